Context: an optimization exercise on an open-source flow, tuned for small area. The choices shown serve that exercise and are no tape-out recipe. The RTL was checked by simulation tests, not by an equivalence proof against the original design. Order is by start time. A run may have started before the one above it ended, and the first run may already hold edits. Not every run is shown, and edits may drop behaviour that the tests do not exercise. Power figures rest on the tool's default switching activity, not on a simulated workload.

==> design.v <==
package pulses_pkg;
  typedef enum logic {FLD_START = 1'b0, FLD_STOP = 1'b1} field_e;
  localparam int unsigned DEF_NUM_CH     = 2;
  localparam int unsigned DEF_NUM_PULSE  = 4;
  localparam int unsigned ADDR_PERIOD    = 0;
  localparam int unsigned ADDR_SYNC      = 1;
  localparam int unsigned ADDR_SLOT_BASE = 2;
  localparam int unsigned ADDR_REP_BASE  = ADDR_SLOT_BASE + 2 * DEF_NUM_CH * DEF_NUM_PULSE;
  function automatic int unsigned addr_slot(int unsigned ch, int unsigned p, field_e fld,
                                            int unsigned num_pulse);
    addr_slot = ADDR_SLOT_BASE + 2 * (ch * num_pulse + p) + 32'(fld);
  endfunction
  function automatic int unsigned addr_rep(int unsigned ch, logic sel, int unsigned num_ch,
                                           int unsigned num_pulse);
    addr_rep = ADDR_SLOT_BASE + 2 * num_ch * num_pulse + 2 * ch + 32'(sel);
  endfunction
  function automatic int unsigned num_regs(int unsigned num_ch, int unsigned num_pulse);
    num_regs = ADDR_SLOT_BASE + 2 * num_ch * num_pulse + 2 * num_ch;
  endfunction
  function automatic int unsigned addr_width(int unsigned num_ch, int unsigned num_pulse);
    addr_width = $clog2(num_regs(num_ch, num_pulse));
  endfunction
endpackage
import pulses_pkg::*;
module pulse_window_ch
#(
  parameter int unsigned NUM_PULSE = 4,
  parameter int unsigned TW        = 32
) (
  input  logic                           clk,
  input  logic                           rst,
  input  logic                           restart,
  input  logic [7:0]                     rep_count,
  input  logic [TW-1:0]                  rep_interval,
  input  logic [TW-1:0]                  period_eff,
  input  logic [TW-1:0]                  counter,
  input  logic [NUM_PULSE*TW-1:0]        start,
  input  logic [NUM_PULSE*TW-1:0]        stop,
  output logic                           win_c,
  output logic                           slot0_c
);
  logic [NUM_PULSE-1:0] en;
  logic [NUM_PULSE-1:0] hit;
  for (genvar p = 0; p < NUM_PULSE; p++) begin : g_slot
    assign en[p]  = start[p*TW +: TW] < stop[p*TW +: TW];
    assign hit[p] = en[p] && (counter >= start[p*TW +: TW]) && (counter < stop[p*TW +: TW]);
  end
  assign slot0_c = hit[0];
  localparam int unsigned TW1 = TW + 1;
  localparam int unsigned TW2 = TW + 2;
  for (genvar p = 0; p < NUM_PULSE; p++) begin : g_last
    logic [TW-1:0] ls;
    logic [TW-1:0] le;
    logic          any;
    if (p == 0) begin : g_head
      assign ls  = start[0*TW +: TW];
      assign le  = stop[0*TW +: TW];
      assign any = en[0];
    end else begin : g_tail
      assign ls  = en[p] ? start[p*TW +: TW] : g_last[p-1].ls;
      assign le  = en[p] ? stop[p*TW +: TW]  : g_last[p-1].le;
      assign any = en[p] | g_last[p-1].any;
    end
  end
  logic [TW:0]    off;
  logic [7:0]     n_rep;
  logic [TW2-1:0] cstart_c;
  logic [TW2-1:0] cstop_c;
  logic           rep_hit_c;
  logic           advance_c;
  always_comb begin
    cstart_c  = TW2'(g_last[NUM_PULSE-1].ls) + TW2'(off);
    cstop_c   = TW2'(g_last[NUM_PULSE-1].le) + TW2'(off);
    rep_hit_c = g_last[NUM_PULSE-1].any && (n_rep != 8'd0) &&
                (cstart_c < TW2'(period_eff) - TW2'(1)) &&
                (TW2'(counter) >= cstart_c) && (TW2'(counter) < cstop_c);
    advance_c = g_last[NUM_PULSE-1].any && (n_rep < rep_count) &&
                (TW2'(counter) == cstop_c);
  end
  always_ff @(posedge clk or posedge rst) begin
    if (rst) begin
      off   <= '0;
      n_rep <= '0;
    end else if (restart) begin
      off   <= '0;
      n_rep <= '0;
    end else if (advance_c) begin
      off   <= off + TW1'(rep_interval);
      n_rep <= n_rep + 8'd1;
    end
  end
  assign win_c = (|hit) | rep_hit_c;
endmodule
import pulses_pkg::*;
module pulse_seq_multi
#(
  parameter int unsigned NUM_CH    = 2,
  parameter int unsigned NUM_PULSE = 4,
  parameter int unsigned TW        = 32,
  parameter int unsigned ATT_W     = 7,
  parameter int unsigned ATT_STEP  = 6,
  parameter int unsigned GUARD     = 20,
  parameter int unsigned AW        = $clog2(pulses_pkg::ADDR_SLOT_BASE + 2 * NUM_CH * NUM_PULSE + 2 * NUM_CH)
) (
  input  logic              clk,
  input  logic              rst,
  input  logic              cfg_we,
  input  logic [AW-1:0]     cfg_addr,
  input  logic [TW-1:0]     cfg_wdata,
  input  logic              cfg_commit,
  input  logic              run,
  input  logic              cw_mode,
  input  logic [NUM_CH-1:0] cw_sel,
  input  logic [ATT_W-1:0]  pr_att,
  output logic              sync_on,
  output logic [NUM_CH-1:0] pulse_on,
  output logic [ATT_W-1:0]  pre_att,
  output logic              pre_block,
  output logic              cycle_start
);
  localparam int unsigned TW1      = TW + 1;
  localparam int unsigned AW1      = ATT_W + 1;
  localparam int unsigned REP_BASE = ADDR_SLOT_BASE + 2 * NUM_CH * NUM_PULSE;
  localparam int unsigned NREG     = REP_BASE + 2 * NUM_CH;
  logic [TW-1:0]     sh_reg  [NREG];
  logic [TW-1:0]     act_reg [NREG];
  logic              pending;
  logic              run_q;
  logic [TW-1:0]     counter;
  logic [TW-1:0]     period_eff_c;
  logic              boundary_c;
  logic              take_c;
  logic              guard_c;
  logic [AW1-1:0]    att_sum_c;
  logic [ATT_W-1:0]  att_hi_c;
  logic [NUM_CH-1:0] win_c;
  logic [NUM_CH-1:0] slot0_c;
  always_comb begin
    period_eff_c = (act_reg[ADDR_PERIOD] < TW'(2)) ? TW'(2) : act_reg[ADDR_PERIOD];
    boundary_c   = run && (counter >= period_eff_c - TW'(1));
    take_c       = (pending || cfg_commit) && (boundary_c || !run || !run_q);
    guard_c      = (TW1'(counter) + TW1'(GUARD)) >= TW1'(period_eff_c);
    att_sum_c    = AW1'(pr_att) + AW1'(ATT_STEP);
    att_hi_c     = att_sum_c[ATT_W] ? {ATT_W{1'b1}} : att_sum_c[ATT_W-1:0];
  end
  always_ff @(posedge clk or posedge rst) begin
    if (rst) begin
      for (int i = 0; i < NREG; i++) begin
        sh_reg[i]  <= '0;
        act_reg[i] <= '0;
      end
      pending <= 1'b0;
    end else begin
      if (cfg_we && (32'(cfg_addr) < NREG)) sh_reg[cfg_addr] <= cfg_wdata;
      if (take_c) begin
        for (int i = 0; i < NREG; i++) act_reg[i] <= sh_reg[i];
        pending <= 1'b0;
      end else if (cfg_commit) begin
        pending <= 1'b1;
      end
    end
  end
  logic restart_c;
  assign restart_c = !run || boundary_c;
  for (genvar c = 0; c < NUM_CH; c++) begin : g_ch
    logic [NUM_PULSE*TW-1:0] start_w;
    logic [NUM_PULSE*TW-1:0] stop_w;
    for (genvar p = 0; p < NUM_PULSE; p++) begin : g_p
      assign start_w[p*TW +: TW] = act_reg[ADDR_SLOT_BASE + 2 * (c * NUM_PULSE + p)];
      assign stop_w[p*TW +: TW]  = act_reg[ADDR_SLOT_BASE + 2 * (c * NUM_PULSE + p) + 1];
    end
    pulse_window_ch #(
      .NUM_PULSE(NUM_PULSE),
      .TW       (TW)
    ) u_win (
      .clk         (clk),
      .rst         (rst),
      .restart     (restart_c),
      .rep_count   (act_reg[REP_BASE + 2 * c][7:0]),
      .rep_interval(act_reg[REP_BASE + 2 * c + 1]),
      .period_eff  (period_eff_c),
      .counter     (counter),
      .start       (start_w),
      .stop        (stop_w),
      .win_c       (win_c[c]),
      .slot0_c     (slot0_c[c])
    );
  end
  always_ff @(posedge clk or posedge rst) begin
    if (rst) begin
      counter     <= '0;
      run_q       <= 1'b0;
      sync_on     <= 1'b0;
      pulse_on    <= '0;
      pre_att     <= '0;
      pre_block   <= 1'b0;
      cycle_start <= 1'b0;
    end else begin
      run_q   <= run;
      counter <= (!run || boundary_c) ? '0 : counter + TW'(1);
      if (!run) begin
        sync_on     <= 1'b0;
        pulse_on    <= '0;
        pre_att     <= pr_att;
        pre_block   <= 1'b0;
        cycle_start <= 1'b0;
      end else begin
        cycle_start <= (counter == '0);
        sync_on     <= counter < act_reg[ADDR_SYNC];
        if (cw_mode) begin
          pulse_on  <= cw_sel;
          pre_block <= 1'b1;
          pre_att   <= pr_att;
        end else begin
          pulse_on  <= win_c;
          pre_block <= |pulse_on;
          pre_att   <= (guard_c || (|slot0_c)) ? att_hi_c : pr_att;
        end
      end
    end
  end
endmodule
==> run.sh <==
#!/bin/bash
# synth_recipe.tcl (not shown) runs the flow's synth.tcl, then flattens the netlist and writes it again
# the make line also repeats each setting of config.mk as NAME=value (left out here)
make -C /OpenROAD-flow-scripts/flow DESIGN_CONFIG=/design/flow/config.mk WORK_HOME=/design/flow/orfs CLKGATE_MAP_FILE= SYNTH_SCRIPT=/design/flow/synth_recipe.tcl finish
==> config.mk <==
export PLATFORM = sky130hd
export DESIGN_NAME = pulse_seq_multi
export DESIGN_NICKNAME = pulse_seq_multi
export VERILOG_FILES = /design/flow/design.v
export SDC_FILE = /design/flow/constraint.sdc
export NUM_CORES = 4
export LEC_CHECK = 0
export CAP_MARGIN = 20
export CORE_MARGIN = 2
export CORE_UTILIZATION = 40
export SLEW_MARGIN = 20
==> constraint.sdc <==
create_clock -name core_clock -period 12.0 [get_ports {clk}]
set_input_delay 2.4000 -clock core_clock [delete_from_list [all_inputs] [get_ports {clk}]]
set_output_delay 2.4000 -clock core_clock [all_outputs]
set_load 0.01 [all_outputs]
==> flow_metrics.tcl, run 1 <==
set metrics [dict create \
    antenna_found_initial 29 \
    clk_pin_slew_ns 0.06 \
    synth_warnings 6 \
    grt_pass1_wl_um 470600 \
    drive_gt1_frac 0.2155 \
    postSynthRegisterBits 1440 \
    ys.flop_type "dfrtp_1" \
    dpl_cell_area_um2 97910 \
    mostFrequentLayoutCell "dfrtp_1" \
    power.sequential.fraction 0.322 \
    post_cts_buffers 0 \
    drv_cap 0 \
    critPathArrivalTime_ns 10.51 \
    finalNetCount 10190 \
    ir_worst_vdd_mv 0.1436 \
    finalCritPeriodShare 0.8126 \
    coreArea_um2 232300 \
    syn_avg_cell_area_um2 10.59 \
    first_iter_violations 5919 \
    drc_errors 0 \
    swShare 0.3976 \
    grt_remaining_overflow 0 \
    skew_ns 0.05432 \
    clk_latency_ns 0.85 \
    cts.path.max_buffers 3 \
    cts_resized 0 \
    ant_nets 0 \
    fillers 21440 \
    p_total_mw 20.83 \
    clock-sinks 1440 \
    grt_pass1_vias 70810 \
    internal-power_mw 12.55 \
    grt_usage 0.2654 \
    wl_per_cell_um 26.36 \
    synthCells 8810 \
    end_kind "flip-flop" \
    vias 70400 \
    routed_wl_um 318300 \
    p_per_area_nw_per_um2 200.1 \
    cts_tree "done" \
    synth_seq_area_share 0.3863 \
    hpwl_um 236500 \
    gp_congestion 0.9983 \
    synth_edf_count 0 \
    final_core_util 0.4480 \
    p_switching_mw 8.280 \
    relSlewSlack 0.1707 \
    start_util 0.4015 \
    status "no timing/DRC/antenna violations" \
    start_kind "flip-flop" \
    yosys.cell_types.count 81 \
    fmax_mhz 102.6 \
    ioPinCount 64 \
    multi_input_comb_area_um2 53450 \
    fin_tns_setup_ns 0 \
    htreeDepth 4 \
    async_reset_ff_frac 1.000 \
    clock-root-buffer "clkbuf_16" \
    power.share.combinational 0.408 \
    ctsHoldBuffers 0 \
    mostFrequentLayoutCells "dfrtp_1 (1435), mux2_2 (1383), ha_1 (1257)" \
    hold_violations 0 \
    hold_class "reg2reg" \
    maxSlewViolCount 0 \
    port_buffers 63 \
    grt_max_degree 168 \
    area_delta_synth_final_pct 11.58 \
    grt_setup_unrepaired "false" \
    dieArea_um2 237100 \
    cp_slowest_stage_delay_ns 0.78 \
    worst-path-max-fanout 45 \
    worst_ep_required_time_ns 12.76 \
    fin_crit_ns 9.751 \
    synth_area_um2 93280 \
    cts-buffers-inserted 169 \
    syn_nets 10130 \
    slowest_stage "nand3_2" \
    rows 177 \
    setup_viol 0 \
    crit_type "reg2reg" \
    p_leak_nw 51.11 \
    worst_pin_slew_ns 1.231 \
    seq_area_um2 36040 \
    drtPass1Iterations 5 \
    die_w_um 486.9 \
    die_h_um 486.9 \
    post-route-cell-area_um2 104100 \
    viasPerCell 5.831 \
    clkPwrFrac 0.270 \
]
==> worst max-delay path, delay by kind of cell, from the launching register on <==
kind	cells	cell delay, ns
muxes	2	0.39
adders and majority gates	4	1.10
buffers and inverters	3	0.72
AOI/OAI and AO/OA	16	4.75
DFF	1	0.37
and+or+nand+nor	8	2.12
xor gates and xnor gates	1	0.16
==> area by class of cell <==
cell class | instances | share of cell area
inverter | 719 | 0.02597
clock buffer | 229 | 0.04657
clock inverter | 86 | 0.01229
multi-input combinational | 6320 | 0.5136
sequential | 1440 | 0.3463
antenna | 13 | 0.0003126
timing repair buffer | 224 | 0.01844
tap | 3043 | 0.03658
==> worst paths after layout <==
| path | from | endpoint | slack [ns] | cells after the start |
|---|---|---|---|---|
| worst max-delay path | act_reg[5][1] | g_ch[0].u_win.off[14] | 2.25 | 34 |
| worst min-delay path | sh_reg[21][13] | act_reg[21][13] | 0.48 | 1 |
| worst max register to register | act_reg[5][1] | g_ch[0].u_win.off[14] | 2.25 | 34 |
| worst min register to register | sh_reg[21][13] | act_reg[21][13] | 0.48 | 1 |
| max in group asynchronous | rst | sh_reg[3][22] | 7.17 | 5 |
| min in group asynchronous | rst | act_reg[11][7] | 2.00 | 2 |
==> layer usage <==
layer | track usage | part of all wire | vias up
met2 | 0.4253 | 0.46 | 2031
met3 | 0.03639 | 0.053 | 590
met4 | 0.1262 | 0.052 | 6
met1 | 0.3536 | 0.44 | 35790
li1 | - | - | 31980
met5 | 0 | 0.00011 | -
==> cell usage after synthesis, types with 8 or more instances <==
| library cell | count | share of area |
|---|---|---|
| a21o_1 | 341 | 0.027 |
| ha_1 | 1257 | 0.17 |
| nand2_1 | 451 | 0.018 |
| nor2_1 | 372 | 0.015 |
| o41ai_1 | 13 | 0.0012 |
| a211oi_1 | 68 | 0.0055 |
| o21a_1 | 58 | 0.0047 |
| and2_1 | 18 | 0.0012 |
| xnor2_1 | 164 | 0.015 |
| buf_1 | 55 | 0.0022 |
| nor4_1 | 36 | 0.0024 |
| a21oi_1 | 495 | 0.027 |
| o211ai_1 | 111 | 0.0089 |
| a221oi_1 | 10 | 0.00094 |
| clkbuf_1 | 200 | 0.0080 |
| nor2b_1 | 76 | 0.0051 |
| xor2_1 | 98 | 0.0092 |
| o31ai_1 | 23 | 0.0019 |
| o21bai_1 | 30 | 0.0024 |
| or4_1 | 13 | 0.0010 |
| or2_2 | 20 | 0.0013 |
| a31oi_1 | 33 | 0.0022 |
| o2111ai_1 | 19 | 0.0018 |
| o21ai_0 | 466 | 0.025 |
| a31o_2 | 11 | 0.0010 |
| and3_1 | 36 | 0.0024 |
| or3_1 | 33 | 0.0022 |
| a221o_1 | 8 | 0.00086 |
| a2111oi_0 | 30 | 0.0028 |
| a211o_1 | 16 | 0.0015 |
| and4_1 | 24 | 0.0023 |
| dfrtp_1 | 1440 | 0.39 |
| nand2b_1 | 64 | 0.0043 |
| nand3_1 | 111 | 0.0060 |
| inv_1 | 719 | 0.029 |
| a21boi_0 | 13 | 0.0010 |
| buf_2 | 73 | 0.0039 |
| mux2_2 | 1383 | 0.17 |
| mux2i_1 | 47 | 0.0050 |
| nand4_1 | 178 | 0.012 |
| nor3_1 | 76 | 0.0041 |
| a41oi_1 | 9 | 0.00085 |
==> through the flow <==
stage                     setup WS (ns)  hold WS, ns  std cells
final                             2.249       0.4784      12070
after detailed placement          2.286       0.4845      11750
after global routing              1.575       0.4958      12070
after floorplan                  -10.33       0.4500       8810
after global placement            2.095       0.4785      11740
after CTS                         2.289       0.4735      12060
==> kinds of logic after synthesis <==
| kind of cell | count (synthesis) | share of synthesized area |
|---|---|---|
| compound gates | 1823 | 0.1234 |
| xor+xnor | 262 | 0.02460 |
| fa+ha+maj | 1263 | 0.1699 |
| buf+inv | 1050 | 0.04335 |
| flops | 1440 | 0.3863 |
| mux | 1430 | 0.1720 |
| simple gates | 1542 | 0.08045 |
==> power groups by stage <==
stage          combinational (mW)  sequential [mW]  clock, mW
3_3_place_gp                 8.13             6.72          0
4_1_cts                      8.41             6.69       5.73
3_5_place_dp                 8.35             6.77          0
6_report                     8.50             6.70       5.63
5_1_grt                      9.28             6.83       5.93
2_1_floorplan                5.68             6.47          0
==> inputs of run 2 (changes only) <==
==> design.v (replaced) <==
package pulses_pkg;
  typedef enum logic {FLD_START = 1'b0, FLD_STOP = 1'b1} field_e;
  localparam int unsigned DEF_NUM_CH     = 2;
  localparam int unsigned DEF_NUM_PULSE  = 4;
  localparam int unsigned ADDR_PERIOD    = 0;
  localparam int unsigned ADDR_SYNC      = 1;
  localparam int unsigned ADDR_SLOT_BASE = 2;
  localparam int unsigned ADDR_REP_BASE  = ADDR_SLOT_BASE + 2 * DEF_NUM_CH * DEF_NUM_PULSE;
  function automatic int unsigned addr_slot(int unsigned ch, int unsigned p, field_e fld,
                                            int unsigned num_pulse);
    addr_slot = ADDR_SLOT_BASE + 2 * (ch * num_pulse + p) + 32'(fld);
  endfunction
  function automatic int unsigned addr_rep(int unsigned ch, logic sel, int unsigned num_ch,
                                           int unsigned num_pulse);
    addr_rep = ADDR_SLOT_BASE + 2 * num_ch * num_pulse + 2 * ch + 32'(sel);
  endfunction
  function automatic int unsigned num_regs(int unsigned num_ch, int unsigned num_pulse);
    num_regs = ADDR_SLOT_BASE + 2 * num_ch * num_pulse + 2 * num_ch;
  endfunction
  function automatic int unsigned addr_width(int unsigned num_ch, int unsigned num_pulse);
    addr_width = $clog2(num_regs(num_ch, num_pulse));
  endfunction
endpackage
import pulses_pkg::*;
module pulse_window_ch
#(
  parameter int unsigned NUM_PULSE = 4,
  parameter int unsigned TW        = 32
) (
  input  logic                    clk,
  input  logic                    rst,
  input  logic                    restart,     
  input  logic                    at_last,     
  input  logic                    cnt_zero,    
  input  logic [TW-1:0]           counter,
  input  logic [NUM_PULSE*TW-1:0] start,
  input  logic [NUM_PULSE*TW-1:0] stop,
  input  logic [NUM_PULSE-1:0]    start_v,     
  input  logic [NUM_PULSE-1:0]    stop_v,
  input  logic [7:0]              rep_count,
  input  logic                    rep_count_v,
  input  logic [TW-1:0]           rep_interval,
  input  logic                    rep_interval_v,
  output logic                    win_c,
  output logic                    slot0_c
);
  function automatic logic cge(input logic [TW-1:0] a, input logic [TW-1:0] b, input logic cin);
    logic c;
    c = cin;
    for (int i = 0; i < TW; i++) c = (a[i] & ~b[i]) | ((a[i] | ~b[i]) & c);
    cge = c;
  endfunction
  logic [NUM_PULSE-1:0] en, ge_s, lt_e, hit, last;
  for (genvar p = 0; p < NUM_PULSE; p++) begin : g_slot
    wire [TW-1:0] s = start[p*TW +: TW];
    wire [TW-1:0] e = stop[p*TW +: TW];
    assign ge_s[p] = ~start_v[p] | cge(counter, s, 1'b1);
    assign lt_e[p] = stop_v[p] & ~cge(counter, e, 1'b1);
    assign hit[p]  = ge_s[p] & lt_e[p];
    assign en[p]   = stop_v[p] & (start_v[p] ? ~cge(s, e, 1'b1) : (|e));
  end
  assign slot0_c = hit[0];
  always_comb begin
    for (int p = 0; p < NUM_PULSE; p++) begin
      last[p] = en[p];
      for (int q = p + 1; q < NUM_PULSE; q++) last[p] = last[p] & ~en[q];
    end
  end
  logic          any;
  logic          lt_last;
  logic [TW-1:0] ls, le, len;
  always_comb begin
    any     = |en;
    lt_last = |(last & lt_e);
    ls      = '0;
    le      = '0;
    for (int p = 0; p < NUM_PULSE; p++) begin
      ls = ls | ({TW{last[p] & start_v[p]}} & start[p*TW +: TW]);
      le = le | ({TW{last[p]}} & stop[p*TW +: TW]);
    end
    len = le - ls;
  end
  logic [7:0]    n_rep;
  logic [TW-1:0] d;
  logic          prev_lt;    
  logic          nz, at_stop, advance, rep_hit;
  logic [TW-1:0] d_src;
  always_comb begin
    nz      = |n_rep;
    at_stop = nz ? ~|d : (prev_lt & ~lt_last);
    advance = any & rep_count_v & (n_rep < rep_count) & at_stop;
    rep_hit = any & nz & (|d) & cge(len, d, ~at_last);
    d_src   = ({TW{advance & rep_interval_v}} & rep_interval) | ({TW{~advance}} & d);
  end
  always_ff @(posedge clk or posedge rst) begin
    if (rst)          n_rep <= '0;
    else if (restart) n_rep <= '0;
    else if (advance) n_rep <= n_rep + 8'd1;
  end
  always_ff @(posedge clk) begin
    d       <= d_src - TW'(1);
    prev_lt <= cnt_zero | lt_last;
  end
  assign win_c = (|hit) | rep_hit;
endmodule
import pulses_pkg::*;
module pulse_seq_multi
#(
  parameter int unsigned NUM_CH    = 2,
  parameter int unsigned NUM_PULSE = 4,
  parameter int unsigned TW        = 32,
  parameter int unsigned ATT_W     = 7,
  parameter int unsigned ATT_STEP  = 6,
  parameter int unsigned GUARD     = 20,
  parameter int unsigned AW        = $clog2(pulses_pkg::ADDR_SLOT_BASE + 2 * NUM_CH * NUM_PULSE + 2 * NUM_CH)
) (
  input  logic              clk,
  input  logic              rst,
  input  logic              cfg_we,
  input  logic [AW-1:0]     cfg_addr,
  input  logic [TW-1:0]     cfg_wdata,
  input  logic              cfg_commit,
  input  logic              run,
  input  logic              cw_mode,
  input  logic [NUM_CH-1:0] cw_sel,
  input  logic [ATT_W-1:0]  pr_att,
  output logic              sync_on,
  output logic [NUM_CH-1:0] pulse_on,
  output logic [ATT_W-1:0]  pre_att,
  output logic              pre_block,
  output logic              cycle_start
);
  localparam int unsigned AW1      = ATT_W + 1;
  localparam int unsigned REP_BASE = ADDR_SLOT_BASE + 2 * NUM_CH * NUM_PULSE;
  localparam int unsigned NREG     = REP_BASE + 2 * NUM_CH;
  function automatic logic cge(input logic [TW-1:0] a, input logic [TW-1:0] b, input logic cin);
    logic c;
    c = cin;
    for (int i = 0; i < TW; i++) c = (a[i] & ~b[i]) | ((a[i] | ~b[i]) & c);
    cge = c;
  endfunction
  logic [TW-1:0]   sh_reg  [NREG];
  logic [TW-1:0]   act_reg [NREG];
  logic [NREG-1:0] sh_v;
  logic [NREG-1:0] act_v;
  logic [NREG-1:0] wr_sel;
  logic            pending;
  logic            run_q;
  logic [TW-1:0]   counter;
  logic [TW-1:0]     per;
  logic [TW-1:0]     cinc;
  logic              per_small;
  logic              at_last;
  logic              boundary_c;
  logic              take_c;
  logic              restart_c;
  logic              cnt_zero;
  logic              guard_c;
  logic [AW1-1:0]    att_sum_c;
  logic [ATT_W-1:0]  att_hi_c;
  logic [NUM_CH-1:0] win_c;
  logic [NUM_CH-1:0] slot0_c;
  always_comb begin
    per        = act_reg[ADDR_PERIOD];
    per_small  = ~act_v[ADDR_PERIOD] | ~|per[TW-1:1];
    cinc       = counter + TW'(1);
    cnt_zero   = ~|counter;
    at_last    = per_small ? counter[0] : cge(cinc, per, 1'b1);
    boundary_c = run & at_last;
    restart_c  = ~run | at_last;
    take_c     = (pending | cfg_commit) & (at_last | ~run | ~run_q);
    guard_c    = per_small | ((TW+1)'(counter) + (TW+1)'(GUARD) >= (TW+1)'(per));
    att_sum_c  = AW1'(pr_att) + AW1'(ATT_STEP);
    att_hi_c   = att_sum_c[ATT_W] ? {ATT_W{1'b1}} : att_sum_c[ATT_W-1:0];
    for (int i = 0; i < NREG; i++) wr_sel[i] = cfg_we & (cfg_addr == AW'(i));
  end
  always_ff @(posedge clk) begin
    for (int i = 0; i < NREG; i++) begin
      if (wr_sel[i]) sh_reg[i] <= cfg_wdata;
      if (take_c)    act_reg[i] <= sh_reg[i];
    end
  end
  always_ff @(posedge clk or posedge rst) begin
    if (rst) begin
      sh_v    <= '0;
      act_v   <= '0;
      pending <= 1'b0;
    end else begin
      sh_v <= sh_v | wr_sel;
      if (take_c) begin
        act_v   <= sh_v;
        pending <= 1'b0;
      end else if (cfg_commit) begin
        pending <= 1'b1;
      end
    end
  end
  for (genvar c = 0; c < NUM_CH; c++) begin : g_ch
    logic [NUM_PULSE*TW-1:0] start_w;
    logic [NUM_PULSE*TW-1:0] stop_w;
    logic [NUM_PULSE-1:0]    start_v;
    logic [NUM_PULSE-1:0]    stop_v;
    for (genvar p = 0; p < NUM_PULSE; p++) begin : g_p
      assign start_w[p*TW +: TW] = act_reg[ADDR_SLOT_BASE + 2 * (c * NUM_PULSE + p)];
      assign stop_w[p*TW +: TW]  = act_reg[ADDR_SLOT_BASE + 2 * (c * NUM_PULSE + p) + 1];
      assign start_v[p]          = act_v[ADDR_SLOT_BASE + 2 * (c * NUM_PULSE + p)];
      assign stop_v[p]           = act_v[ADDR_SLOT_BASE + 2 * (c * NUM_PULSE + p) + 1];
    end
    pulse_window_ch #(
      .NUM_PULSE(NUM_PULSE),
      .TW       (TW)
    ) u_win (
      .clk           (clk),
      .rst           (rst),
      .restart       (restart_c),
      .at_last       (at_last),
      .cnt_zero      (cnt_zero),
      .counter       (counter),
      .start         (start_w),
      .stop          (stop_w),
      .start_v       (start_v),
      .stop_v        (stop_v),
      .rep_count     (act_reg[REP_BASE + 2 * c][7:0]),
      .rep_count_v   (act_v[REP_BASE + 2 * c]),
      .rep_interval  (act_reg[REP_BASE + 2 * c + 1]),
      .rep_interval_v(act_v[REP_BASE + 2 * c + 1]),
      .win_c         (win_c[c]),
      .slot0_c       (slot0_c[c])
    );
  end
  always_ff @(posedge clk or posedge rst) begin
    if (rst) begin
      counter     <= '0;
      run_q       <= 1'b0;
      sync_on     <= 1'b0;
      pulse_on    <= '0;
      pre_att     <= '0;
      pre_block   <= 1'b0;
      cycle_start <= 1'b0;
    end else begin
      run_q   <= run;
      counter <= restart_c ? '0 : cinc;
      if (!run) begin
        sync_on     <= 1'b0;
        pulse_on    <= '0;
        pre_att     <= pr_att;
        pre_block   <= 1'b0;
        cycle_start <= 1'b0;
      end else begin
        cycle_start <= cnt_zero;
        sync_on     <= act_v[ADDR_SYNC] & ~cge(counter, act_reg[ADDR_SYNC], 1'b1);
        if (cw_mode) begin
          pulse_on  <= cw_sel;
          pre_block <= 1'b1;
          pre_att   <= pr_att;
        end else begin
          pulse_on  <= win_c;
          pre_block <= |pulse_on;
          pre_att   <= (guard_c || (|slot0_c)) ? att_hi_c : pr_att;
        end
      end
    end
  end
endmodule
==> flow_metrics.tcl, run 2 <==
set metrics [dict create \
    synth.area.top_cells "edfxtp_1 (55%), dfrtp_1 (3.7%), maj3_1 (2.6%)" \
    viasPerCell 6.263 \
    drtPass1Iterations 9 \
    synth_area_um2 71910 \
    antenna_found_initial 21 \
    syn_nets 6273 \
    synth_top_cell_by_area "edfxtp_1" \
    cts_tree "done" \
    coreArea_um2 178600 \
    grt_max_degree 133 \
    layout.cells.non_filler 8727 \
    yosysMostFrequentCell "edfxtp_1" \
    cts_resized 0 \
    mostFrequentLayoutCells "edfxtp_1 (1312), nor2_1 (430), inv_1 (418)" \
    syn_avg_cell_area_um2 11.79 \
    cpLargestDelayFamily "compound AO/OA/AOI/OAI gates" \
    die_h_um 428.0 \
    first_iter_violations 8147 \
    place_inst 8417 \
    slowest_stage "a222oi_1" \
    synth_edf_count 1312 \
    dieArea_um2 183200 \
    end_kind "flip-flop" \
    vias 54660 \
    fillers 16270 \
    final_core_util 0.4554 \
    ioPinCount 64 \
    hold_class "reg2reg" \
    seq_area_um2 43370 \
    multi_input_comb_area_um2 26220 \
    die_w_um 428.0 \
    rows 155 \
    grt_setup_unrepaired "false" \
    drc_errors 0 \
    synth_warnings 6 \
    setup_viol 0 \
    gp_congestion 0.9890 \
    critPathArrivalTime_ns 10.99 \
    mostFrequentLayoutCell "edfxtp_1" \
    clock-sinks 1484 \
    fin_crit_ns 10.28 \
    p_total_mw 16.37 \
    worst_pin_slew_ns 1.332 \
    finalNetCount 6400 \
    clk_pin_slew_ns 0.07 \
    port_buffers 63 \
    area_delta_synth_final_pct 13.12 \
    cpMostUsedCell "maj3_1" \
    yosys.cell_types.count 102 \
    grt_pass1_wl_um 377700 \
    hold_slack_ns 0.4048 \
    clk_latency_ns 0.83 \
    ctsHoldBuffers 0 \
    status "no timing/DRC/antenna violations" \
    worst_ep_required_time_ns 12.71 \
    cp_num_buf_inv 0 \
    start_util 0.4026 \
    routed_wl_um 265100 \
    hold_violations 0 \
    drv_cap 0 \
    htreeDepth 4 \
    cp_slowest_stage_delay_ns 0.66 \
    finalCritPeriodShare 0.8570 \
    fmax_mhz 97.24 \
    async_reset_ff_frac 0.07143 \
    crit_type "reg2reg" \
    wl_per_cell_um 30.38 \
    ys.flop_type "edfxtp_1" \
    fin_tns_setup_ns 0 \
    p_leak_nw 28.29 \
    maxSlewViolCount 0 \
    post_cts_buffers 0 \
    cts-buffers-inserted 162 \
    clock-root-buffer "clkbuf_16" \
    drive_gt1_frac 0.08970 \
    grt_remaining_overflow 0 \
    ir_worst_vdd_mv 0.1539 \
    hpwl_um 188100 \
    relSlewSlack 0.1005 \
    skew_ns 0.02935 \
    grt_pass1_vias 51110 \
    p_per_area_nw_per_um2 201.2 \
    grt_usage 0.2827 \
    ant_nets 0 \
    cts.path.max_buffers 3 \
    synth_common_cells "edfxtp_1 (1312), nor2_1 (446), inv_1 (420), nand2_1 (413), a21oi_1 (301)" \
    postSynthRegisterBits 1484 \
    synth_seq_area_share 0.6031 \
    worst-path-max-fanout 14 \
    start_kind "flip-flop" \
    synthCells 6099 \
    synth_top_area_share 0.5479 \
]
run 2: worst reg2reg max path: cells and delay by family (launching register included):
kind / cells / cell delay [ns]
adders and majority gates: 9 / 3.19
AOI/OAI and AO/OA: 18 / 4.81
DFF: 1 / 0.47
and+or+nand+nor: 8 / 1.69
run 2: per-stage QoR:
stage | instance area [µm²] | setup slack (ns)
after CTS | 81310 | 1.857
after floorplan | 71910 | 0.3348
final | 81340 | 1.716
after global routing | 81330 | 0.9431
after detailed placement | 75910 | 1.951
after global placement | 75890 | 2.079
run 2: final timing paths:
path / from / to / slack (ns) / cells past startpoint
max: act_reg[5][0] / pulse_on[0] / 1.72 / 35
min: sh_reg[10][30] / act_reg[10][30] / 0.40 / 0
max reg2reg: act_reg[5][0] / pulse_on[0] / 1.72 / 35
min reg2reg: sh_reg[10][30] / act_reg[10][30] / 0.40 / 0
max in group asynchronous: rst / counter[9] / 8.62 / 3
min in group asynchronous: rst / g_ch[0].u_win.n_rep[5] / 2.08 / 2
run 2: where the power goes:
part / total (mW) / internal, mW / switching (mW)
registers: 6.58 / 6.04 / 0.533
clock network: 5.08 / 2.94 / 2.15
logic: 4.71 / 1.78 / 2.93
run 2: layout make-up:
cell class / count / share of cell area
antenna: 6 / 0.0001846
clock buffer: 205 / 0.05411
clock inverter: 99 / 0.01228
inverter: 429 / 0.01995
multi-input combinational: 3933 / 0.3223
sequential: 1484 / 0.5332
tap: 2355 / 0.03623
timing repair buffer: 216 / 0.02172
run 2: logic make-up (layout without fill, tap and decap cells):
group | after synthesis | count (layout) | share of synthesized area
other cells | 0 | 6 | 0
simple gates | 1714 | 1714 | 0.1181
buf+inv | 682 | 949 | 0.03600
xor+xnor | 168 | 168 | 0.02046
fa+ha+maj | 318 | 318 | 0.04889
compound gates | 1688 | 1688 | 0.1668
mux | 45 | 45 | 0.006612
flops | 1484 | 1484 | 0.6031
run 2: layer usage:
metal / part of all wire / vias up / track usage
met3: 0.10 / 423 / 0.06809
met5: 0.00034 / - / 0
li1: - / 23860 / -
met2: 0.43 / 3015 / 0.4141
met4: 0.029 / 14 / 0.08528
met1: 0.44 / 27350 / 0.4132
==> inputs of run 3 (changes only) <==
==> design.v (replaced) <==
package pulses_pkg;
  localparam int unsigned DEF_NUM_CH     = 2;
  localparam int unsigned DEF_NUM_PULSE  = 4;
  localparam int unsigned ADDR_PERIOD    = 0;
  localparam int unsigned ADDR_SYNC      = 1;
  localparam int unsigned ADDR_SLOT_BASE = 2;
  localparam int unsigned ADDR_REP_BASE  = ADDR_SLOT_BASE + 2 * DEF_NUM_CH * DEF_NUM_PULSE;
endpackage
import pulses_pkg::*;
module pulse_window_ch
#(
  parameter int unsigned NUM_PULSE = 4,
  parameter int unsigned TW        = 32
) (
  input  logic                    clk,
  input  logic                    rst,
  input  logic                    restart,     
  input  logic                    at_last,     
  input  logic                    cnt_zero,    
  input  logic                    act_zero,    
  input  logic [TW-1:0]           counter,
  input  logic [NUM_PULSE*TW-1:0] start_n,     
  input  logic [NUM_PULSE*TW-1:0] stop,
  input  logic [7:0]              rep_count,
  input  logic [TW-1:0]           rep_interval,
  output logic                    win_c,
  output logic                    slot0_c
);
  function automatic logic cmp_ge(input logic [31:0] a, input logic [31:0] b, input logic cin);
    logic [3:0] g, p;
    logic       c;
    for (int k = 0; k < 4; k++) begin
      c = 1'b0;
      p[k] = 1'b1;
      for (int i = 8 * k; i < 8 * k + 8; i++) begin
        c    = (a[i] & ~b[i]) | ((a[i] | ~b[i]) & c);
        p[k] = p[k] & (a[i] | ~b[i]);
      end
      g[k] = c;
    end
    c = cin;
    for (int k = 0; k < 4; k++) c = g[k] | (p[k] & c);
    cmp_ge = c;
  endfunction
  function automatic logic [31:0] inc_fast(input logic [31:0] a);
    logic [31:0] r;
    logic [7:0]  all1;
    logic        cb, ci;
    for (int k = 0; k < 8; k++) all1[k] = &a[4*k +: 4];
    cb = 1'b1;
    for (int k = 0; k < 8; k++) begin
      ci = cb;
      for (int i = 4 * k; i < 4 * k + 4; i++) begin
        r[i] = a[i] ^ ci;
        ci   = ci & a[i];
      end
      cb = cb & all1[k];
    end
    inc_fast = r;
  endfunction
  function automatic logic [31:0] dec_fast(input logic [31:0] a);
    logic [31:0] r;
    logic [7:0]  all0;
    logic        bb, bi;
    for (int k = 0; k < 8; k++) all0[k] = ~|a[4*k +: 4];
    bb = 1'b1;
    for (int k = 0; k < 8; k++) begin
      bi = bb;
      for (int i = 4 * k; i < 4 * k + 4; i++) begin
        r[i] = a[i] ^ bi;
        bi   = bi & ~a[i];
      end
      bb = bb & all0[k];
    end
    dec_fast = r;
  endfunction
  logic [NUM_PULSE-1:0] en, lt_e, hit, last;
  logic [NUM_PULSE-1:0] last_q;    
  for (genvar p = 0; p < NUM_PULSE; p++) begin : g_slot
    wire [TW-1:0] sn = start_n[p*TW +: TW];
    wire [TW-1:0] e  = stop[p*TW +: TW];
    assign lt_e[p] = cmp_ge(e, counter, 1'b0);
    assign hit[p]  = ~act_zero & cmp_ge(counter, ~sn, 1'b1) & lt_e[p];
    assign en[p]   = ~act_zero & cmp_ge(e, ~sn, 1'b0);
  end
  assign slot0_c = hit[0];
  always_comb begin
    for (int p = 0; p < NUM_PULSE; p++) begin
      last[p] = en[p];
      for (int q = p + 1; q < NUM_PULSE; q++) last[p] = last[p] & ~en[q];
    end
  end
  logic          any;
  logic          lt_last;
  logic [TW-1:0] lsn, le;
  always_comb begin
    any     = |en;
    lt_last = |(last & lt_e);
    lsn     = '0;
    le      = '0;
    for (int p = 0; p < NUM_PULSE; p++) begin
      lsn = lsn | ({TW{last_q[p]}} & start_n[p*TW +: TW]);
      le = le | ({TW{last_q[p]}} & stop[p*TW +: TW]);
    end
  end
  logic [7:0]    n_rep;
  logic [TW-1:0] d;
  logic          prev_lt;    
  logic          nz, d_zero, at_stop, advance, in_copy, rep_hit;
  logic [TW-1:0] d_src;
  logic [TW-1:0] cs_s, cs_c;
  logic [TW:0]   sx, sy;
  always_comb begin
    for (int i = 0; i < TW; i++) begin
      cs_s[i] = le[i] ^ ~d[i] ^ lsn[i];
      cs_c[i] = (le[i] & ~d[i]) | (le[i] & lsn[i]) | (~d[i] & lsn[i]);
    end
    sx = {1'b0, cs_s};
    sy = {cs_c, 1'b1};
    in_copy = cmp_ge(sx[TW-1:0], ~sy[TW-1:0], ~at_last);
    in_copy = sy[TW] & in_copy;
  end
  always_comb begin
    nz      = |n_rep;
    d_zero  = ~|d;
    at_stop = nz ? d_zero : (prev_lt & ~lt_last);
    advance = any & (n_rep < rep_count) & at_stop;
    rep_hit = any & nz & ~d_zero & in_copy;
    d_src   = advance ? rep_interval : d;
  end
  always_ff @(posedge clk or posedge rst) begin
    if (rst)          n_rep <= '0;
    else if (restart) n_rep <= '0;
    else if (advance) n_rep <= n_rep + 8'd1;
  end
  always_ff @(posedge clk) begin
    d       <= dec_fast(d_src);
    prev_lt <= cnt_zero | lt_last;
    last_q  <= last;
  end
  assign win_c = (|hit) | rep_hit;
endmodule
import pulses_pkg::*;
module pulse_seq_multi
#(
  parameter int unsigned NUM_CH    = 2,
  parameter int unsigned NUM_PULSE = 4,
  parameter int unsigned TW        = 32,
  parameter int unsigned ATT_W     = 7,
  parameter int unsigned ATT_STEP  = 6,
  parameter int unsigned GUARD     = 20,
  parameter int unsigned AW        = $clog2(pulses_pkg::ADDR_SLOT_BASE + 2 * NUM_CH * NUM_PULSE + 2 * NUM_CH)
) (
  input  logic              clk,
  input  logic              rst,
  input  logic              cfg_we,
  input  logic [AW-1:0]     cfg_addr,
  input  logic [TW-1:0]     cfg_wdata,
  input  logic              cfg_commit,
  input  logic              run,
  input  logic              cw_mode,
  input  logic [NUM_CH-1:0] cw_sel,
  input  logic [ATT_W-1:0]  pr_att,
  output logic              sync_on,
  output logic [NUM_CH-1:0] pulse_on,
  output logic [ATT_W-1:0]  pre_att,
  output logic              pre_block,
  output logic              cycle_start
);
  function automatic logic cmp_ge(input logic [31:0] a, input logic [31:0] b, input logic cin);
    logic [3:0] g, p;
    logic       c;
    for (int k = 0; k < 4; k++) begin
      c = 1'b0;
      p[k] = 1'b1;
      for (int i = 8 * k; i < 8 * k + 8; i++) begin
        c    = (a[i] & ~b[i]) | ((a[i] | ~b[i]) & c);
        p[k] = p[k] & (a[i] | ~b[i]);
      end
      g[k] = c;
    end
    c = cin;
    for (int k = 0; k < 4; k++) c = g[k] | (p[k] & c);
    cmp_ge = c;
  endfunction
  function automatic logic [31:0] sub_rc(input logic [31:0] a, input logic [31:0] b);
    logic [31:0] r;
    logic        c;
    c = 1'b1;
    for (int i = 0; i < 32; i++) begin
      r[i] = a[i] ^ ~b[i] ^ c;
      c    = (a[i] & ~b[i]) | ((a[i] | ~b[i]) & c);
    end
    sub_rc = r;
  endfunction
  function automatic logic [31:0] inc_fast(input logic [31:0] a);
    logic [31:0] r;
    logic [7:0]  all1;
    logic        cb, ci;
    for (int k = 0; k < 8; k++) all1[k] = &a[4*k +: 4];
    cb = 1'b1;
    for (int k = 0; k < 8; k++) begin
      ci = cb;
      for (int i = 4 * k; i < 4 * k + 4; i++) begin
        r[i] = a[i] ^ ci;
        ci   = ci & a[i];
      end
      cb = cb & all1[k];
    end
    inc_fast = r;
  endfunction
  function automatic logic [31:0] dec_fast(input logic [31:0] a);
    logic [31:0] r;
    logic [7:0]  all0;
    logic        bb, bi;
    for (int k = 0; k < 8; k++) all0[k] = ~|a[4*k +: 4];
    bb = 1'b1;
    for (int k = 0; k < 8; k++) begin
      bi = bb;
      for (int i = 4 * k; i < 4 * k + 4; i++) begin
        r[i] = a[i] ^ bi;
        bi   = bi & ~a[i];
      end
      bb = bb & all0[k];
    end
    dec_fast = r;
  endfunction
  localparam int unsigned AW1      = ATT_W + 1;
  localparam int unsigned REP_BASE = ADDR_SLOT_BASE + 2 * NUM_CH * NUM_PULSE;
  localparam int unsigned NREG     = REP_BASE + 2 * NUM_CH;
  logic [TW-1:0]   sh_reg  [NREG];
  logic [TW-1:0]   act_reg [NREG];
  logic [NREG-1:0] sh_v;
  logic [NREG-1:0] wr_sel;
  logic [NREG-1:0] ld_sel;
  logic [NREG-1:0] ld_one;
  logic [NREG-1:0] inv_reg;
  logic            act_zero;
  logic            pending;
  logic            run_q;
  logic [TW-1:0]   counter;
  logic [TW-1:0]     per;
  logic [TW-1:0]     cinc;
  logic [TW-1:0]     per_g;
  logic              per_small;
  logic              at_last;
  logic              take_c;
  logic              restart_c;
  logic              cnt_zero;
  logic              guard_c;
  logic [AW1-1:0]    att_sum_c;
  logic [ATT_W-1:0]  att_hi_c;
  logic [NUM_CH-1:0] win_c;
  logic [NUM_CH-1:0] slot0_c;
  always_comb begin
    per        = act_reg[ADDR_PERIOD];
    per_small  = act_zero | ~|per[TW-1:1];
    cinc       = inc_fast(counter);
    cnt_zero   = ~|counter;
    at_last    = per_small ? counter[0] : cmp_ge(cinc, per, 1'b1);
    restart_c  = ~run | at_last;
    take_c     = (pending | cfg_commit) & (at_last | ~run | ~run_q);
    per_g      = sub_rc(per, TW'(GUARD));
    guard_c    = per_small | (per < TW'(GUARD)) | cmp_ge(counter, per_g, 1'b1);
    att_sum_c  = AW1'(pr_att) + AW1'(ATT_STEP);
    att_hi_c   = att_sum_c[ATT_W] ? {ATT_W{1'b1}} : att_sum_c[ATT_W-1:0];
    for (int i = 0; i < NREG; i++) begin
      wr_sel[i] = cfg_we & (cfg_addr == AW'(i));
      ld_sel[i] = take_c & sh_v[i];
      ld_one[i] = take_c & ~sh_v[i] & inv_reg[i];
    end
  end
  always_ff @(posedge clk) begin
    for (int i = 0; i < NREG; i++) begin
      if (wr_sel[i]) sh_reg[i] <= inv_reg[i] ? ~cfg_wdata : cfg_wdata;
      act_reg[i] <= ({TW{ld_sel[i]}} & sh_reg[i]) | {TW{ld_one[i]}} | ({TW{~take_c}} & act_reg[i]);
    end
  end
  always_ff @(posedge clk or posedge rst) begin
    if (rst) begin
      sh_v     <= '0;
      act_zero <= 1'b1;
      pending  <= 1'b0;
    end else begin
      sh_v <= sh_v | wr_sel;
      if (take_c) begin
        act_zero <= 1'b0;
        pending  <= 1'b0;
      end else if (cfg_commit) begin
        pending  <= 1'b1;
      end
    end
  end
  always_comb begin
    inv_reg = '0;
    for (int i = 0; i < NUM_CH * NUM_PULSE; i++) inv_reg[ADDR_SLOT_BASE + 2 * i] = 1'b1;
  end
  for (genvar c = 0; c < NUM_CH; c++) begin : g_ch
    logic [NUM_PULSE*TW-1:0] start_w;
    logic [NUM_PULSE*TW-1:0] stop_w;
    for (genvar p = 0; p < NUM_PULSE; p++) begin : g_p
      assign start_w[p*TW +: TW] = act_reg[ADDR_SLOT_BASE + 2 * (c * NUM_PULSE + p)];
      assign stop_w[p*TW +: TW]  = act_reg[ADDR_SLOT_BASE + 2 * (c * NUM_PULSE + p) + 1];
    end
    pulse_window_ch #(
      .NUM_PULSE(NUM_PULSE),
      .TW       (TW)
    ) u_win (
      .clk         (clk),
      .rst         (rst),
      .restart     (restart_c),
      .at_last     (at_last),
      .cnt_zero    (cnt_zero),
      .act_zero    (act_zero),
      .counter     (counter),
      .start_n     (start_w),
      .stop        (stop_w),
      .rep_count   (act_reg[REP_BASE + 2 * c][7:0]),
      .rep_interval(act_reg[REP_BASE + 2 * c + 1]),
      .win_c       (win_c[c]),
      .slot0_c     (slot0_c[c])
    );
  end
  always_ff @(posedge clk or posedge rst) begin
    if (rst) begin
      counter     <= '0;
      run_q       <= 1'b0;
      sync_on     <= 1'b0;
      pulse_on    <= '0;
      pre_att     <= '0;
      pre_block   <= 1'b0;
      cycle_start <= 1'b0;
    end else begin
      run_q   <= run;
      counter <= restart_c ? '0 : cinc;
      if (!run) begin
        sync_on     <= 1'b0;
        pulse_on    <= '0;
        pre_att     <= pr_att;
        pre_block   <= 1'b0;
        cycle_start <= 1'b0;
      end else begin
        cycle_start <= cnt_zero;
        sync_on     <= ~act_zero & cmp_ge(act_reg[ADDR_SYNC], counter, 1'b0);
        if (cw_mode) begin
          pulse_on  <= cw_sel;
          pre_block <= 1'b1;
          pre_att   <= pr_att;
        end else begin
          pulse_on  <= win_c;
          pre_block <= |pulse_on;
          pre_att   <= (guard_c || (|slot0_c)) ? att_hi_c : pr_att;
        end
      end
    end
  end
endmodule
==> flow/run.sh (new file) <==
#!/bin/bash
set -euo pipefail
W=$PWD
HERE=$(cd "$(dirname "${BASH_SOURCE[0]}")" && pwd)
export MY_ABC_SCRIPT=$HERE/abc.script
SS=$(grep -o 'SYNTH_SCRIPT=[^ ]*' "$W/standard.sh" | head -1 | cut -d= -f2)
[[ -n "$SS" ]]
cat > "$W/own_synth.tcl" <<TCL
proc abc {args} {
  set i [lsearch -exact \$args -script]
  if { \$i >= 0 } { lset args [expr {\$i + 1}] \$::env(MY_ABC_SCRIPT) }
  yosys abc {*}\$args
}
source $SS
TCL
CTS=""
if [[ -s "$HERE/cts.args" ]]; then CTS="CTS_ARGS='$(cat "$HERE/cts.args")' "; fi
sed -e "s#SYNTH_SCRIPT=$SS #SYNTH_SCRIPT=$W/own_synth.tcl ${CTS}#" "$W/standard.sh" > "$W/own_standard.sh"
grep -q own_synth.tcl "$W/own_standard.sh"
bash "$W/own_standard.sh" > "$W/flow_make.log" 2>&1
==> flow/abc.script (new file) <==
&get -n; &st; &dch; &nf -R 1000; &put
==> flow/cts.args (new file) <==
-sink_clustering_enable -repair_clock_nets -dont_use_dummy_load -buf_list sky130_fd_sc_hd__clkbuf_16 -sink_clustering_size 24 -sink_clustering_max_diameter 80
==> standard.sh (new file) <==
#!/bin/bash
# synth_recipe.tcl (not shown) runs the flow's synth.tcl, then flattens the netlist and writes it again
# the make line also repeats each setting of config.mk as NAME=value (left out here)
make -C /OpenROAD-flow-scripts/flow DESIGN_CONFIG=/design/flow/config.mk WORK_HOME=/design/flow/orfs CLKGATE_MAP_FILE= SYNTH_SCRIPT=/design/flow/synth_recipe.tcl "${@:-finish}"
--- a/config.mk
+++ b/config.mk
@@ -7,5 +7,5 @@
 export LEC_CHECK = 0
 export CAP_MARGIN = 20
 export CORE_MARGIN = 2
-export CORE_UTILIZATION = 40
+export CORE_UTILIZATION = 55
 export SLEW_MARGIN = 20
removed: run.sh
==> flow_metrics.tcl, run 3 <==
set metrics [dict create \
    rows 122 \
    drtPass1Iterations 12 \
    muxShareOfSynthArea 0.006521 \
    r2r_start "counter[1]" \
    synth_top_area_share 0.3208 \
    grt_remaining_overflow 0 \
    synthSimpleGateAreaFrac 0.07861 \
    fmax_mhz 106.4 \
    relSlewSlack 0.2266 \
    setup_viol 0 \
    start_kind "flip-flop" \
    hpwl_um 144500 \
    synth_xor_area_frac 0.005278 \
    port_buffers 63 \
    cp_slowest_stage_delay_ns 0.73 \
    yosys.cell_types.count 56 \
    grt_max_degree 188 \
    dpl_cell_area_um2 65110 \
    worst_ep_required_time_ns 12.65 \
    synthCells 5161 \
    async_reset_ff_frac 0.05778 \
    synth_top_cell_by_area "edfxtp_1" \
    clock-root-buffer "clkbuf_16" \
    status "no timing/DRC/antenna violations" \
    cts.path.max_buffers 3 \
    clk_pin_slew_ns 0.10 \
    grt_pass1_vias 46050 \
    ioPinCount 64 \
    worst_pin_slew_ns 1.160 \
    drive_gt1_frac 0.04443 \
    synth_compound_area_frac 0.2339 \
    hold_class "reg2reg" \
    grt_setup_unrepaired "false" \
    ctsHoldBuffers 0 \
    fillers 9094 \
    dieArea_um2 114300 \
    vias 48520 \
    crit_type "reg2reg" \
    coreArea_um2 110700 \
    syn_nets 5384 \
    ir_worst_vdd_mv 0.1514 \
    wl_per_cell_um 30.18 \
    post-route-cell-area_um2 66970 \
    htreeDepth 3 \
    area_delta_synth_final_pct 9.066 \
    end_kind "flip-flop" \
    routed_wl_um 208700 \
    hold_violations 0 \
    mostFrequentLayoutCells "dfxtp_1 (722), edfxtp_1 (656), nand2_1 (479)" \
    p_leak_nw 23.71 \
    finalCritPeriodShare 0.7833 \
    synth_common_cells "dfxtp_1 (730), edfxtp_1 (656), nand2_1 (482), clkinv_1 (310), a22o_1 (298)" \
    die_w_um 338.1 \
    gp_congestion 0.9909 \
    cts_tree "done" \
    ant_nets 0 \
    cts-buffers-inserted 74 \
    critPathArrivalTime_ns 10.05 \
    clk_latency_ns 0.70 \
    synth_warnings 6 \
    use_met3 0.06963 \
    yosysMostFrequentCell "dfxtp_1" \
    worst-path-max-fanout 26 \
    cp-startpoint "counter[1]" \
    cpMostUsedCell "maj3_1" \
    ys.flop_type "dfxtp_1" \
    synth.area.top_cells "edfxtp_1 (32%), dfxtp_1 (24%), a22o_1 (4.3%)" \
    die_h_um 338.1 \
    grt_pass1_wl_um 307700 \
    use_met2 0.5289 \
    skew_ns 0.05422 \
    fin_crit_ns 9.400 \
    clock-sinks 1471 \
    postSynthRegisterBits 1471 \
    slowest_stage "nand3_2" \
    drv_cap 0 \
    synth_comb_area_leader "compound AO/OA/AOI/OAI gates" \
    first_iter_violations 6926 \
    finalNetCount 5649 \
    min_from "sh_reg[16][8]" \
    syn_avg_cell_area_um2 11.90 \
    synth_seq_area_share 0.5935 \
    grt_usage 0.3575 \
    start_util 0.5548 \
    mostFrequentLayoutCell "dfxtp_1" \
    drc_errors 0 \
    globalRouteMet1Util 0.5269 \
    synth_edf_count 656 \
    post_cts_buffers 0 \
    antenna_found_initial 9 \
    cts_resized 0 \
    synth_fa_ha_area_frac 0.06321 \
    p_per_area_nw_per_um2 206.2 \
    synth_area_um2 61400 \
    viasPerCell 7.017 \
    grt_most_used_layer "met2" \
    fin_tns_setup_ns 0 \
    maxSlewViolCount 0 \
]
-- run 3: final timing paths --
kind,to,slack (ns),depth (start not counted)
max in group asynchronous,sync_on,8.59,3
worst min-delay path,act_reg[16][8],0.43,1
worst max register to register,g_ch[0].u_win.d[30],2.60,30
worst min register to register,act_reg[16][8],0.43,1
min in group asynchronous,g_ch[0].u_win.n_rep[7],2.15,2
worst max-delay path,g_ch[0].u_win.d[30],2.60,30
-- run 3: routing by layer --
| metal | vias to the layer above | wire, µm |
|---|---|---|
| met4 | 2 | 7875 |
| met1 | 24210 | 87420 |
| li1 | 21140 | - |
| met3 | 382 | 23570 |
| met5 | - | 13 |
| met2 | 2795 | 89840 |
-- run 3: worst max-delay path: cells and delay by family (launching register included) --
kind            cells  cell delay [ns]
compound gates      6             1.93
simple gates       11             3.06
buf+inv             3             0.73
fa+ha+maj          10             3.26
flops               1             0.34
-- run 3: where the power goes --
group,internal (mW),switching (mW)
clock,1.11,1.55
sequential,5.76,0.843
combinational,1.89,2.66
total,8.75,5.05
-- run 3: stage by stage --
step                      power, mW  hold WS, ns  setup slack [ns]  instances    util
after detailed placement      11.14       0.4285             2.657       6838  0.5883
after global routing          14.48       0.4448             2.066       6912  0.6051
final                         13.81       0.4267             2.600       6915  0.6051
after floorplan               9.491       0.4178             1.564       5161       -
after global placement        11.04       0.4223             2.762       6835  0.5879
after CTS                     13.74       0.4122             2.641       6912  0.6051
-- run 3: kinds of logic (layout without fill, tap and decap cells) --
logic type / Yosys count / in the layout
other: 0 / 3
adder cells (fa/ha/maj): 297 / 297
XOR/XNOR: 37 / 37
flip-flops: 1471 / 1471
buffers and inverters: 310 / 573
AND/OR/NAND/NOR: 1085 / 1085
AO/OA/AOI/OAI: 1921 / 1921
multiplexers: 40 / 40
-- run 3: area by class of cell --
| class | count | area [µm²] | share of cell area |
|---|---|---|---|
| diodes | 3 | 7.507 | 0.0001121 |
| clock buffers | 74 | 1852 | 0.02765 |
| multi-input cells | 3380 | 23990 | 0.3583 |
| well taps | 1488 | 1862 | 0.02780 |
| repair buffers | 189 | 1637 | 0.02444 |
| inverters | 310 | 1166 | 0.01741 |
| flip-flops and latches | 1471 | 36450 | 0.5443 |
==> inputs of run 4 (changes only) <==
--- a/design.v
+++ b/design.v
@@ -19,7 +19,7 @@
   input  logic                    cnt_zero,    
   input  logic                    act_zero,    
   input  logic [TW-1:0]           counter,
-  input  logic [NUM_PULSE*TW-1:0] start_n,     
+  input  logic [NUM_PULSE*TW-1:0] start,
   input  logic [NUM_PULSE*TW-1:0] stop,
   input  logic [7:0]              rep_count,
   input  logic [TW-1:0]           rep_interval,
@@ -77,11 +77,11 @@
   logic [NUM_PULSE-1:0] en, lt_e, hit, last;
   logic [NUM_PULSE-1:0] last_q;    
   for (genvar p = 0; p < NUM_PULSE; p++) begin : g_slot
-    wire [TW-1:0] sn = start_n[p*TW +: TW];
-    wire [TW-1:0] e  = stop[p*TW +: TW];
+    wire [TW-1:0] s = start[p*TW +: TW];
+    wire [TW-1:0] e = stop[p*TW +: TW];
     assign lt_e[p] = cmp_ge(e, counter, 1'b0);
-    assign hit[p]  = ~act_zero & cmp_ge(counter, ~sn, 1'b1) & lt_e[p];
-    assign en[p]   = ~act_zero & cmp_ge(e, ~sn, 1'b0);
+    assign hit[p]  = ~act_zero & ~cmp_ge(s, counter, 1'b0) & lt_e[p];
+    assign en[p]   = ~act_zero & cmp_ge(e, s, 1'b0);
   end
   assign slot0_c = hit[0];
   always_comb begin
@@ -92,14 +92,14 @@
   end
   logic          any;
   logic          lt_last;
-  logic [TW-1:0] lsn, le;
+  logic [TW-1:0] ls, le;
   always_comb begin
     any     = |en;
     lt_last = |(last & lt_e);
-    lsn     = '0;
+    ls      = '0;
     le      = '0;
     for (int p = 0; p < NUM_PULSE; p++) begin
-      lsn = lsn | ({TW{last_q[p]}} & start_n[p*TW +: TW]);
+      ls = ls | ({TW{last_q[p]}} & start[p*TW +: TW]);
       le = le | ({TW{last_q[p]}} & stop[p*TW +: TW]);
     end
   end
@@ -112,8 +112,8 @@
   logic [TW:0]   sx, sy;
   always_comb begin
     for (int i = 0; i < TW; i++) begin
-      cs_s[i] = le[i] ^ ~d[i] ^ lsn[i];
-      cs_c[i] = (le[i] & ~d[i]) | (le[i] & lsn[i]) | (~d[i] & lsn[i]);
+      cs_s[i] = le[i] ^ ~d[i] ^ ~ls[i];
+      cs_c[i] = (le[i] & ~d[i]) | (le[i] & ~ls[i]) | (~d[i] & ~ls[i]);
     end
     sx = {1'b0, cs_s};
     sy = {cs_c, 1'b1};
@@ -233,8 +233,6 @@
   logic [NREG-1:0] sh_v;
   logic [NREG-1:0] wr_sel;
   logic [NREG-1:0] ld_sel;
-  logic [NREG-1:0] ld_one;
-  logic [NREG-1:0] inv_reg;
   logic            act_zero;
   logic            pending;
   logic            run_q;
@@ -267,13 +265,12 @@
     for (int i = 0; i < NREG; i++) begin
       wr_sel[i] = cfg_we & (cfg_addr == AW'(i));
       ld_sel[i] = take_c & sh_v[i];
-      ld_one[i] = take_c & ~sh_v[i] & inv_reg[i];
     end
   end
   always_ff @(posedge clk) begin
     for (int i = 0; i < NREG; i++) begin
-      if (wr_sel[i]) sh_reg[i] <= inv_reg[i] ? ~cfg_wdata : cfg_wdata;
-      act_reg[i] <= ({TW{ld_sel[i]}} & sh_reg[i]) | {TW{ld_one[i]}} | ({TW{~take_c}} & act_reg[i]);
+      if (wr_sel[i]) sh_reg[i] <= cfg_wdata;
+      act_reg[i] <= ({TW{ld_sel[i]}} & sh_reg[i]) | ({TW{~take_c}} & act_reg[i]);
     end
   end
   always_ff @(posedge clk or posedge rst) begin
@@ -291,10 +288,6 @@
       end
     end
   end
-  always_comb begin
-    inv_reg = '0;
-    for (int i = 0; i < NUM_CH * NUM_PULSE; i++) inv_reg[ADDR_SLOT_BASE + 2 * i] = 1'b1;
-  end
   for (genvar c = 0; c < NUM_CH; c++) begin : g_ch
     logic [NUM_PULSE*TW-1:0] start_w;
     logic [NUM_PULSE*TW-1:0] stop_w;
@@ -313,7 +306,7 @@
       .cnt_zero    (cnt_zero),
       .act_zero    (act_zero),
       .counter     (counter),
-      .start_n     (start_w),
+      .start       (start_w),
       .stop        (stop_w),
       .rep_count   (act_reg[REP_BASE + 2 * c][7:0]),
       .rep_interval(act_reg[REP_BASE + 2 * c + 1]),
--- a/config.mk
+++ b/config.mk
@@ -7,5 +7,5 @@
 export LEC_CHECK = 0
 export CAP_MARGIN = 20
 export CORE_MARGIN = 2
-export CORE_UTILIZATION = 55
+export CORE_UTILIZATION = 40
 export SLEW_MARGIN = 20
removed: flow/cts.args
==> flow_metrics.tcl, run 4 <==
set metrics [dict create \
    status "no timing/DRC/antenna violations" \
    start_util 0.4016 \
    synth_warnings 6 \
    ant_nets 0 \
    power.share.combinational 0.271 \
    synth_top_cell_by_area "edfxtp_1" \
    drc_errors 0 \
    layout.cells.non_filler 8138 \
    port_buffers 63 \
    routed_wl_um 201100 \
    yosys.cell_types.count 60 \
    synth_xor_area_frac 0.005184 \
    grt_usage 0.2495 \
    hold_class "reg2reg" \
    swShare 0.3336 \
    grt_pass1_vias 46180 \
    ys.flop_type "dfxtp_1" \
    power.sequential.fraction 0.414 \
    synthSimpleGateAreaFrac 0.08702 \
    min_from "sh_reg[0][16]" \
    post_cts_buffers 0 \
    die_w_um 399.3 \
    grt_pass1_wl_um 301900 \
    crit_type "reg2reg" \
    p_switching_mw 5.168 \
    synth_comb_area_leader "compound AO/OA/AOI/OAI gates" \
    synth_edf_count 656 \
    postSynthRegisterBits 1471 \
    first_iter_violations 5425 \
    drv_cap 0 \
    worst-path-max-fanout 61 \
    gp_congestion 0.9313 \
    fin_tns_setup_ns 0 \
    synth_common_cells "dfxtp_1 (730), nand2_1 (687), edfxtp_1 (656), clkinv_1 (531), o21ai_0 (483)" \
    critPathArrivalTime_ns 10.58 \
    grt_remaining_overflow 0 \
    synth_fa_ha_area_frac 0.07458 \
    mostFrequentLayoutCells "dfxtp_1 (722), nand2_1 (687), edfxtp_1 (656)" \
    mostFrequentLayoutCell "dfxtp_1" \
    internal-power_mw 10.32 \
    synthCells 5587 \
    setup_viol 0 \
    cpMostUsedCell "maj3_1" \
    hold_end "act_reg[0][16]" \
    clock-root-buffer "clkbuf_16" \
    relSlewSlack 0.2011 \
    p_per_area_nw_per_um2 214.8 \
    area_delta_synth_final_pct 15.37 \
    clkPwrFrac 0.315 \
    dieArea_um2 159500 \
    start_kind "flip-flop" \
    synth_area_um2 62510 \
    clk_pin_slew_ns 0.06 \
    rows 145 \
    cts-buffers-inserted 159 \
    syn_nets 5810 \
    drive_gt1_frac 0.06613 \
    worst_ep_required_time_ns 12.72 \
    synth_top_area_share 0.3151 \
    coreArea_um2 155700 \
    end_kind "flip-flop" \
    antenna_found_initial 3 \
    worst_pin_slew_ns 1.183 \
    synth.area.top_cells "edfxtp_1 (32%), dfxtp_1 (23%), a22o_1 (4.4%)" \
    cts_resized 0 \
    skew_ns 0.02927 \
    clock-sinks 1471 \
    yosysMostFrequentCell "dfxtp_1" \
    fmax_mhz 101.3 \
    syn_avg_cell_area_um2 11.19 \
    muxShareOfSynthArea 0.006905 \
    slowest_stage "buf_4" \
    htreeDepth 4 \
    r2r_start "counter[1]" \
    wl_per_cell_um 24.71 \
    vias 48190 \
    finalCritPeriodShare 0.8223 \
    synth_seq_area_share 0.5829 \
    place_inst 7837 \
    grt_setup_unrepaired "false" \
    async_reset_ff_frac 0.05778 \
    grt_max_degree 138 \
    synth_compound_area_frac 0.2115 \
    die_h_um 399.3 \
    clk_latency_ns 0.81 \
    cts_tree "done" \
    ctsHoldBuffers 0 \
    finalNetCount 6167 \
    ir_worst_vdd_mv 0.1688 \
    maxSlewViolCount 0 \
    viasPerCell 5.922 \
    fillers 14390 \
    holdPathStages 2 \
    cts.path.max_buffers 3 \
    p_leak_nw 25.33 \
    rrSetupSlack_ns 2.13 \
    fin_crit_ns 9.868 \
    r2r-end "g_ch[0].u_win.d[31]" \
    hold_violations 0 \
    cp_slowest_stage_delay_ns 0.57 \
    drtPass1Iterations 10 \
    ioPinCount 64 \
    reg2regPathDepth 35 \
    hpwl_um 142000 \
]
[run 4: changes by cell type in the layout (fill, tap and decap cells not counted), sizes merged, moves of 69 or more]
cell	change
clkbuf	+174
maj3	+78
nand2	+205
a22oi	-77
a21oi	+69
o22a	-265
clkinv	+251
o21ai	+197
[run 4: power groups by stage]
stage / logic [mW] / registers [mW] / clock network (mW)
global route: 4.63 / 6.48 / 5.16
global placement: 4.04 / 6.50 / 0
CTS: 4.14 / 6.40 / 4.96
detailed placement: 4.10 / 6.50 / 0
floorplan: 2.82 / 6.33 / 0
finish: 4.19 / 6.41 / 4.88
[run 4: worst max path at each step]
stage                      from             endpoint  slack [ns]  cells after the start
detailed placement   counter[1]  g_ch[0].u_win.d[31]        2.24                     35
floorplan           counter[19]       act_reg[1][11]        1.11                     20
global route         counter[1]  g_ch[0].u_win.d[31]        1.59                     35
CTS                  counter[1]  g_ch[0].u_win.d[31]        2.21                     35
finish               counter[1]  g_ch[0].u_win.d[31]        2.13                     35
global placement     counter[1]  g_ch[0].u_win.d[31]        2.29                     35
[run 4: worst max-delay path: cells and delay by family (launching register included)]
kind | cells | cell delay [ns]
flops | 1 | 0.32
compound gates | 8 | 2.27
xor+xnor | 1 | 0.11
buf+inv | 4 | 1.18
simple gates | 11 | 2.51
fa+ha+maj | 11 | 3.30
[run 4: stage by stage]
step / worst slack (ns) / hold WS (ns) / total power, mW / cell area (µm²) / util
finish: 2.132 / 0.4317 / 15.49 / 72120 / 0.4633
global route: 1.592 / 0.4514 / 16.26 / 72120 / 0.4633
CTS: 2.214 / 0.4304 / 15.50 / 72030 / 0.4627
detailed placement: 2.240 / 0.4273 / 10.60 / 66860 / 0.4295
global placement: 2.288 / 0.4215 / 10.54 / 66860 / 0.4295
floorplan: 1.111 / 0.4178 / 9.150 / 62530 / -
[run 4: cell families after synthesis]
logic type / count (synthesis)
buf+inv: 531
mux: 43
compound gates: 1885
simple gates: 1245
flops: 1471
xor+xnor: 37
fa+ha+maj: 375
[run 4: final cells by class]
| class | instances | area, µm² | share of cell area |
|---|---|---|---|
| antenna | 1 | 2.502 | 0.00003470 |
| clock buffer | 248 | 4737 | 0.06568 |
| clock inverter | 48 | 435.4 | 0.006037 |
| inverter | 531 | 1996 | 0.02767 |
| multi-input combinational | 3585 | 24270 | 0.3365 |
| sequential | 1471 | 36450 | 0.5054 |
| tap | 2058 | 2575 | 0.03570 |
| timing repair buffer | 196 | 1659 | 0.02300 |
[run 4: routing by layer]
metal,global-route usage,part of all wire
met1,0.3467,0.45
met2,0.3971,0.46
met3,0.03755,0.062
met4,0.08660,0.034
met5,0,0.000065
==> inputs of run 5 (changes only) <==
==> design.v: back to that of run 3 <==
==> flow/cts.args (new file) <==
-sink_clustering_enable -repair_clock_nets -dont_use_dummy_load -buf_list sky130_fd_sc_hd__clkbuf_8 -sink_clustering_size 16 -sink_clustering_max_diameter 60
--- a/config.mk
+++ b/config.mk
@@ -7,5 +7,5 @@
 export LEC_CHECK = 0
 export CAP_MARGIN = 20
 export CORE_MARGIN = 2
-export CORE_UTILIZATION = 40
+export CORE_UTILIZATION = 55
 export SLEW_MARGIN = 20
==> flow_metrics.tcl, run 5 <==
set metrics [dict create \
    grt_usage 0.3575 \
    worst_ep_required_time_ns 12.75 \
    internal-power_mw 8.517 \
    ir_worst_vdd_mv 0.1393 \
    cpLargestDelayFamily "adder cells" \
    synth_edf_count 656 \
    dpl_cell_area_um2 65110 \
    grt_pass1_wl_um 307700 \
    cp_num_buf_inv 2 \
    yosysMostFrequentCell "dfxtp_1" \
    ys.flop_type "dfxtp_1" \
    vias 48800 \
    swShare 0.3724 \
    cp_slowest_stage_delay_ns 0.73 \
    synth_area_um2 61400 \
    port_buffers 63 \
    fmax_mhz 106.0 \
    gp_congestion 0.9909 \
    dieArea_um2 114300 \
    drc_errors 0 \
    start_kind "flip-flop" \
    cts_tree "done" \
    drive_gt1_frac 0.05212 \
    first_iter_violations 6944 \
    grt_remaining_overflow 0 \
    power.share.combinational 0.334 \
    status "no timing/DRC/antenna violations" \
    end_kind "flip-flop" \
    mostFrequentLayoutCells "dfxtp_1 (722), edfxtp_1 (656), nand2_1 (479)" \
    clock-sinks 1471 \
    syn_avg_cell_area_um2 11.90 \
    yosys.cell_types.count 56 \
    routed_wl_um 209000 \
    syn_nets 5384 \
    synth_common_cells "dfxtp_1 (730), edfxtp_1 (656), nand2_1 (482), clkinv_1 (310), a22o_1 (298)" \
    rows 122 \
    area_delta_synth_final_pct 8.695 \
    maxSlewViolCount 0 \
    finalCritPeriodShare 0.7865 \
    postSynthRegisterBits 1471 \
    hold_slack_ns 0.4087 \
    slowest_stage "nand3_2" \
    htreeDepth 3 \
    wl_per_cell_um 30.04 \
    coreArea_um2 110700 \
    hpwl_um 144500 \
    drtPass1Iterations 13 \
    hold_class "reg2reg" \
    synth_top_cell_by_area "edfxtp_1" \
    synth.area.top_cells "edfxtp_1 (32%), dfxtp_1 (24%), a22o_1 (4.3%)" \
    viasPerCell 7.012 \
    cts.path.max_buffers 3 \
    critPathArrivalTime_ns 10.19 \
    die_h_um 338.1 \
    grt_max_degree 188 \
    finalNetCount 5693 \
    p_switching_mw 5.055 \
    cts-buffers-inserted 118 \
    grt_setup_unrepaired "false" \
    relSlewSlack 0.2379 \
    start_util 0.5548 \
    crit_type "reg2reg" \
    hold_violations 0 \
    worst_pin_slew_ns 1.143 \
    clk_pin_slew_ns 0.10 \
    synth_warnings 6 \
    power.sequential.fraction 0.487 \
    async_reset_ff_frac 0.05778 \
    grt_pass1_vias 46160 \
    p_per_area_nw_per_um2 203.3 \
    fin_tns_setup_ns 0 \
    fin_crit_ns 9.438 \
    synthCells 5161 \
    die_w_um 338.1 \
    clock-root-buffer "clkbuf_8" \
    p_leak_nw 23.64 \
    ant_nets 0 \
    drv_cap 0 \
    ctsHoldBuffers 0 \
    cts_resized 0 \
    worst-path-max-fanout 26 \
    mostFrequentLayoutCell "dfxtp_1" \
    post_cts_buffers 0 \
    skew_ns 0.08058 \
    post-route-cell-area_um2 66740 \
    synth_top_area_share 0.3208 \
    antenna_found_initial 10 \
    cpMostUsedCell "maj3_1" \
    clkPwrFrac 0.179 \
    synth_seq_area_share 0.5935 \
    setup_viol 0 \
    clk_latency_ns 0.86 \
    ioPinCount 64 \
]
run 5: path summary, 6_finish.rpt:
path	slack [ns]	to	start	depth (start not counted)
setup / recovery	2.56	g_ch[0].u_win.d[31]	counter[1]	30
hold reg to reg	0.41	act_reg[2][29]	sh_reg[2][29]	1
min in group asynchronous	2.01	g_ch[1].u_win.n_rep[4]	rst	2
setup reg to reg	2.56	g_ch[0].u_win.d[31]	counter[1]	30
hold / removal	0.41	act_reg[2][29]	sh_reg[2][29]	1
max in group asynchronous	8.69	sh_v[3]	rst	3
run 5: area by class of cell:
class	count	area, µm²
well taps	1488	1862
diodes	3	7.507
clock buffers	118	1624
repair buffers	189	1637
flip-flops and latches	1471	36450
multi-input cells	3380	23990
fillers	9145	43930
inverters	310	1166
run 5: power groups by stage:
stage               combinational (mW)  clock, mW  sequential [mW]
finish                            4.54       2.43             6.61
floorplan                         3.10          0             6.39
CTS                               4.49       2.46             6.56
global placement                  4.37          0             6.67
detailed placement                4.47          0             6.67
global route                      4.98       2.63             6.65
run 5: cell families after synthesis:
group,synth area share
buffers and inverters,0.01895
multiplexers,0.006521
AND/OR/NAND/NOR,0.07861
XOR/XNOR,0.005278
AO/OA/AOI/OAI,0.2339
adder cells (fa/ha/maj),0.06321
flip-flops,0.5935
run 5: metrics by stage:
stage	total power, mW	util	instances	setup WS (ns)
2_1_floorplan	9.491	-	5161	1.564
3_3_place_gp	11.04	0.5879	6835	2.762
3_5_place_dp	11.14	0.5883	6838	2.657
4_1_cts	13.51	0.6030	6956	2.611
5_1_grt	14.26	0.6030	6957	2.032
6_report	13.57	0.6031	6959	2.562
run 5: routing by layer:
layer | track usage | share of wire | routed length (µm)
met1 | 0.5281 | 0.42 | 88520
met2 | 0.5251 | 0.43 | 89800
met3 | 0.06997 | 0.11 | 22700
met4 | 0.1259 | 0.038 | 7992
met5 | 0 | 0.000062 | 13
==> inputs of run 6 (changes only) <==
--- a/flow/run.sh
+++ b/flow/run.sh
@@ -13,8 +13,13 @@
 }
 source $SS
 TCL
-CTS=""
-if [[ -s "$HERE/cts.args" ]]; then CTS="CTS_ARGS='$(cat "$HERE/cts.args")' "; fi
-sed -e "s#SYNTH_SCRIPT=$SS #SYNTH_SCRIPT=$W/own_synth.tcl ${CTS}#" "$W/standard.sh" > "$W/own_standard.sh"
+EXTRA=""
+if [[ -f "$HERE/make.vars" ]]; then
+  while IFS= read -r line; do
+    [[ -z "$line" ]] && continue
+    EXTRA+="${line%%=*}='${line#*=}' "
+  done < "$HERE/make.vars"
+fi
+sed -e "s#SYNTH_SCRIPT=$SS #SYNTH_SCRIPT=$W/own_synth.tcl ${EXTRA}#" "$W/standard.sh" > "$W/own_standard.sh"
 grep -q own_synth.tcl "$W/own_standard.sh"
 bash "$W/own_standard.sh" > "$W/flow_make.log" 2>&1
==> flow/abc.script (replaced) <==
&get -n; &st; &dch; &nf -R 1000; &dch; &nf -R 1000; &put
==> flow/make.vars (new file) <==
CTS_ARGS=-sink_clustering_enable -repair_clock_nets -dont_use_dummy_load -buf_list sky130_fd_sc_hd__clkbuf_8 -sink_clustering_size 16 -sink_clustering_max_diameter 60
BUFFER_PORTS_ARGS=-buffer_cell sky130_fd_sc_hd__buf_1
--- a/config.mk
+++ b/config.mk
@@ -5,7 +5,7 @@
 export SDC_FILE = /design/flow/constraint.sdc
 export NUM_CORES = 4
 export LEC_CHECK = 0
-export CAP_MARGIN = 20
+export CAP_MARGIN = 10
 export CORE_MARGIN = 2
-export CORE_UTILIZATION = 55
-export SLEW_MARGIN = 20
+export CORE_UTILIZATION = 62
+export SLEW_MARGIN = 10
removed: flow/cts.args
==> flow_metrics.tcl, run 6 <==
set metrics [dict create \
    synth_seq_area_share 0.5988 \
    synth_top_cell_by_area "edfxtp_1" \
    worst-path-max-fanout 38 \
    cts_tree "done" \
    status "no timing/DRC/antenna violations" \
    r2r-end "g_ch[0].u_win.d[31]" \
    post_cts_buffers 0 \
    rrSetupSlack_ns 2.33 \
    end_kind "flip-flop" \
    synth_warnings 6 \
    antenna_found_initial 6 \
    clk_pin_slew_ns 0.10 \
    drv_cap 0 \
    cp_slowest_stage_delay_ns 0.75 \
    synth_fa_ha_area_frac 0.04733 \
    ctsHoldBuffers 0 \
    start_kind "flip-flop" \
    fin_tns_setup_ns 0 \
    postSynthRegisterBits 1471 \
    reg2regPathDepth 31 \
    routed_wl_um 205200 \
    cp-startpoint "counter[1]" \
    maxSlewViolCount 0 \
    cts.path.max_buffers 3 \
    hold_slack_ns 0.3914 \
    cts_resized 0 \
    skew_ns 0.07854 \
    dieArea_um2 100700 \
    grt_pass1_wl_um 299900 \
    hold_violations 0 \
    clock-sinks 1471 \
    fin_crit_ns 9.667 \
    die_h_um 317.3 \
    dpl_worst_slack_ns 2.569 \
    yosys.cell_types.count 70 \
    drtPass1Iterations 12 \
    synth.area.top_cells "edfxtp_1 (32%), dfxtp_1 (24%), a22o_1 (5.0%)" \
    syn_nets 5191 \
    synth_comb_area_leader "compound AO/OA/AOI/OAI gates" \
    gp_congestion 1.011 \
    p_per_area_nw_per_um2 206.9 \
    async_reset_ff_frac 0.05778 \
    final_core_util 0.6742 \
    synth_common_cells "dfxtp_1 (730), edfxtp_1 (656), nand2_1 (372), a22o_1 (346), o22ai_1 (320)" \
    ys.flop_type "dfxtp_1" \
    ioPinCount 64 \
    cts-buffers-inserted 115 \
    min_from "sh_reg[8][12]" \
    worst_pin_slew_ns 1.231 \
    hold_class "reg2reg" \
    yosysMostFrequentCell "dfxtp_1" \
    drive_gt1_frac 0.05149 \
    vias 49040 \
    synthCells 4968 \
    die_w_um 317.3 \
    synthSimpleGateAreaFrac 0.06908 \
    mostFrequentLayoutCell "dfxtp_1" \
    port_buffers 63 \
    clock-root-buffer "clkbuf_8" \
    grt_remaining_overflow 0 \
    synth_area_um2 60850 \
    synth_top_area_share 0.3237 \
    cpLargestDelayFamily "compound AO/OA/AOI/OAI gates" \
    critPathArrivalTime_ns 10.41 \
    synth_xor_area_frac 0.004893 \
    synth_compound_area_frac 0.2532 \
    hpwl_um 141600 \
    syn_avg_cell_area_um2 12.25 \
    ant_nets 0 \
    hold_end "act_reg[8][12]" \
    fmax_mhz 103.4 \
    holdPathStages 1 \
    synth_edf_count 656 \
    rows 114 \
    ir_worst_vdd_mv 0.1561 \
    drc_errors 0 \
    viasPerCell 7.497 \
    postLayoutSetupSlackWorst_ns 2.333 \
    coreArea_um2 96990 \
    worst_ep_required_time_ns 12.74 \
    wl_per_cell_um 31.36 \
    htreeDepth 3 \
    r2r_start "counter[1]" \
    mostFrequentLayoutCells "dfxtp_1 (722), edfxtp_1 (656), nand2_1 (372)" \
    finalNetCount 5488 \
    finalCritPeriodShare 0.8056 \
    slowest_stage "dfrtp_1" \
    setup_viol 0 \
    grt_setup_unrepaired "false" \
    muxShareOfSynthArea 0.009890 \
    area_delta_synth_final_pct 7.462 \
    p_leak_nw 22.93 \
    crit_type "reg2reg" \
    grt_max_degree 180 \
    relSlewSlack 0.1729 \
    grt_usage 0.4034 \
    clk_latency_ns 0.83 \
    start_util 0.6274 \
    cp_num_buf_inv 2 \
    grt_pass1_vias 46420 \
    first_iter_violations 8869 \
]
-- run 6: cell types whose count changed in the layout (fill, tap and decap cells not counted), moves of 51 or more --
cell and delta:
nand2_1 -107, maj3_1 -100, nor2_1 -85, a22oi_1 +75
buf_1 +63, clkdlybuf4s50_1 -63, a221oi_1 -51
-- run 6: per-stage QoR --
step | instance area (µm²) | instances | total power, mW
after floorplan | 60870 | 4968 | 9.458
after global placement | 63800 | 6424 | 10.95
after detailed placement | 63800 | 6424 | 11.07
after CTS | 65380 | 6539 | 13.38
after global routing | 65390 | 6541 | 14.11
final | 65390 | 6541 | 13.53
-- run 6: where the power goes --
part	internal, mW	switching, mW	total (mW)
Combinational	1.87	2.60	4.47
Sequential	5.76	0.916	6.67
Clock	0.850	1.54	2.39
Total	8.47	5.05	13.5
-- run 6: cell type report --
| class | instances | area, µm² |
|---|---|---|
| diodes | 2 | 5.005 |
| flip-flops and latches | 1471 | 36450 |
| fillers | 7237 | 31600 |
| inverters | 271 | 1020 |
| clock buffers | 115 | 1583 |
| multi-input cells | 3226 | 23600 |
| well taps | 1276 | 1597 |
| repair buffers | 180 | 1140 |
-- run 6: worst max-delay path by stage --
stage | cells after the start | slack [ns] | endpoint
after floorplan | 31 | 2.02 | g_ch[1].u_win.d[31]
after global placement | 32 | 2.87 | g_ch[1].u_win.d[31]
after detailed placement | 31 | 2.57 | g_ch[0].u_win.d[31]
after CTS | 31 | 2.50 | g_ch[0].u_win.d[31]
after global routing | 31 | 1.93 | g_ch[0].u_win.d[31]
final | 31 | 2.33 | g_ch[0].u_win.d[31]
-- run 6: metal layers --
layer	share of wire	vias up	track usage
li1	-	20780	-
met1	0.39	24260	0.5791
met2	0.43	3479	0.5871
met3	0.14	517	0.09854
met4	0.047	0	0.1711
met5	0	-	0
-- run 6: kinds of logic after synthesis --
logic type	Yosys count
compound gates	2033
flops	1471
simple gates	902
buf+inv	271
fa+ha+maj	197
mux	60
xor+xnor	34
==> inputs of run 7 (changes only) <==
--- a/design.v
+++ b/design.v
@@ -22,7 +22,7 @@
   input  logic [NUM_PULSE*TW-1:0] start_n,     
   input  logic [NUM_PULSE*TW-1:0] stop,
   input  logic [7:0]              rep_count,
-  input  logic [TW-1:0]           rep_interval,
+  input  logic [TW-1:0]           rep_interval_n,   
   output logic                    win_c,
   output logic                    slot0_c
 );
@@ -58,22 +58,6 @@
     end
     inc_fast = r;
   endfunction
-  function automatic logic [31:0] dec_fast(input logic [31:0] a);
-    logic [31:0] r;
-    logic [7:0]  all0;
-    logic        bb, bi;
-    for (int k = 0; k < 8; k++) all0[k] = ~|a[4*k +: 4];
-    bb = 1'b1;
-    for (int k = 0; k < 8; k++) begin
-      bi = bb;
-      for (int i = 4 * k; i < 4 * k + 4; i++) begin
-        r[i] = a[i] ^ bi;
-        bi   = bi & ~a[i];
-      end
-      bb = bb & all0[k];
-    end
-    dec_fast = r;
-  endfunction
   logic [NUM_PULSE-1:0] en, lt_e, hit, last;
   logic [NUM_PULSE-1:0] last_q;    
   for (genvar p = 0; p < NUM_PULSE; p++) begin : g_slot
@@ -104,16 +88,16 @@
     end
   end
   logic [7:0]    n_rep;
-  logic [TW-1:0] d;
+  logic [TW-1:0] dn;         
   logic          prev_lt;    
   logic          nz, d_zero, at_stop, advance, in_copy, rep_hit;
-  logic [TW-1:0] d_src;
+  logic [TW-1:0] dn_src;
   logic [TW-1:0] cs_s, cs_c;
   logic [TW:0]   sx, sy;
   always_comb begin
     for (int i = 0; i < TW; i++) begin
-      cs_s[i] = le[i] ^ ~d[i] ^ lsn[i];
-      cs_c[i] = (le[i] & ~d[i]) | (le[i] & lsn[i]) | (~d[i] & lsn[i]);
+      cs_s[i] = le[i] ^ dn[i] ^ lsn[i];
+      cs_c[i] = (le[i] & dn[i]) | (le[i] & lsn[i]) | (dn[i] & lsn[i]);
     end
     sx = {1'b0, cs_s};
     sy = {cs_c, 1'b1};
@@ -122,11 +106,11 @@
   end
   always_comb begin
     nz      = |n_rep;
-    d_zero  = ~|d;
+    d_zero  = &dn;
     at_stop = nz ? d_zero : (prev_lt & ~lt_last);
     advance = any & (n_rep < rep_count) & at_stop;
     rep_hit = any & nz & ~d_zero & in_copy;
-    d_src   = advance ? rep_interval : d;
+    dn_src  = advance ? rep_interval_n : dn;
   end
   always_ff @(posedge clk or posedge rst) begin
     if (rst)          n_rep <= '0;
@@ -134,7 +118,7 @@
     else if (advance) n_rep <= n_rep + 8'd1;
   end
   always_ff @(posedge clk) begin
-    d       <= dec_fast(d_src);
+    dn      <= inc_fast(dn_src);
     prev_lt <= cnt_zero | lt_last;
     last_q  <= last;
   end
@@ -294,6 +278,7 @@
   always_comb begin
     inv_reg = '0;
     for (int i = 0; i < NUM_CH * NUM_PULSE; i++) inv_reg[ADDR_SLOT_BASE + 2 * i] = 1'b1;
+    for (int c = 0; c < NUM_CH; c++) inv_reg[REP_BASE + 2 * c + 1] = 1'b1;
   end
   for (genvar c = 0; c < NUM_CH; c++) begin : g_ch
     logic [NUM_PULSE*TW-1:0] start_w;
@@ -316,7 +301,7 @@
       .start_n     (start_w),
       .stop        (stop_w),
       .rep_count   (act_reg[REP_BASE + 2 * c][7:0]),
-      .rep_interval(act_reg[REP_BASE + 2 * c + 1]),
+      .rep_interval_n(act_reg[REP_BASE + 2 * c + 1]),
       .win_c       (win_c[c]),
       .slot0_c     (slot0_c[c])
     );
==> flow/make.vars (replaced) <==
CTS_ARGS=-sink_clustering_enable -repair_clock_nets -dont_use_dummy_load -buf_list sky130_fd_sc_hd__clkbuf_8 -sink_clustering_size 18 -sink_clustering_max_diameter 60
BUFFER_PORTS_ARGS=-buffer_cell sky130_fd_sc_hd__buf_1
==> flow_metrics.tcl, run 7 <==
set metrics [dict create \
    status "no timing/DRC/antenna violations" \
    fmax_mhz 110.3 \
    power.share.combinational 0.331 \
    grt_max_degree 175 \
    p_switching_mw 4.851 \
    cts-buffers-inserted 106 \
    grt_usage 0.3960 \
    mostFrequentLayoutCells "dfxtp_1 (722), edfxtp_1 (656), o22a_1 (357)" \
    worst_ep_required_time_ns 12.73 \
    end_kind "flip-flop" \
    dieArea_um2 100500 \
    grt_remaining_overflow 0 \
    syn_nets 5133 \
    drc_errors 0 \
    post_cts_buffers 0 \
    postSynthRegisterBits 1471 \
    r2r_start "counter[2]" \
    maxSlewViolCount 0 \
    wl_per_cell_um 31.23 \
    start_kind "flip-flop" \
    worst-path-max-fanout 58 \
    gp_congestion 1.005 \
    synth_warnings 6 \
    internal-power_mw 8.387 \
    synthCells 4900 \
    drv_cap 0 \
    slowest_stage "dfrtp_1" \
    viasPerCell 7.509 \
    worst_pin_slew_ns 1.221 \
    clk_latency_ns 0.84 \
    cp_num_buf_inv 2 \
    swShare 0.3665 \
    crit_type "reg2reg" \
    rrSetupSlack_ns 2.94 \
    p_per_area_nw_per_um2 203.4 \
    syn_avg_cell_area_um2 12.39 \
    ant_nets 0 \
    hold_class "reg2reg" \
    area_delta_synth_final_pct 7.184 \
    yosysMostFrequentCell "dfxtp_1" \
    start_util 0.6270 \
    grt_pass1_vias 45750 \
    antenna_found_initial 5 \
    synth_top_cell_by_area "edfxtp_1" \
    cpLargestDelayFamily "simple AND/OR/NAND/NOR gates" \
    clock-root-buffer "clkbuf_8" \
    cp.depth 30 \
    synth_seq_area_share 0.6001 \
    finalCritPeriodShare 0.7553 \
    clock-sinks 1471 \
    setup_viol 0 \
    ys.flop_type "dfxtp_1" \
    synth_edf_count 656 \
    first_iter_violations 7876 \
    cts_resized 0 \
    hpwl_um 138700 \
    power.sequential.fraction 0.495 \
    cp-startpoint "counter[2]" \
    cp_slowest_stage_delay_ns 0.94 \
    rows 114 \
    drtPass1Iterations 14 \
    relSlewSlack 0.1782 \
    crit_end "g_ch[1].u_win.dn[31]" \
    synth_top_area_share 0.3244 \
    cts.path.max_buffers 3 \
    synth.area.top_cells "edfxtp_1 (32%), dfxtp_1 (24%), o22a_1 (5.1%)" \
    clkPwrFrac 0.174 \
    yosys.cell_types.count 64 \
    grt_pass1_wl_um 294600 \
    reg2regPathDepth 30 \
    cpMostUsedCell "ha_1" \
    routed_wl_um 201800 \
    clk_pin_slew_ns 0.11 \
    skew_ns 0.08227 \
    ir_worst_vdd_mv 0.1709 \
    port_buffers 63 \
    cts_tree "done" \
    synth_area_um2 60730 \
    htreeDepth 3 \
    r2r-end "g_ch[1].u_win.dn[31]" \
    critPathArrivalTime_ns 9.80 \
    vias 48520 \
    hold_violations 0 \
    async_reset_ff_frac 0.05778 \
    die_w_um 317.0 \
    ctsHoldBuffers 0 \
    synth_common_cells "dfxtp_1 (730), edfxtp_1 (656), o22a_1 (357), o22ai_1 (317), a22o_1 (283)" \
    die_h_um 317.0 \
    ioPinCount 64 \
    grt_setup_unrepaired "false" \
    drive_gt1_frac 0.04850 \
    fin_tns_setup_ns 0 \
    mostFrequentLayoutCell "dfxtp_1" \
    p_leak_nw 22.51 \
    hold_slack_ns 0.4058 \
    finalNetCount 5410 \
    coreArea_um2 96850 \
    fin_crit_ns 9.064 \
]
## run 7: changes by cell type in the layout (fill, tap and decap cells not counted), sizes merged, moves of 12 or more
cell | before | now
o22a | 303 | 357
a21boi | 34 | 97
nor4 | 57 | 42
nand4 | 19 | 31
mux2i | 59 | 16
nor2 | 201 | 219
a22o | 346 | 283
o21ai | 264 | 250
nand2 | 372 | 263
clkinv | 270 | 236
a21oi | 120 | 159
## run 7: worst min path at each step
| stage | start | slack [ns] | end | cells after the start |
|---|---|---|---|---|
| floorplan | sh_reg[0][10] | 0.42 | act_reg[0][10] | 2 |
| global placement | sh_reg[9][16] | 0.42 | act_reg[9][16] | 2 |
| detailed placement | sh_reg[0][9] | 0.43 | act_reg[0][9] | 2 |
| CTS | sh_reg[3][12] | 0.41 | act_reg[3][12] | 1 |
| global route | sh_reg[3][12] | 0.42 | act_reg[3][12] | 1 |
| finish | sh_reg[3][12] | 0.41 | act_reg[3][12] | 1 |
## run 7: layer usage
| layer | share of wire | track usage | up-vias |
|---|---|---|---|
| met2 | 0.43 | 0.5764 | 3247 |
| met3 | 0.13 | 0.08524 | 521 |
| met1 | 0.39 | 0.5730 | 24090 |
| met5 | 0.000064 | 0 | - |
| met4 | 0.050 | 0.1767 | 2 |
| li1 | - | - | 20660 |
## run 7: worst reg2reg max path, delay by kind of cell, from the launching register on
kind                       cells  cell delay (ns)
AOI/OAI and AO/OA             11             2.10
adders and majority gates      6             1.57
muxes                          1             0.40
and+or+nand+nor                9             2.87
buffers and inverters          2             1.01
DFF                            1             0.94
xor gates and xnor gates       1             0.11
## run 7: power by group through the flow
| stage | clock network, mW | logic, mW | registers (mW) |
|---|---|---|---|
| after floorplan | 0 | 2.99 | 6.37 |
| after global placement | 0 | 4.16 | 6.60 |
| after detailed placement | 0 | 4.26 | 6.61 |
| after CTS | 2.31 | 4.28 | 6.50 |
| after global routing | 2.47 | 4.77 | 6.59 |
| final | 2.31 | 4.38 | 6.55 |
## run 7: kinds of logic (layout without fill, tap and decap cells)
group | count (synthesis) | count (layout) | share of synthesized area
compound gates | 2137 | 2137 | 0.2656
flops | 1471 | 1471 | 0.6001
simple gates | 801 | 801 | 0.06278
buf+inv | 237 | 512 | 0.01465
fa+ha+maj | 204 | 204 | 0.04899
xor+xnor | 26 | 26 | 0.003750
mux | 24 | 24 | 0.004121
other cells | 0 | 11 | 0
## run 7: area by class of cell
class,count,area (µm²)
sequential,1471,36450
fill,7359,31760
multi-input combinational,3192,23580
tap,1276,1597
clock buffer,106,1459
timing repair buffer,169,1082
inverter,237,892.1
antenna,11,27.53
## run 7: through the flow
step	cell area, µm²	power (mW)	setup slack [ns]	utilization	instances
floorplan	60740	9.363	0.2589	-	4900
global placement	63600	10.76	3.348	0.6567	6345
detailed placement	63600	10.87	3.173	0.6567	6345
CTS	65060	13.10	3.094	0.6718	6451
global route	65070	13.83	2.432	0.6719	6454
finish	65090	13.24	2.936	0.6721	6462

[separate check: timing with driven ports]
No port has a modelled driver above. Below, the same layouts with a new extraction and two added sets of constraints. Step 1 sets driving cells, clkbuf_16 on the clock port and buf_2 on the other inputs (assumed; they add their load-dependent delay and slew). Step 2 adds t to the input delays and takes it off the output delays; t is the mean of the earliest and latest rising clock arrival at the registers after step 1. Input paths then give back, and output paths get back, about the clock's delay inside the block. Slacks: ideal ports / drivers / drivers and shift; pairs: ideal ports / drivers.
| run | shift t [ns] | slack for setup (ns) | worst data-port slew with drivers (ns) |
|---|---|---|---|
| run 1 | 0.932 | 2.249 / 2.249 / 2.249 | 0.26 |
| run 2 | 0.903 | 1.716 / 1.716 / 1.716 | 0.20 |
| run 3 | 0.755 | 2.600 / 2.600 / 2.600 | 0.04 |
| run 4 | 0.871 | 2.132 / 2.132 / 2.132 | 0.05 |
| run 5 | 0.888 | 2.562 / 2.562 / 2.562 | 0.04 |
| run 6 | 0.861 | 2.333 / 2.333 / 2.333 | 0.04 |
| run 7 | 0.871 | 2.936 / 2.936 / 2.936 | 0.08 |
After both steps setup and hold are still met in every run listed.
